From an optimization exercise on the open Yosys and OpenROAD flow, aimed at small area, a short achievable clock period and few clock cycles per item; shortcuts taken in it are not production practice.
Function was checked by simulation only, so behaviour that the tests miss may differ from the original.
The runs stand in the order in which they began. Some may have run side by side, so a run need not build on the results above it, and the first need not be the original design.
The series may have gaps, and a smaller design here may also do less where the tests do not look.
Power is estimated from default activity; no workload was simulated.

<file path="design/flow/constraint.sdc">
create_clock -name core_clock -period 5.2 [get_ports {i_clk}]
set_input_delay 1.0400 -clock core_clock [delete_from_list [all_inputs] [get_ports {i_clk}]]
set_output_delay 1.0400 -clock core_clock [all_outputs]
set_load 0.01 [all_outputs]
</file>
<file path="design/flow/design.v">
`default_nettype none
package ple_pkg;
    localparam int ACTION_W = 3;
    localparam int VALUE_W  = 32;
    localparam int POS_W    = 8;
    localparam int STATUS_W = 2;
    localparam int CNT_W    = 5;
    localparam int SLOT_W   = 8;
    localparam logic [ACTION_W-1:0] ACT_INS_FIRST = 3'd0;
    localparam logic [ACTION_W-1:0] ACT_INS_LAST  = 3'd1;
    localparam logic [ACTION_W-1:0] ACT_INS_AT    = 3'd2;
    localparam logic [ACTION_W-1:0] ACT_DEL_FIRST = 3'd3;
    localparam logic [ACTION_W-1:0] ACT_DEL_LAST  = 3'd4;
    localparam logic [ACTION_W-1:0] ACT_DEL_AT    = 3'd5;
    localparam logic [ACTION_W-1:0] ACT_READ      = 3'd6;
    localparam logic [STATUS_W-1:0] ST_OK     = 2'd0;
    localparam logic [STATUS_W-1:0] ST_BADPOS = 2'd1;
    localparam logic [STATUS_W-1:0] ST_FULL   = 2'd2;
    localparam logic [STATUS_W-1:0] ST_EMPTY  = 2'd3;
    typedef enum logic [1:0] {
        CELL_NOP  = 2'd0,
        CELL_INS  = 2'd1,
        CELL_DEL  = 2'd2,
        CELL_READ = 2'd3
    } t_cell_op;
    typedef struct packed {
        t_cell_op                   op;
        logic [SLOT_W-1:0]          slot;
        logic signed [VALUE_W-1:0]  value;
    } t_cell_cmd;
endpackage
`default_nettype wire
`default_nettype none
module ple_cell #(
    parameter int INDEX = 0
) (
    input  wire logic                              i_clk,
    input  wire ple_pkg::t_cell_cmd                i_cmd,
    input  wire logic signed [ple_pkg::VALUE_W-1:0] i_left,
    input  wire logic signed [ple_pkg::VALUE_W-1:0] i_right,
    output logic signed [ple_pkg::VALUE_W-1:0]      o_value,
    output logic signed [ple_pkg::VALUE_W-1:0]      o_rd_data
);
    localparam logic [ple_pkg::SLOT_W-1:0] IDX = ple_pkg::SLOT_W'(INDEX);
    logic signed [ple_pkg::VALUE_W-1:0] r_value;
    logic signed [ple_pkg::VALUE_W-1:0] n_value;
    always_comb begin
        n_value = r_value;
        case (i_cmd.op)
            ple_pkg::CELL_INS: begin
                if (IDX == i_cmd.slot) begin
                    n_value = i_cmd.value;
                end else if (IDX > i_cmd.slot) begin
                    n_value = i_left;
                end
            end
            ple_pkg::CELL_DEL: begin
                if (IDX >= i_cmd.slot) begin
                    n_value = i_right;
                end
            end
            default: begin
                n_value = r_value;
            end
        endcase
    end
    always_ff @(posedge i_clk) begin
        r_value <= n_value;
    end
    assign o_value   = r_value;
    assign o_rd_data = (i_cmd.op == ple_pkg::CELL_READ && IDX == i_cmd.slot) ?
                       r_value : '0;
endmodule
`default_nettype wire
`default_nettype none
module ple_ctrl #(
    parameter int LIST_DEPTH = 16,
    localparam int CW = $clog2(LIST_DEPTH + 1)
) (
    input  wire logic                               i_fire,
    input  wire logic [ple_pkg::ACTION_W-1:0]       i_action,
    input  wire logic signed [ple_pkg::VALUE_W-1:0] i_value,
    input  wire logic [ple_pkg::POS_W-1:0]          i_position,
    input  wire logic [CW-1:0]                      i_count,
    output ple_pkg::t_cell_cmd                      o_cmd,
    output logic [ple_pkg::STATUS_W-1:0]            o_status,
    output logic [CW-1:0]                           o_count_next,
    output logic [ple_pkg::CNT_W-1:0]               o_count_field
);
    localparam int CMPW = (CW > 9) ? CW : 9;
    logic [CMPW-1:0]            w_cnt;
    logic [CMPW-1:0]            w_pos;
    logic [CMPW-1:0]            w_next_ext;
    logic                       w_pos_zero;
    logic [ple_pkg::SLOT_W-1:0] w_pos_slot;
    ple_pkg::t_cell_op          w_op;
    logic [ple_pkg::SLOT_W-1:0] w_slot;
    assign w_cnt      = CMPW'(i_count);
    assign w_pos      = CMPW'(i_position);
    assign w_pos_zero = (i_position == '0);
    assign w_pos_slot = ple_pkg::SLOT_W'(i_position - ple_pkg::POS_W'(1));
    always_comb begin
        o_status     = ple_pkg::ST_OK;
        o_count_next = i_count;
        w_op         = ple_pkg::CELL_NOP;
        w_slot       = '0;
        case (i_action)
            ple_pkg::ACT_INS_FIRST, ple_pkg::ACT_INS_LAST, ple_pkg::ACT_INS_AT: begin
                if (i_action == ple_pkg::ACT_INS_AT &&
                    (w_pos_zero || w_pos > w_cnt + CMPW'(1))) begin
                    o_status = ple_pkg::ST_BADPOS;
                end else if (w_cnt == CMPW'(LIST_DEPTH)) begin
                    o_status = ple_pkg::ST_FULL;
                end else begin
                    w_op = ple_pkg::CELL_INS;
                    if (i_action == ple_pkg::ACT_INS_FIRST) begin
                        w_slot = '0;
                    end else if (i_action == ple_pkg::ACT_INS_LAST) begin
                        w_slot = ple_pkg::SLOT_W'(i_count);
                    end else begin
                        w_slot = w_pos_slot;
                    end
                    o_count_next = i_count + CW'(1);
                end
            end
            ple_pkg::ACT_DEL_FIRST, ple_pkg::ACT_DEL_LAST, ple_pkg::ACT_DEL_AT: begin
                if (w_cnt == '0) begin
                    o_status = ple_pkg::ST_EMPTY;
                end else if (i_action == ple_pkg::ACT_DEL_AT &&
                             (w_pos_zero || w_pos > w_cnt)) begin
                    o_status = ple_pkg::ST_BADPOS;
                end else begin
                    w_op = ple_pkg::CELL_DEL;
                    if (i_action == ple_pkg::ACT_DEL_FIRST) begin
                        w_slot = '0;
                    end else if (i_action == ple_pkg::ACT_DEL_LAST) begin
                        w_slot = ple_pkg::SLOT_W'(i_count - CW'(1));
                    end else begin
                        w_slot = w_pos_slot;
                    end
                    o_count_next = i_count - CW'(1);
                end
            end
            ple_pkg::ACT_READ: begin
                if (w_pos_zero || w_pos > w_cnt) begin
                    o_status = ple_pkg::ST_BADPOS;
                end else begin
                    w_op   = ple_pkg::CELL_READ;
                    w_slot = w_pos_slot;
                end
            end
            default: begin
                o_status = ple_pkg::ST_OK;
            end
        endcase
    end
    always_comb begin
        o_cmd.op    = (i_fire || w_op == ple_pkg::CELL_READ) ? w_op : ple_pkg::CELL_NOP;
        o_cmd.slot  = w_slot;
        o_cmd.value = i_value;
    end
    assign w_next_ext    = CMPW'(o_count_next);
    assign o_count_field = w_next_ext[ple_pkg::CNT_W-1:0];
endmodule
`default_nettype wire
`default_nettype none
module positional_list_engine_core #(
    parameter int LIST_DEPTH = 16
) (
    input  wire logic                               i_clk,
    input  wire logic                               i_rst_n,
    input  wire logic                               i_in_valid,
    output logic                                    o_in_ready,
    input  wire logic [ple_pkg::ACTION_W-1:0]       i_action,
    input  wire logic signed [ple_pkg::VALUE_W-1:0] i_value,
    input  wire logic [ple_pkg::POS_W-1:0]          i_position,
    output logic                                    o_out_valid,
    input  wire logic                               i_out_ready,
    output logic [ple_pkg::STATUS_W-1:0]            o_status,
    output logic [ple_pkg::CNT_W-1:0]               o_element_count,
    output logic signed [ple_pkg::VALUE_W-1:0]      o_read_value
);
    localparam int CW = $clog2(LIST_DEPTH + 1);
    logic                               w_fire;
    ple_pkg::t_cell_cmd                 w_cmd;
    logic [ple_pkg::STATUS_W-1:0]       w_status;
    logic [CW-1:0]                      w_count_next;
    logic [ple_pkg::CNT_W-1:0]          w_count_field;
    logic signed [ple_pkg::VALUE_W-1:0] w_cell_val [LIST_DEPTH];
    logic signed [ple_pkg::VALUE_W-1:0] w_cell_rd  [LIST_DEPTH];
    logic signed [ple_pkg::VALUE_W-1:0] w_rd;
    logic [CW-1:0]                      r_count;
    logic                               r_out_valid;
    logic [ple_pkg::STATUS_W-1:0]       r_status;
    logic [ple_pkg::CNT_W-1:0]          r_count_out;
    logic signed [ple_pkg::VALUE_W-1:0] r_rd;
    assign o_in_ready = i_rst_n && (!r_out_valid || i_out_ready);
    assign w_fire     = i_in_valid && o_in_ready;
    ple_ctrl #(
        .LIST_DEPTH (LIST_DEPTH)
    ) u_ctrl (
        .i_fire        (w_fire),
        .i_action      (i_action),
        .i_value       (i_value),
        .i_position    (i_position),
        .i_count       (r_count),
        .o_cmd         (w_cmd),
        .o_status      (w_status),
        .o_count_next  (w_count_next),
        .o_count_field (w_count_field)
    );
    for (genvar k = 0; k < LIST_DEPTH; k++) begin : g_cell
        logic signed [ple_pkg::VALUE_W-1:0] w_left;
        logic signed [ple_pkg::VALUE_W-1:0] w_right;
        if (k == 0) begin : g_first
            assign w_left = '0;
        end else begin : g_mid_l
            assign w_left = w_cell_val[k-1];
        end
        if (k == LIST_DEPTH - 1) begin : g_last
            assign w_right = '0;
        end else begin : g_mid_r
            assign w_right = w_cell_val[k+1];
        end
        ple_cell #(
            .INDEX (k)
        ) u_cell (
            .i_clk     (i_clk),
            .i_cmd     (w_cmd),
            .i_left    (w_left),
            .i_right   (w_right),
            .o_value   (w_cell_val[k]),
            .o_rd_data (w_cell_rd[k])
        );
    end
    always_comb begin
        w_rd = '0;
        for (int k = 0; k < LIST_DEPTH; k++) begin
            w_rd = w_rd | w_cell_rd[k];
        end
    end
    always_ff @(posedge i_clk) begin
        if (!i_rst_n) begin
            r_count     <= '0;
            r_out_valid <= 1'b0;
        end else begin
            if (w_fire) begin
                r_count     <= w_count_next;
                r_out_valid <= 1'b1;
            end else if (i_out_ready) begin
                r_out_valid <= 1'b0;
            end
        end
    end
    always_ff @(posedge i_clk) begin
        if (w_fire) begin
            r_status    <= w_status;
            r_count_out <= w_count_field;
            r_rd        <= w_rd;
        end
    end
    assign o_out_valid     = r_out_valid;
    assign o_status        = r_status;
    assign o_element_count = r_count_out;
    assign o_read_value    = r_rd;
endmodule
`default_nettype wire
</file>
<file path="design/flow/run.sh">
#!/bin/bash
# synth_recipe.tcl (not shown) runs the flow's synth.tcl, then flattens the netlist and writes it again
# the make line also repeats each setting of config.mk as NAME=value (left out here)
make -C /OpenROAD-flow-scripts/flow DESIGN_CONFIG=/design/flow/config.mk WORK_HOME=/design/flow/orfs CLKGATE_MAP_FILE= SYNTH_SCRIPT=/design/flow/synth_recipe.tcl finish
</file>
<file path="design/flow/config.mk">
export PLATFORM = sky130hd
export DESIGN_NAME = positional_list_engine_core
export DESIGN_NICKNAME = positional_list_engine_core
export VERILOG_FILES = /design/flow/design.v
export SDC_FILE = /design/flow/constraint.sdc
export NUM_CORES = 4
export LEC_CHECK = 0
export CAP_MARGIN = 20
export CORE_MARGIN = 2
export CORE_UTILIZATION = 40
export SLEW_MARGIN = 20
</file>
==> flow_metrics.py, run 1 <==
metrics = {
    "status": {
        "outcome": "complete, no violations",
    },
    "clock_tree": {
        "clock_latency_ns": 0.66,
        "clkSlewWorstSetupHoldPaths_ns": 0.06,
        "cts_htree_levels": 2,
        "clockBufferDepth": 3,
        "post_cts.repair.setup_buffers": 0,
        "tritoncts.num_buffers": 61,
        "clock_tree_from_tritoncts": "built",
        "cts_root_buf": "sky130_fd_sc_hd__clkbuf_16",
        "clkSinkCount": 557,
    },
    "global_routing": {
        "global_route.overflow_total": 0,
        "global_route.usage.total_pct": 30.1,
        "grt_pass1_vias": 26000,
        "grt_first_pass_wirelength_mm": 183,
        "antenna_violations_before_repair": 1,
        "grt_start_max_net_pins": 210,
    },
    "power": {
        "netSwitchingFraction_pct": 28.0,
        "power.share.combinational_pct": 14.8,
        "p_int_mw": 8.50,
        "clockPowerShare_pct": 37.8,
        "sequentialPowerShare_pct": 47.4,
        "power.total_mw": 11.8,
        "p_switching_mw": 3.30,
        "power-per-cell-area_nw_per_um2": 305,
        "ir_worst_vdd_v": 0.000270,
        "p_leak_nw": 14.2,
    },
    "synth": {
        "synthDistinctLibCells": 87,
        "synthesis_stage_register_bit_count": 557,
        "synthesis.instances": 3085,
        "synth_async_sr_flop_share_pct": 0,
        "syn-cell-area_um2": 32300,
        "avg_synthesized_cell_area_um2": 10.5,
        "synth.yosys.warnings": 20,
        "postSynth.topFlopCell": "sky130_fd_sc_hd__edfxtp_1",
        "post_synth_edffs": 551,
        "yosysSeqAreaShare_pct": 51.7,
    },
    "drt": {
        "avgViaCountPerCell": 6.33,
        "drtPass1Iterations": 7,
        "antenna_left": 0,
        "wirelength_mm": 128,
        "drc_errors": 0,
        "num_vias": 27700,
        "drt-initial-drc-count": 4545,
        "routedWlPerCell_um": 29.3,
    },
    "timing": {
        "post-route-worst-setup-slack_ns": 0.286,
        "maxSlewHeadroom_pct": 29.3,
        "finalSetupTns_ns": 0,
        "worst_slew_pin_slew_ns": 1.06,
        "maxSlewViolCount": 0,
        "layout_min_cycle_time_ns": 4.91,
        "finalHoldViolCount": 0,
        "setup_viol": 0,
        "finClkSkew_ns": 0.0298,
        "fmax_ghz": 0.204,
        "unrepaired_setup_endpoints_after_global_routing": "no",
        "fin_crit_sh_pct": 94.5,
    },
    "finish": {
        "flow.area_growth_from_synthesis_pct": 19.9,
        "final-instance-count-excl-fill": 4373,
        "final_nets": 3331,
        "drive_gt1_share_pct": 14.4,
        "final_core_util_pct": 48.3,
    },
    "floorplanning": {
        "core.rowCount": 104,
        "floorplan.die_area_um2": 82900,
        "floorplan.initialDensity_pct": 40.2,
        "floorplan.io_pins": 88,
        "die_width_um": 288,
        "chipHeight_um": 288,
        "core_area_um2": 80200,
    },
    "critical_path": {
        "timing_worst_setup_path_type": "flip-flop to flip-flop",
        "critPathCaptureType": "flip-flop",
        "cp_data_arrival_time_ns": 5.43,
        "worstPathRequired_ns": 5.72,
        "worstPathMaxFanout": 11,
        "worstSetupStartpointType": "flip-flop",
    },
    "job": {
        "maxCapViolCount": 0,
    },
    "worst_hold_path": {
        "min-delay-path-class": "flip-flop to flip-flop",
    },
    "placed_design": {
        "portBuffers": 87,
        "dp.cells": 4263,
        "detailedPlacementHpwl_mm": 81.9,
        "worst_slack_after_detailed_placement_ns": -0.171,
        "place_congestion": 0.929,
    },
}
-- worst max-delay path: stages, from the launching register on --
cell and delay, ns:
sky130_fd_sc_hd__dfxtp_1 0.48, sky130_fd_sc_hd__ha_1 0.28, sky130_fd_sc_hd__nand3_1 0.14, sky130_fd_sc_hd__xnor2_2 0.23, sky130_fd_sc_hd__ha_1 0.28, sky130_fd_sc_hd__a21o_1 0.16, sky130_fd_sc_hd__a211oi_1 0.38, sky130_fd_sc_hd__nand2b_1 0.13
sky130_fd_sc_hd__nand2_1 0.11, sky130_fd_sc_hd__a211o_1 0.15, sky130_fd_sc_hd__nand2_1 0.08, sky130_fd_sc_hd__nor2_1 0.15, sky130_fd_sc_hd__a21o_1 0.18, sky130_fd_sc_hd__ha_1 0.18, sky130_fd_sc_hd__inv_1 0.04, sky130_fd_sc_hd__a2111o_1 0.33
sky130_fd_sc_hd__buf_12 0.17, sky130_fd_sc_hd__buf_4 0.14, sky130_fd_sc_hd__nor4_4 0.38, sky130_fd_sc_hd__buf_4 0.32, sky130_fd_sc_hd__a22oi_1 0.11, sky130_fd_sc_hd__o211ai_1 0.22, sky130_fd_sc_hd__a21oi_1 0.06, sky130_fd_sc_hd__nand3_1 0.07
-- sequential cells by signal, summed over array words and instances (netlist names) --
signal                 count
g_cell.u_cell.r_value    512
r_rd                      32
r_count                    5
r_count_out                5
r_status                   2
r_out_valid                1
-- routing by layer --
metal  vias to the layer above  GRT usage, %  part of all wire [%]
met3                       337          5.86                    12
met1                     13500          42.0                    39
met5                         -             0                     0
li1                      11900             -                     -
met4                         0          10.9                   4.2
met2                      1981          46.6                    44
-- power by group through the flow --
stage	logic, mW	clock network (mW)	registers (mW)
after floorplan	0.929	0	5.59
after global placement	1.66	0	5.67
after detailed placement	1.70	0	5.67
after CTS	1.71	4.49	5.58
after global routing	1.84	4.65	5.61
final	1.75	4.46	5.59
-- cell usage in the layout (no fill, tap or decap), types with 13 or more instances in the layout --
master and count:
sky130_fd_sc_hd__a211o_1 13, sky130_fd_sc_hd__a21oi_1 65, sky130_fd_sc_hd__a221oi_1 35, sky130_fd_sc_hd__a222oi_1 20, sky130_fd_sc_hd__a22o_1 40, sky130_fd_sc_hd__a22oi_1 81, sky130_fd_sc_hd__and3_1 15, sky130_fd_sc_hd__buf_12 81
sky130_fd_sc_hd__buf_4 210, sky130_fd_sc_hd__clkbuf_1 14, sky130_fd_sc_hd__clkbuf_16 62, sky130_fd_sc_hd__clkdlybuf4s50_1 87, sky130_fd_sc_hd__clkinv_2 13, sky130_fd_sc_hd__edfxtp_1 551, sky130_fd_sc_hd__ha_1 17, sky130_fd_sc_hd__inv_1 14
sky130_fd_sc_hd__mux2i_1 452, sky130_fd_sc_hd__nand2_1 687, sky130_fd_sc_hd__nand3_1 39, sky130_fd_sc_hd__nand4_1 27, sky130_fd_sc_hd__nor2_1 36, sky130_fd_sc_hd__nor2_4 17, sky130_fd_sc_hd__o21ai_0 369, sky130_fd_sc_hd__o21ai_1 130
-- worst paths after layout --
path                     from          end  slack (ns)  depth (start not counted)
setup / recovery   r_count[0]     r_rd[18]        0.29                         23
hold / removal    r_out_valid  r_out_valid        0.57                          2
setup reg to reg   r_count[0]     r_rd[18]        0.29                         23
hold reg to reg   r_out_valid  r_out_valid        0.57                          2
-- synth_stat cells (all sizes together) (5+ instances only) --
cell / number / area [um2]
o211ai: 5 / 42.5
a22oi: 81 / 608
nand2b: 5 / 31.3
a2111o: 5 / 56.3
nor2: 55 / 216
a221oi: 36 / 333
buf: 93 / 582
nand4: 28 / 181
nand2: 692 / 2600
a32oi: 7 / 61.3
ha: 18 / 225
a221o: 6 / 60.1
inv: 16 / 60.1
a21o: 8 / 60.1
o22ai: 6 / 37.5
a22o: 40 / 350
mux2i: 452 / 4520
nor4: 11 / 193
nand3: 40 / 200
and2: 13 / 81.3
and3: 17 / 111
dfxtp: 6 / 120
xnor2: 8 / 70.1
a21boi: 6 / 45.1
or2: 7 / 46.3
or3: 5 / 31.3
a211o: 13 / 114
nor3: 23 / 209
o21ai: 501 / 2510
a222oi: 20 / 200
clkbuf: 167 / 627
nor3b: 6 / 66.3
edfxtp: 551 / 16500
a211oi: 16 / 160
mux2: 10 / 113
a31oi: 6 / 43.8
a21oi: 68 / 348
-- cell type report --
| cell class | instances | area [um2] |
|---|---|---|
| antenna | 1 | 2.50 |
| timing repair buffer | 378 | 4070 |
| clock buffer | 76 | 1600 |
| multi-input combinational | 2252 | 14600 |
| sequential | 557 | 16700 |
| inverter | 16 | 63.8 |
| fill | 7349 | 41500 |
| tap | 1060 | 1330 |
| clock inverter | 33 | 379 |
-- timing repair --
item | 4_1_cts | 5_1_grt
gates resized for setup | 0 | 3
hold buffers | 0 | 0
setup endpoints to repair | 0 | 16
-- kinds of logic after synthesis --
| kind of cell | count (synthesis) | synth area share (%) |
|---|---|---|
| buffers and inverters | 276 | 3.93 |
| DFF | 557 | 51.7 |
| xor gates and xnor gates | 11 | 0.299 |
| adders and majority gates | 18 | 0.698 |
| muxes | 462 | 14.4 |
| and+or+nand+nor | 918 | 12.8 |
| AOI/OAI and AO/OA | 843 | 16.3 |
-- per-stage QoR --
stage                     instance area (um2)  hold WS (ns)
after detailed placement                36700         0.552
after CTS                               38700         0.565
after global routing                    38700         0.593
after floorplan                         32300         0.516
after global placement                  36700         0.541
final                                   38700         0.566
Testbench counts, summed over its fixed seeds: cycles 24,008, items 24,000.
==> run 2: changes to the inputs <==
==> design/flow/design.v (replaced) <==
`default_nettype none
package ple_pkg;
    localparam int ACTION_W = 3;
    localparam int VALUE_W  = 32;
    localparam int POS_W    = 8;
    localparam int STATUS_W = 2;
    localparam int CNT_W    = 5;
    localparam int DEPTH    = 16;
    localparam logic [ACTION_W-1:0] ACT_INS_FIRST = 3'd0;
    localparam logic [ACTION_W-1:0] ACT_INS_LAST  = 3'd1;
    localparam logic [ACTION_W-1:0] ACT_INS_AT    = 3'd2;
    localparam logic [ACTION_W-1:0] ACT_DEL_FIRST = 3'd3;
    localparam logic [ACTION_W-1:0] ACT_DEL_LAST  = 3'd4;
    localparam logic [ACTION_W-1:0] ACT_DEL_AT    = 3'd5;
    localparam logic [ACTION_W-1:0] ACT_READ      = 3'd6;
    localparam logic [STATUS_W-1:0] ST_OK     = 2'd0;
    localparam logic [STATUS_W-1:0] ST_BADPOS = 2'd1;
    localparam logic [STATUS_W-1:0] ST_FULL   = 2'd2;
    localparam logic [STATUS_W-1:0] ST_EMPTY  = 2'd3;
endpackage
`default_nettype wire
`default_nettype none
module ple_cell (
    input  wire logic                       i_clk,
    input  wire logic                       i_en,
    input  wire logic                       i_sv,
    input  wire logic                       i_sl,
    input  wire logic                       i_sr,
    input  wire logic [ple_pkg::VALUE_W-1:0] i_vin,
    input  wire logic [ple_pkg::VALUE_W-1:0] i_left,
    input  wire logic [ple_pkg::VALUE_W-1:0] i_right,
    output logic [ple_pkg::VALUE_W-1:0]      o_raw
);
    localparam int W = ple_pkg::VALUE_W;
    logic [W-1:0] r_raw;
    always_ff @(posedge i_clk) begin
        if (i_en) begin
            r_raw <= ~(({W{i_sv}} & i_vin) | ({W{i_sl}} & i_left) | ({W{i_sr}} & i_right));
        end
    end
    assign o_raw = r_raw;
endmodule
`default_nettype wire
`default_nettype none
module ple_ctrl (
    input  wire logic                        i_exec,
    input  wire logic [ple_pkg::ACTION_W-1:0] i_action,
    input  wire logic [ple_pkg::POS_W-1:0]    i_position,
    input  wire logic [ple_pkg::CNT_W-1:0]    i_count,
    output logic [ple_pkg::DEPTH-1:0]         o_en,
    output logic [ple_pkg::DEPTH-1:0]         o_sv,
    output logic [ple_pkg::DEPTH-1:0]         o_sl,
    output logic                              o_sr,
    output logic [ple_pkg::DEPTH-1:0]         o_rsel,
    output logic [ple_pkg::STATUS_W-1:0]      o_status,
    output logic [ple_pkg::CNT_W-1:0]         o_count_next
);
    localparam int D = ple_pkg::DEPTH;
    logic         w_is_ins;
    logic         w_pos_zero;
    logic         w_pos_le_n;     
    logic         w_pos_le_n1;    
    logic         w_full;
    logic         w_empty;
    logic         w_ins_ok;
    logic         w_del_ok;
    logic [D-1:0] w_pos_eq;       
    logic [D-1:0] w_pos_ge;       
    logic [D-1:0] w_cnt_gt;       
    logic [D-1:0] w_cnt_eq;       
    logic [D-1:0] w_eq;
    logic [D-1:0] w_ge;
    assign w_pos_zero  = (i_position == '0);
    assign w_pos_le_n  = !w_pos_zero && ({3'b000, i_count} >= i_position);
    assign w_pos_le_n1 = !w_pos_zero && ({3'b000, i_count} + 8'd1 >= i_position);
    assign w_full      = i_count[4];
    assign w_empty     = (i_count == '0);
    for (genvar k = 0; k < D; k++) begin : g_dec
        assign w_pos_eq[k] = (i_position == 8'(k + 1));
        assign w_pos_ge[k] = (i_position <= 8'(k + 1));
        assign w_cnt_gt[k] = (i_count > 5'(k));
        assign w_cnt_eq[k] = (i_count == 5'(k));
    end
    assign w_is_ins = (i_action == ple_pkg::ACT_INS_FIRST) ||
                      (i_action == ple_pkg::ACT_INS_LAST) ||
                      (i_action == ple_pkg::ACT_INS_AT);
    always_comb begin
        o_status = ple_pkg::ST_OK;
        w_ins_ok = 1'b0;
        w_del_ok = 1'b0;
        w_eq     = '0;
        w_ge     = '0;
        case (i_action)
            ple_pkg::ACT_INS_FIRST: begin
                w_eq = D'(1);
                w_ge = '1;
            end
            ple_pkg::ACT_INS_LAST: begin
                w_eq = w_cnt_eq;
                w_ge = ~w_cnt_gt;
            end
            ple_pkg::ACT_INS_AT, ple_pkg::ACT_DEL_AT: begin
                w_eq = w_pos_eq;
                w_ge = w_pos_ge;
            end
            ple_pkg::ACT_DEL_FIRST: begin
                w_ge = '1;
            end
            default: begin
            end
        endcase
        case (i_action)
            ple_pkg::ACT_INS_FIRST, ple_pkg::ACT_INS_LAST, ple_pkg::ACT_INS_AT: begin
                if (i_action == ple_pkg::ACT_INS_AT && !w_pos_le_n1) begin
                    o_status = ple_pkg::ST_BADPOS;
                end else if (w_full) begin
                    o_status = ple_pkg::ST_FULL;
                end else begin
                    w_ins_ok = 1'b1;
                end
            end
            ple_pkg::ACT_DEL_FIRST, ple_pkg::ACT_DEL_LAST, ple_pkg::ACT_DEL_AT: begin
                if (w_empty) begin
                    o_status = ple_pkg::ST_EMPTY;
                end else if (i_action == ple_pkg::ACT_DEL_AT && !w_pos_le_n) begin
                    o_status = ple_pkg::ST_BADPOS;
                end else begin
                    w_del_ok = 1'b1;
                end
            end
            ple_pkg::ACT_READ: begin
                if (!w_pos_le_n) begin
                    o_status = ple_pkg::ST_BADPOS;
                end
            end
            default: begin
            end
        endcase
    end
    assign o_en   = {D{i_exec && (w_ins_ok || w_del_ok)}} & w_ge;
    assign o_sv   = {D{w_is_ins}} & w_eq;
    assign o_sl   = {D{w_is_ins}} & ~w_eq;
    assign o_sr   = !w_is_ins;
    assign o_rsel = {D{i_action == ple_pkg::ACT_READ}} & w_pos_eq & w_cnt_gt;
    assign o_count_next = w_ins_ok ? i_count + 5'd1 :
                          w_del_ok ? i_count - 5'd1 : i_count;
endmodule
`default_nettype wire
`default_nettype none
module positional_list_engine_core #(
    parameter int LIST_DEPTH = 16
) (
    input  wire logic                               i_clk,
    input  wire logic                               i_rst_n,
    input  wire logic                               i_in_valid,
    output logic                                    o_in_ready,
    input  wire logic [ple_pkg::ACTION_W-1:0]       i_action,
    input  wire logic signed [ple_pkg::VALUE_W-1:0] i_value,
    input  wire logic [ple_pkg::POS_W-1:0]          i_position,
    output logic                                    o_out_valid,
    input  wire logic                               i_out_ready,
    output logic [ple_pkg::STATUS_W-1:0]            o_status,
    output logic [ple_pkg::CNT_W-1:0]               o_element_count,
    output logic signed [ple_pkg::VALUE_W-1:0]      o_read_value
);
    localparam int D  = ple_pkg::DEPTH;
    localparam int W  = ple_pkg::VALUE_W;
    localparam int RW = ple_pkg::STATUS_W + ple_pkg::CNT_W + W;
    logic                          r_ready;
    logic                          r_a_valid;
    logic [ple_pkg::ACTION_W-1:0]  r_a_act;
    logic [W-1:0]                  r_a_val;
    logic [ple_pkg::POS_W-1:0]     r_a_pos;
    always_ff @(posedge i_clk) begin
        if (r_ready) begin
            r_a_act <= i_action;
            r_a_val <= i_value;
            r_a_pos <= i_position;
        end
    end
    logic                          w_exec;
    logic [ple_pkg::CNT_W-1:0]     r_count;
    logic [D-1:0]                  w_en;
    logic [D-1:0]                  w_sv;
    logic [D-1:0]                  w_sl;
    logic                          w_sr;
    logic [D-1:0]                  w_rsel;
    logic [ple_pkg::STATUS_W-1:0]  w_status;
    logic [ple_pkg::CNT_W-1:0]     w_count_next;
    assign w_exec = r_a_valid && r_ready;
    ple_ctrl u_ctrl (
        .i_exec       (w_exec),
        .i_action     (r_a_act),
        .i_position   (r_a_pos),
        .i_count      (r_count),
        .o_en         (w_en),
        .o_sv         (w_sv),
        .o_sl         (w_sl),
        .o_sr         (w_sr),
        .o_rsel       (w_rsel),
        .o_status     (w_status),
        .o_count_next (w_count_next)
    );
    logic [W-1:0] w_raw [D];
    logic [W-1:0] w_rd;
    for (genvar k = 0; k < D; k++) begin : g_cell
        logic [W-1:0] w_left;
        logic [W-1:0] w_right;
        logic [W-1:0] w_vin;
        assign w_vin = (k % 2 == 1) ? r_a_val : ~r_a_val;
        if (k == 0) begin : g_first
            assign w_left = '0;
        end else begin : g_mid_l
            assign w_left = w_raw[k-1];
        end
        if (k == D - 1) begin : g_last
            assign w_right = '0;
        end else begin : g_mid_r
            assign w_right = w_raw[k+1];
        end
        ple_cell u_cell (
            .i_clk   (i_clk),
            .i_en    (w_en[k]),
            .i_sv    (w_sv[k]),
            .i_sl    (w_sl[k]),
            .i_sr    (w_sr),
            .i_vin   (w_vin),
            .i_left  (w_left),
            .i_right (w_right),
            .o_raw   (w_raw[k])
        );
    end
    always_comb begin
        w_rd = '0;
        for (int k = 0; k < D; k++) begin
            if (k % 2 == 1) begin
                w_rd = w_rd | ({W{w_rsel[k]}} & ~w_raw[k]);
            end else begin
                w_rd = w_rd | ({W{w_rsel[k]}} & w_raw[k]);
            end
        end
    end
    logic [RW-1:0] w_res;
    logic          r_h_valid;
    logic [RW-1:0] r_h;
    logic          r_s_valid;
    logic [RW-1:0] r_s;
    logic          w_h_load;
    assign w_res    = {w_status, w_count_next, w_rd};
    assign w_h_load = !r_h_valid || i_out_ready;
    always_ff @(posedge i_clk) begin
        if (w_exec) begin
            r_s <= w_res;
        end
        if (w_h_load) begin
            r_h <= r_s_valid ? r_s : w_res;
        end
    end
    logic w_a_valid_n;
    logic w_h_valid_n;
    logic w_s_valid_n;
    assign w_a_valid_n = r_ready ? i_in_valid : r_a_valid;
    assign w_h_valid_n = w_h_load ? (r_s_valid || w_exec) : 1'b1;
    assign w_s_valid_n = w_h_load ? (r_s_valid && w_exec) : (r_s_valid || w_exec);
    always_ff @(posedge i_clk) begin
        if (!i_rst_n) begin
            r_a_valid <= 1'b0;
            r_h_valid <= 1'b0;
            r_s_valid <= 1'b0;
            r_ready   <= 1'b1;
            r_count   <= '0;
        end else begin
            r_a_valid <= w_a_valid_n;
            r_h_valid <= w_h_valid_n;
            r_s_valid <= w_s_valid_n;
            r_ready   <= !w_a_valid_n || !(w_h_valid_n && w_s_valid_n);
            if (w_exec) begin
                r_count <= w_count_next;
            end
        end
    end
    assign o_in_ready      = r_ready;
    assign o_out_valid     = r_h_valid;
    assign o_status        = r_h[RW-1 -: ple_pkg::STATUS_W];
    assign o_element_count = r_h[W +: ple_pkg::CNT_W];
    assign o_read_value    = r_h[W-1:0];
endmodule
`default_nettype wire
==> flow_metrics.py, run 2 <==
metrics = {
    "synth": {
        "netlist_top_cells_area": "sky130_fd_sc_hd__edfxtp_1 (56%), sky130_fd_sc_hd__mux2i_1 (6.7%), sky130_fd_sc_hd__a21oi_1 (5.6%)",
        "synthesis.instances": 3136,
        "synth_most_common_cell": "sky130_fd_sc_hd__edfxtp_1",
        "synth.yosys.warnings": 4,
        "synth.largest_area_cell": "sky130_fd_sc_hd__edfxtp_1",
        "yosysSeqAreaShare_pct": 56.1,
        "synthDistinctLibCells": 95,
        "syn-cell-area_um2": 34200,
        "synthesis_stage_register_bit_count": 642,
        "postSynth.topFlopCell": "sky130_fd_sc_hd__edfxtp_1",
        "yosys.area.top_type_share_pct": 55.6,
        "post_synth_edffs": 633,
        "synthTopCellsByCount": "sky130_fd_sc_hd__edfxtp_1 (633), sky130_fd_sc_hd__nor2_1 (439), sky130_fd_sc_hd__a21oi_1 (384), sky130_fd_sc_hd__mux2i_1 (229), sky130_fd_sc_hd__nand2_1 (199)",
        "synth_async_sr_flop_share_pct": 0,
        "avg_synthesized_cell_area_um2": 10.9,
    },
    "finish": {
        "mostFrequentLayoutCell": "sky130_fd_sc_hd__edfxtp_1",
        "final_cell_mix": "sky130_fd_sc_hd__edfxtp_1 (633), sky130_fd_sc_hd__nor2_1 (428), sky130_fd_sc_hd__a21oi_1 (378)",
        "multi_input_area_um2": 14000,
        "flow.area_growth_from_synthesis_pct": 13.7,
        "largest_reg_flops": 512,
        "drive_gt1_share_pct": 10.5,
        "seq_area_um2": 19200,
        "top_register": "g_cell.u_cell.r_raw",
        "final_nets": 3198,
        "reg.largest.list": "g_cell.u_cell.r_raw: 512 flops, r_h: 39 flops, r_s: 39 flops",
        "final-instance-count-excl-fill": 4326,
        "layout.filler_cells": 7845,
    },
    "timing": {
        "finalSetupTns_ns": 0,
        "worst_slew_pin_slew_ns": 1.19,
        "fmax_ghz": 0.225,
        "maxSlewHeadroom_pct": 20.8,
        "finalHoldViolCount": 0,
        "setup_viol": 0,
        "unrepaired_setup_endpoints_after_global_routing": "no",
        "maxSlewViolCount": 0,
        "finClkSkew_ns": 0.0234,
        "fin_crit_sh_pct": 85.4,
        "layout_min_cycle_time_ns": 4.44,
    },
    "global_routing": {
        "antenna_violations_before_repair": 1,
        "global_route.usage.total_pct": 28.9,
        "grt_start_max_net_pins": 284,
        "grt_pass1_vias": 27000,
        "global_route.overflow_total": 0,
        "grt_first_pass_wirelength_mm": 187,
    },
    "clock_tree": {
        "tritoncts.num_buffers": 72,
        "clock_tree_from_tritoncts": "built",
        "cts_hold_buf": 0,
        "post_cts.repair.setup_buffers": 0,
        "cts_root_buf": "sky130_fd_sc_hd__clkbuf_16",
        "cts_htree_levels": 3,
        "clock_latency_ns": 0.63,
        "clkSlewWorstSetupHoldPaths_ns": 0.06,
        "clockBufferDepth": 3,
        "cts_repair_resized_insts": 0,
        "clkSinkCount": 642,
    },
    "critical_path": {
        "path_common_cell": "sky130_fd_sc_hd__ha_1",
        "critPathCaptureType": "flip-flop",
        "critical_path_cell_by_cell": "ha_1 -> inv_1 -> nor2_1 -> ha_1 -> inv_1 -> ha_1 -> a21oi_1 -> nor2b_1 -> a2111oi_2 -> nor4_2 -> o21ai_1 -> o21bai_2 -> buf_4 -> a21oi_4 -> buf_4",
        "timing_worst_setup_path_type": "flip-flop to flip-flop",
        "worstPathMaxFanout": 20,
        "critical_path.n_buffers_inverters": 4,
        "worstSetupStartpointType": "flip-flop",
        "crit_path_max_cell_delay_ns": 0.59,
        "worstPathRequired_ns": 5.46,
        "cp_data_arrival_time_ns": 4.70,
        "worst_path_max_delay_cell": "sky130_fd_sc_hd__nor4_2",
        "worst_path_dominant_cell_family": "compound AO/OA/AOI/OAI gates",
    },
    "power": {
        "power.total_mw": 11.7,
        "ir_worst_vdd_v": 0.000270,
        "power-per-cell-area_nw_per_um2": 300,
        "p_leak_nw": 13.0,
    },
    "placed_design": {
        "portBuffers": 87,
        "dp.cells": 4202,
        "detailedPlacementHpwl_mm": 79.8,
        "place_congestion": 0.892,
    },
    "floorplanning": {
        "chipHeight_um": 296,
        "floorplan.die_area_um2": 87800,
        "core.rowCount": 107,
        "core_area_um2": 84900,
        "die_width_um": 296,
        "floorplan.initialDensity_pct": 40.3,
        "floorplan.io_pins": 88,
    },
    "drt": {
        "num_vias": 28400,
        "drtPass1Iterations": 6,
        "wirelength_mm": 129,
        "drt-initial-drc-count": 4267,
        "routedWlPerCell_um": 29.8,
        "drc_errors": 0,
        "antenna_left": 0,
        "avgViaCountPerCell": 6.56,
    },
    "job": {
        "maxCapViolCount": 0,
    },
    "status": {
        "outcome": "complete, no violations",
    },
    "worst_hold_path": {
        "min-delay-path-class": "flip-flop to flip-flop",
    },
}
-- run 2: metal layers --
metal | vias up | routed length (um) | global-route usage, %
met1 | 14000 | 50500 | 38.9
met3 | 354 | 14500 | 6.78
met2 | 1932 | 57500 | 44.2
met4 | 2 | 6230 | 13.6
li1 | 12100 | - | -
met5 | - | 13 | 0
-- run 2: path summary, 6_finish.rpt --
kind | start | end | slack (ns) | depth (start not counted)
setup / recovery | r_count[1] | g_cell[0].u_cell.r_raw[20] | 0.76 | 15
setup reg to reg | r_count[1] | g_cell[0].u_cell.r_raw[20] | 0.76 | 15
hold / removal | r_a_valid | r_a_valid | 0.54 | 2
hold reg to reg | r_a_valid | r_a_valid | 0.54 | 2
-- run 2: stage by stage --
stage	hold WS, ns	utilization (%)	instance area [um2]	setup WS, ns
after CTS	0.545	45.7	38800	0.825
after global routing	0.562	45.8	38900	0.593
after global placement	0.524	43.2	36700	0.908
after detailed placement	0.533	43.2	36700	0.873
after floorplan	0.499	-	34200	0.0751
final	0.542	45.8	38900	0.762
-- run 2: where the power goes --
part	switching [mW]	leakage, nW	internal, mW
sequential	0.143	5.98	5.82
clock	2.17	1.04	2.70
combinational	0.548	5.94	0.288
total	2.86	13.0	8.80
-- run 2: final cells by class --
cell class / count / share of cell area [%]
clock buffers: 98 / 4.94
clock inverters: 23 / 0.550
flip-flops and latches: 642 / 49.4
well taps: 1144 / 3.68
diodes: 1 / 0.00644
inverters: 20 / 0.193
multi-input cells: 2183 / 36.0
repair buffers: 215 / 5.29
-- run 2: cell families (layout without fill, tap and decap cells) --
family / count (synthesis) / count (layout) / share of synthesized area [%]
other: 0 / 1 / 0
multiplexers: 266 / 266 / 7.92
flip-flops: 642 / 642 / 56.1
AO/OA/AOI/OAI: 1088 / 1088 / 20.9
adder cells (fa/ha/maj): 17 / 17 / 0.622
AND/OR/NAND/NOR: 806 / 806 / 10.3
buffers and inverters: 311 / 356 / 4.03
XOR/XNOR: 6 / 6 / 0.154
-- run 2: tightest hold or removal path: cells and delay by family, from the launching register on --
kind | cells | cell delay [ns]
flops | 1 | 0.31
simple gates | 1 | 0.07
mux | 1 | 0.12
Testbench counts for the RTL of run 2, summed over its fixed seeds: cycles 24,016, items 24,000.
==> run 3: changes to the inputs <==
==> design/flow/design.v (replaced) <==
`default_nettype none
package ple_pkg;
    localparam int ACTION_W = 3;
    localparam int VALUE_W  = 32;
    localparam int POS_W    = 8;
    localparam int STATUS_W = 2;
    localparam int CNT_W    = 5;
    localparam int DEPTH    = 16;
    localparam logic [ACTION_W-1:0] ACT_INS_FIRST = 3'd0;
    localparam logic [ACTION_W-1:0] ACT_INS_LAST  = 3'd1;
    localparam logic [ACTION_W-1:0] ACT_INS_AT    = 3'd2;
    localparam logic [ACTION_W-1:0] ACT_DEL_FIRST = 3'd3;
    localparam logic [ACTION_W-1:0] ACT_DEL_LAST  = 3'd4;
    localparam logic [ACTION_W-1:0] ACT_DEL_AT    = 3'd5;
    localparam logic [ACTION_W-1:0] ACT_READ      = 3'd6;
    localparam logic [STATUS_W-1:0] ST_OK     = 2'd0;
    localparam logic [STATUS_W-1:0] ST_BADPOS = 2'd1;
    localparam logic [STATUS_W-1:0] ST_FULL   = 2'd2;
    localparam logic [STATUS_W-1:0] ST_EMPTY  = 2'd3;
endpackage
`default_nettype wire
`default_nettype none
module ple_cell (
    input  wire logic                       i_clk,
    input  wire logic                       i_en,
    input  wire logic                       i_sv,
    input  wire logic                       i_sl,
    input  wire logic                       i_sr,
    input  wire logic [ple_pkg::VALUE_W-1:0] i_vin,
    input  wire logic [ple_pkg::VALUE_W-1:0] i_left,
    input  wire logic [ple_pkg::VALUE_W-1:0] i_right,
    output logic [ple_pkg::VALUE_W-1:0]      o_raw
);
    localparam int W = ple_pkg::VALUE_W;
    logic [W-1:0] r_raw;
    always_ff @(posedge i_clk) begin
        if (i_en) begin
            r_raw <= ~(({W{i_sv}} & i_vin) | ({W{i_sl}} & i_left) | ({W{i_sr}} & i_right));
        end
    end
    assign o_raw = r_raw;
endmodule
`default_nettype wire
`default_nettype none
module ple_ctrl (
    input  wire logic                        i_valid,
    input  wire logic [ple_pkg::ACTION_W-1:0] i_action,
    input  wire logic [ple_pkg::POS_W-1:0]    i_position,
    input  wire logic [ple_pkg::DEPTH-1:0]    i_cnt_gt,
    output logic [ple_pkg::DEPTH-1:0]         o_pos_le,
    output logic                              o_ins_first,
    output logic                              o_ins_last,
    output logic                              o_ins_at,
    output logic                              o_ok_first,
    output logic                              o_ok_last,
    output logic                              o_ok_at,
    output logic [ple_pkg::DEPTH-1:0]         o_rsel,
    output logic [ple_pkg::STATUS_W-1:0]      o_status,
    output logic                              o_ins_ok,
    output logic                              o_del_ok
);
    localparam int D = ple_pkg::DEPTH;
    logic         w_ins_first, w_ins_last, w_ins_at;
    logic         w_del_first, w_del_last, w_del_at;
    logic         w_read;
    logic         w_is_ins;
    logic         w_is_del;
    logic [D:0]   w_pos_le;       
    logic [D-1:0] w_pos_eq;       
    logic         w_pos_le_n;     
    logic         w_pos_le_n1;    
    logic         w_full;
    logic         w_empty;
    logic         w_bad;
    logic         w_ok_end;       
    logic         w_ok_at;        
    assign w_ins_first = (i_action == ple_pkg::ACT_INS_FIRST);
    assign w_ins_last  = (i_action == ple_pkg::ACT_INS_LAST);
    assign w_ins_at    = (i_action == ple_pkg::ACT_INS_AT);
    assign w_del_first = (i_action == ple_pkg::ACT_DEL_FIRST);
    assign w_del_last  = (i_action == ple_pkg::ACT_DEL_LAST);
    assign w_del_at    = (i_action == ple_pkg::ACT_DEL_AT);
    assign w_read      = (i_action == ple_pkg::ACT_READ);
    assign w_is_ins    = w_ins_first | w_ins_last | w_ins_at;
    assign w_is_del    = w_del_first | w_del_last | w_del_at;
    for (genvar k = 0; k <= D; k++) begin : g_pos
        assign w_pos_le[k] = (i_position[7:5] == 3'b000) && (i_position[4:0] != 5'd0) &&
                             (i_position[4:0] <= 5'(k + 1));
    end
    assign w_pos_eq    = w_pos_le[D-1:0] & ~{w_pos_le[D-2:0], 1'b0};
    assign w_pos_le_n  = |(w_pos_le[D-1:0] & i_cnt_gt);
    assign w_pos_le_n1 = w_pos_le[0] | (|(w_pos_le[D:1] & i_cnt_gt));
    assign w_full      = i_cnt_gt[D-1];
    assign w_empty     = !i_cnt_gt[0];
    assign w_bad    = (w_ins_at & !w_pos_le_n1) | ((w_del_at & !w_empty) | w_read) & !w_pos_le_n;
    assign w_ok_end = (w_ins_first & !w_full) | (w_del_first & !w_empty);
    assign w_ok_at  = (w_ins_at & !w_full & w_pos_le_n1) | (w_del_at & !w_empty & w_pos_le_n);
    assign o_ins_ok = i_valid & (((w_ins_first | w_ins_last) & !w_full) | (w_ins_at & !w_full & w_pos_le_n1));
    assign o_del_ok = i_valid & (((w_del_first | w_del_last) & !w_empty) | (w_del_at & !w_empty & w_pos_le_n));
    assign o_status[1] = (w_is_del & w_empty) | (w_is_ins & w_full & !(w_ins_at & !w_pos_le_n1));
    assign o_status[0] = (w_is_del & w_empty) | w_bad;
    assign o_pos_le    = w_pos_le[D-1:0];
    assign o_ins_first = w_ins_first;
    assign o_ins_last  = w_ins_last;
    assign o_ins_at    = w_ins_at;
    assign o_ok_first  = i_valid & w_ok_end;
    assign o_ok_last   = i_valid & w_ins_last & !w_full;
    assign o_ok_at     = i_valid & w_ok_at;
    assign o_rsel   = {D{w_read}} & w_pos_eq & i_cnt_gt;
endmodule
`default_nettype wire
`default_nettype none
module positional_list_engine_core #(
    parameter int LIST_DEPTH = 16
) (
    input  wire logic                               i_clk,
    input  wire logic                               i_rst_n,
    input  wire logic                               i_in_valid,
    output logic                                    o_in_ready,
    input  wire logic [ple_pkg::ACTION_W-1:0]       i_action,
    input  wire logic signed [ple_pkg::VALUE_W-1:0] i_value,
    input  wire logic [ple_pkg::POS_W-1:0]          i_position,
    output logic                                    o_out_valid,
    input  wire logic                               i_out_ready,
    output logic [ple_pkg::STATUS_W-1:0]            o_status,
    output logic [ple_pkg::CNT_W-1:0]               o_element_count,
    output logic signed [ple_pkg::VALUE_W-1:0]      o_read_value
);
    localparam int D = ple_pkg::DEPTH;
    localparam int W = ple_pkg::VALUE_W;
    logic                          r_ready;
    logic                          r_a_valid;
    logic                          w_exec;
    logic [ple_pkg::CNT_W-1:0]     r_count;
    logic [D-1:0]                  r_cnt_gt;      
    logic [ple_pkg::CNT_W-1:0]     w_count_next;
    logic [D-1:0]                  w_cnt_gt_next;
    logic                          r_a_ins_ok;
    logic                          r_a_del_ok;
    assign w_exec = r_a_valid && r_ready;
    always_comb begin
        if (w_exec && r_a_ins_ok) begin
            w_count_next  = r_count + 5'd1;
            w_cnt_gt_next = {r_cnt_gt[D-2:0], 1'b1};
        end else if (w_exec && r_a_del_ok) begin
            w_count_next  = r_count - 5'd1;
            w_cnt_gt_next = {1'b0, r_cnt_gt[D-1:1]};
        end else begin
            w_count_next  = r_count;
            w_cnt_gt_next = r_cnt_gt;
        end
    end
    logic [D-1:0]                  w_pos_le;
    logic                          w_ins_first;
    logic                          w_ins_last;
    logic                          w_ins_at;
    logic                          w_ok_first;
    logic                          w_ok_last;
    logic                          w_ok_at;
    logic [D-1:0]                  w_rsel;
    logic [ple_pkg::STATUS_W-1:0]  w_status;
    logic                          w_ins_ok;
    logic                          w_del_ok;
    ple_ctrl u_ctrl (
        .i_valid    (i_in_valid),
        .i_action   (i_action),
        .i_position (i_position),
        .i_cnt_gt   (w_cnt_gt_next),
        .o_pos_le   (w_pos_le),
        .o_ins_first(w_ins_first),
        .o_ins_last (w_ins_last),
        .o_ins_at   (w_ins_at),
        .o_ok_first (w_ok_first),
        .o_ok_last  (w_ok_last),
        .o_ok_at    (w_ok_at),
        .o_rsel     (w_rsel),
        .o_status   (w_status),
        .o_ins_ok   (w_ins_ok),
        .o_del_ok   (w_del_ok)
    );
    logic [D-1:0]                  r_a_pos_le;    
    logic                          r_a_ins_first;
    logic                          r_a_ins_last;
    logic                          r_a_ins_at;
    logic                          r_a_ok_first;  
    logic                          r_a_ok_last;   
    logic                          r_a_ok_at;     
    logic                          w_a_is_ins;
    logic [D-1:0]                  r_a_rsel;
    logic [ple_pkg::STATUS_W-1:0]  r_a_status;
    logic [W-1:0]                  r_a_val;
    always_ff @(posedge i_clk) begin
        if (r_ready) begin
            r_a_pos_le    <= w_pos_le;
            r_a_ins_first <= w_ins_first;
            r_a_ins_last  <= w_ins_last;
            r_a_ins_at    <= w_ins_at;
            r_a_ok_first  <= w_ok_first;
            r_a_ok_last   <= w_ok_last;
            r_a_ok_at     <= w_ok_at;
            r_a_rsel   <= w_rsel;
            r_a_status <= w_status;
            r_a_ins_ok <= w_ins_ok;
            r_a_del_ok <= w_del_ok;
            r_a_val    <= i_value;
        end
    end
    assign w_a_is_ins = r_a_ins_first || r_a_ins_last || r_a_ins_at;
    logic [W-1:0] w_raw [D];
    logic [W-1:0] w_rd;
    for (genvar k = 0; k < D; k++) begin : g_cell
        logic [W-1:0] w_left;
        logic [W-1:0] w_right;
        logic [W-1:0] w_vin;
        logic         w_en_k;
        logic         w_sv_k;
        logic         w_sl_k;
        assign w_vin  = (k % 2 == 1) ? r_a_val : ~r_a_val;
        assign w_en_k = w_exec && (r_a_ok_first || (r_a_ok_last && !r_cnt_gt[k]) ||
                                   (r_a_ok_at && r_a_pos_le[k]));
        if (k == 0) begin : g_first
            assign w_left = '0;
            assign w_sv_k = w_a_is_ins;
            assign w_sl_k = 1'b0;
        end else begin : g_mid_l
            logic w_at_k;
            assign w_at_k = r_a_pos_le[k] && !r_a_pos_le[k-1];
            assign w_left = w_raw[k-1];
            assign w_sv_k = r_a_ins_last || (r_a_ins_at && w_at_k);
            assign w_sl_k = r_a_ins_first || (r_a_ins_at && !w_at_k);
        end
        if (k == D - 1) begin : g_last
            assign w_right = '0;
        end else begin : g_mid_r
            assign w_right = w_raw[k+1];
        end
        ple_cell u_cell (
            .i_clk   (i_clk),
            .i_en    (w_en_k),
            .i_sv    (w_sv_k),
            .i_sl    (w_sl_k),
            .i_sr    (!w_a_is_ins),
            .i_vin   (w_vin),
            .i_left  (w_left),
            .i_right (w_right),
            .o_raw   (w_raw[k])
        );
    end
    logic [D-1:0]                  w_rsel_eff;
    logic                          r_h_valid;
    logic [ple_pkg::STATUS_W-1:0]  r_h_status;
    logic [ple_pkg::CNT_W-1:0]     r_h_count;
    logic [W-1:0]                  r_h_rd;
    logic                          r_s_valid;
    logic [ple_pkg::STATUS_W-1:0]  r_s_status;
    logic [ple_pkg::CNT_W-1:0]     r_s_count;
    logic [D-1:0]                  r_s_rsel;
    logic                          w_h_load;
    assign w_h_load   = !r_h_valid || i_out_ready;
    assign w_rsel_eff = r_s_valid ? r_s_rsel : r_a_rsel;
    always_comb begin
        w_rd = '0;
        for (int k = 0; k < D; k++) begin
            if (k % 2 == 1) begin
                w_rd = w_rd | ({W{w_rsel_eff[k]}} & ~w_raw[k]);
            end else begin
                w_rd = w_rd | ({W{w_rsel_eff[k]}} & w_raw[k]);
            end
        end
    end
    always_ff @(posedge i_clk) begin
        if (w_exec) begin
            r_s_status <= r_a_status;
            r_s_count  <= w_count_next;
            r_s_rsel   <= r_a_rsel;
        end
        if (w_h_load) begin
            r_h_status <= r_s_valid ? r_s_status : r_a_status;
            r_h_count  <= r_s_valid ? r_s_count : w_count_next;
            r_h_rd     <= w_rd;
        end
    end
    logic w_a_valid_n;
    logic w_h_valid_n;
    logic w_s_valid_n;
    assign w_a_valid_n = r_ready ? i_in_valid : r_a_valid;
    assign w_h_valid_n = w_h_load ? (r_s_valid || w_exec) : 1'b1;
    assign w_s_valid_n = w_h_load ? (r_s_valid && w_exec) : (r_s_valid || w_exec);
    always_ff @(posedge i_clk) begin
        if (!i_rst_n) begin
            r_a_valid <= 1'b0;
            r_h_valid <= 1'b0;
            r_s_valid <= 1'b0;
            r_ready   <= 1'b1;
            r_count   <= '0;
            r_cnt_gt  <= '0;
        end else begin
            r_a_valid <= w_a_valid_n;
            r_h_valid <= w_h_valid_n;
            r_s_valid <= w_s_valid_n;
            r_ready   <= !w_a_valid_n || !(w_h_valid_n && w_s_valid_n);
            r_count   <= w_count_next;
            r_cnt_gt  <= w_cnt_gt_next;
        end
    end
    assign o_in_ready      = r_ready;
    assign o_out_valid     = r_h_valid;
    assign o_status        = r_h_status;
    assign o_element_count = r_h_count;
    assign o_read_value    = r_h_rd;
endmodule
`default_nettype wire
--- a/design/flow/config.mk
+++ b/design/flow/config.mk
@@ -8,4 +8,6 @@
 export CAP_MARGIN = 20
 export CORE_MARGIN = 2
 export CORE_UTILIZATION = 40
+export SETUP_SLACK_MARGIN = 2.9
 export SLEW_MARGIN = 20
+export SYNTH_HIERARCHICAL = 1
==> flow_metrics.py, run 3 <==
metrics = {
    "timing": {
        "worst_slew_pin_slew_ns": 1.23,
        "maxSlewViolCount": 0,
        "finalSetupTns_ns": 0,
        "unrepaired_setup_endpoints_after_global_routing": "yes",
        "layout_min_cycle_time_ns": 2.83,
        "timing.hold.ws_ns": 0.464,
        "setup_viol": 0,
        "fmax_ghz": 0.354,
        "maxSlewHeadroom_pct": 17.7,
        "finClkSkew_ns": 0.0254,
        "fin_crit_sh_pct": 54.3,
        "finalHoldViolCount": 0,
        "post-route-worst-setup-slack_ns": 2.37,
    },
    "finish": {
        "final_nets": 2491,
        "flow.area_growth_from_synthesis_pct": 21.0,
        "final_cell_mix": "sky130_fd_sc_hd__edfxtp_1 (648), sky130_fd_sc_hd__a222oi_1 (513), sky130_fd_sc_hd__buf_4 (152)",
        "reg.largest.list": "g_cell.u_cell.r_raw: 512 flops, r_a_val: 32 flops, r_h_rd: 32 flops",
        "mostFrequentLayoutCell": "sky130_fd_sc_hd__edfxtp_1",
        "top_register": "g_cell.u_cell.r_raw",
        "largest_reg_flops": 512,
        "layout.filler_cells": 6742,
        "drive_gt1_share_pct": 21.8,
        "final-instance-count-excl-fill": 3553,
    },
    "critical_path": {
        "worst_path_dominant_cell_family": "compound AO/OA/AOI/OAI gates",
        "worst_path_max_delay_cell": "sky130_fd_sc_hd__or4_4",
        "reg2reg_depth": 9,
        "worstSetupStartpointType": "flip-flop",
        "crit_path_max_cell_delay_ns": 0.54,
        "critPathCaptureType": "flip-flop",
        "timing_worst_setup_path_type": "flip-flop to flip-flop",
        "crit_cells": 9,
        "worstPathMaxFanout": 12,
        "worstPathRequired_ns": 5.57,
        "cp_data_arrival_time_ns": 3.19,
        "critical_path.n_buffers_inverters": 1,
        "critical_path_cell_by_cell": "nand2_8 -> clkinvlp_4 -> o21ai_2 -> a22o_1 -> a21oi_1 -> o21ai_1 -> and2_4 -> or4_4 -> a311o_1",
    },
    "power": {
        "ir_worst_vdd_v": 0.000203,
        "power.total_mw": 12.9,
        "power.share.combinational_pct": 10.5,
        "power-per-cell-area_nw_per_um2": 334,
        "p_leak_nw": 13.3,
        "p_int_mw": 9.54,
        "p_switching_mw": 3.36,
        "netSwitchingFraction_pct": 26.0,
        "clockPowerShare_pct": 40.9,
        "sequentialPowerShare_pct": 48.6,
    },
    "global_routing": {
        "gr-usage-met2_pct": 46.4,
        "antenna_violations_before_repair": 4,
        "use_met3_pct": 12.5,
        "grt_first_pass_wirelength_mm": 194,
        "global_route.overflow_total": 0,
        "grt_pass1_vias": 26600,
        "met1_track_utilization_from_global_routing_pct": 42.3,
        "busiest_layer": "met2",
        "global_route.usage.total_pct": 32.9,
        "grt_start_max_net_pins": 145,
    },
    "synth": {
        "synth.largest_area_cell": "sky130_fd_sc_hd__edfxtp_1",
        "synth_most_common_cell": "sky130_fd_sc_hd__edfxtp_1",
        "yosys.area.top_type_share_pct": 61.0,
        "post_synth_edffs": 648,
        "netlist_top_cells_area": "sky130_fd_sc_hd__edfxtp_1 (61%), sky130_fd_sc_hd__a222oi_1 (16%), sky130_fd_sc_hd__buf_6 (3.5%)",
        "synthDistinctLibCells": 71,
        "synthesis.instances": 2191,
        "synthTopCellsByCount": "sky130_fd_sc_hd__edfxtp_1 (648), sky130_fd_sc_hd__a222oi_1 (513), sky130_fd_sc_hd__buf_6 (100), sky130_fd_sc_hd__nor2_1 (95), sky130_fd_sc_hd__buf_2 (77)",
        "synth_async_sr_flop_share_pct": 0,
        "synth.yosys.warnings": 9,
        "synthesis_stage_register_bit_count": 673,
        "yosysSeqAreaShare_pct": 62.6,
        "syn-cell-area_um2": 31900,
        "postSynth.topFlopCell": "sky130_fd_sc_hd__edfxtp_1",
        "avg_synthesized_cell_area_um2": 14.6,
    },
    "floorplanning": {
        "floorplan.io_pins": 88,
        "core.rowCount": 103,
        "chipHeight_um": 286,
        "core_area_um2": 79000,
        "floorplan.initialDensity_pct": 40.4,
        "floorplan.die_area_um2": 82000,
        "die_width_um": 286,
    },
    "clock_tree": {
        "cts_root_buf": "sky130_fd_sc_hd__clkbuf_16",
        "tritoncts.num_buffers": 77,
        "clockBufferDepth": 3,
        "clock_tree_from_tritoncts": "built",
        "clkSlewWorstSetupHoldPaths_ns": 0.06,
        "clkSinkCount": 673,
        "clock_latency_ns": 0.64,
        "cts_htree_levels": 3,
    },
    "placed_design": {
        "portBuffers": 87,
        "detailedPlacementHpwl_mm": 70.7,
        "place_congestion": 0.901,
        "worst_slack_after_detailed_placement_ns": 1.08,
        "dp.cells": 3248,
    },
    "drt": {
        "drtPass1Iterations": 17,
        "wirelength_mm": 143,
        "num_vias": 28100,
        "avgViaCountPerCell": 7.91,
        "drc_errors": 0,
        "drt-initial-drc-count": 8781,
        "routedWlPerCell_um": 40.3,
        "antenna_left": 0,
    },
    "worst_hold_path": {
        "worstHoldPathCells": 0,
        "min-delay-path-class": "flip-flop to flip-flop",
    },
    "job": {
        "maxCapViolCount": 0,
    },
    "status": {
        "outcome": "complete, no violations",
    },
}
[run 3: changes by cell type after synthesis, sizes merged, moves of 57 or more]
cell,delta
buf,+75
nand2,-160
mux2i,-204
a222oi,+511
a22oi,-57
clkbuf,-138
nor2,-345
a211oi,-70
a21oi,-357
o211ai,-133
o21ai,-138
[run 3: final cells by class]
class,instances,area (um2),area share (%)
diodes,2,5.00,0.0130
repair buffers,324,3400,8.81
multi-input cells,1295,11300,29.1
well taps,1050,1310,3.40
flip-flops and latches,673,20000,51.7
inverters,69,273,0.707
clock buffers,95,2060,5.33
clock inverters,43,310,0.804
repair inverters,2,15.0,0.0389
[run 3: what timing repair did]
| item | in CTS | in global routing |
|---|---|---|
| gates resized for setup | 226 | 109 |
| hold buffers | 0 | 0 |
| setup buffers | 92 | 55 |
| cloned | 11 | 7 |
| pin swaps | 40 | 52 |
| setup endpoints to repair | 1163 | 468 |
[run 3: cells by family (layout without fill, tap and decap cells)]
logic type / count (synthesis) / after routing / share of synthesized area [%]
AOI/OAI and AO/OA: 892 / 892 / 25.0
DFF: 673 / 673 / 62.6
buffers and inverters: 297 / 533 / 6.16
and+or+nand+nor: 281 / 283 / 4.55
muxes: 39 / 43 / 1.47
xor gates and xnor gates: 5 / 5 / 0.137
adders and majority gates: 3 / 3 / 0.110
other: 1 / 71 / 0.0118
[run 3: per-module statistics from Yosys (local to each module, per instance)]
module / flip-flops and latches / cell area, um2
ple_cell: 32 / 1360
ple_ctrl: 0 / 970
positional_list_engine_core: 161 / 9110
[run 3: power by group through the flow]
stage          registers, mW  clock network, mW  logic, mW
6_report                6.27               5.28       1.35
5_1_grt                 6.28               5.51       1.36
4_1_cts                 6.26               5.29       1.23
3_5_place_dp            6.38                  0       1.19
3_3_place_gp            6.38                  0       1.16
2_1_floorplan           6.34                  0      0.756
[run 3: metal layers]
layer / up-vias / share of wire [%]
li1: 10500 / -
met1: 13600 / 33
met2: 3280 / 41
met3: 777 / 18
met4: 4 / 8.3
met5: - / 0.041
[run 3: final timing paths]
kind / from / endpoint / slack, ns
setup reg to reg: r_ready / r_a_status[1] / 2.37
setup / recovery: r_ready / r_a_status[1] / 2.37
hold / removal: r_a_rsel[0] / r_s_rsel[0] / 0.46
hold reg to reg: r_a_rsel[0] / r_s_rsel[0] / 0.46
[run 3: metrics by stage]
stage	utilization [%]	instance area (um2)
after floorplan	-	32400
after global routing	48.9	38600
after global placement	42.7	33700
final	48.9	38600
after CTS	47.5	37500
after detailed placement	42.8	33800
Testbench counts for the RTL of run 3, summed over its fixed seeds: cycles 24,016, items 24,000.
==> run 4: changes to the inputs <==
==> design/flow/design.v (replaced) <==
`default_nettype none
package ple_pkg;
    localparam int ACTION_W = 3;
    localparam int VALUE_W  = 32;
    localparam int POS_W    = 8;
    localparam int STATUS_W = 2;
    localparam int CNT_W    = 5;
    localparam int DEPTH    = 16;
    localparam logic [ACTION_W-1:0] ACT_INS_FIRST = 3'd0;
    localparam logic [ACTION_W-1:0] ACT_INS_LAST  = 3'd1;
    localparam logic [ACTION_W-1:0] ACT_INS_AT    = 3'd2;
    localparam logic [ACTION_W-1:0] ACT_DEL_FIRST = 3'd3;
    localparam logic [ACTION_W-1:0] ACT_DEL_LAST  = 3'd4;
    localparam logic [ACTION_W-1:0] ACT_DEL_AT    = 3'd5;
    localparam logic [ACTION_W-1:0] ACT_READ      = 3'd6;
    localparam logic [STATUS_W-1:0] ST_OK     = 2'd0;
    localparam logic [STATUS_W-1:0] ST_BADPOS = 2'd1;
    localparam logic [STATUS_W-1:0] ST_FULL   = 2'd2;
    localparam logic [STATUS_W-1:0] ST_EMPTY  = 2'd3;
endpackage
`default_nettype wire
`default_nettype none
module ple_cell (
    input  wire logic                       i_clk,
    input  wire logic                       i_en,
    input  wire logic                       i_sv,
    input  wire logic                       i_sl,
    input  wire logic                       i_sr,
    input  wire logic [ple_pkg::VALUE_W-1:0] i_vin,
    input  wire logic [ple_pkg::VALUE_W-1:0] i_left,
    input  wire logic [ple_pkg::VALUE_W-1:0] i_right,
    output logic [ple_pkg::VALUE_W-1:0]      o_raw
);
    localparam int W = ple_pkg::VALUE_W;
    logic [W-1:0] r_raw;
    always_ff @(posedge i_clk) begin
        if (i_en) begin
            r_raw <= ~(({W{i_sv}} & i_vin) | ({W{i_sl}} & i_left) | ({W{i_sr}} & i_right));
        end
    end
    assign o_raw = r_raw;
endmodule
`default_nettype wire
`default_nettype none
module ple_ctrl (
    input  wire logic                        i_valid,
    input  wire logic [ple_pkg::ACTION_W-1:0] i_action,
    input  wire logic [ple_pkg::POS_W-1:0]    i_position,
    input  wire logic [ple_pkg::DEPTH-1:0]    i_cnt_gt,
    input  wire logic                         i_inc,
    input  wire logic                         i_dec,
    output logic [ple_pkg::DEPTH-1:0]         o_pos_le,
    output logic [6:0]                        o_act,       
    output logic                              o_is_ins,
    output logic                              o_ok_first,
    output logic                              o_ok_last,
    output logic                              o_ok_at,
    output logic                              o_le_n,      
    output logic                              o_le_n1,     
    output logic [ple_pkg::DEPTH-1:0]         o_rsel,
    output logic                              o_ins_ok,
    output logic                              o_del_ok
);
    localparam int D = ple_pkg::DEPTH;
    logic         w_ins_first, w_ins_last, w_ins_at;
    logic         w_del_first, w_del_last, w_del_at;
    logic         w_read;
    logic [D:0]   w_pos_eq;       
    logic [D-1:0] w_cg;           
    logic         w_full;
    logic         w_empty;
    logic [D:0]   w_v_le_n;       
    logic [D:0]   w_v_le_n1;      
    logic [D:0]   w_v_ins;        
    logic [D:0]   w_v_at;         
    assign w_ins_first = (i_action == ple_pkg::ACT_INS_FIRST);
    assign w_ins_last  = (i_action == ple_pkg::ACT_INS_LAST);
    assign w_ins_at    = (i_action == ple_pkg::ACT_INS_AT);
    assign w_del_first = (i_action == ple_pkg::ACT_DEL_FIRST);
    assign w_del_last  = (i_action == ple_pkg::ACT_DEL_LAST);
    assign w_del_at    = (i_action == ple_pkg::ACT_DEL_AT);
    assign w_read      = (i_action == ple_pkg::ACT_READ);
    for (genvar j = 0; j <= D; j++) begin : g_pos
        assign w_pos_eq[j] = (i_position == 8'(j + 1));
    end
    for (genvar j = 0; j < D; j++) begin : g_le
        assign o_pos_le[j] = |w_pos_eq[j:0];
    end
    always_comb begin
        if (i_inc) begin
            w_cg = {i_cnt_gt[D-2:0], 1'b1};
        end else if (i_dec) begin
            w_cg = {1'b0, i_cnt_gt[D-1:1]};
        end else begin
            w_cg = i_cnt_gt;
        end
    end
    assign w_full    = w_cg[D-1];
    assign w_empty   = !w_cg[0];
    assign w_v_le_n  = {1'b0, w_cg};
    assign w_v_le_n1 = {w_cg, 1'b1};
    assign w_v_ins   = w_v_le_n1 & {(D+1){!w_full}};
    assign w_v_at    = ({(D+1){w_ins_at}} & w_v_ins) | ({(D+1){w_del_at}} & w_v_le_n);
    assign o_le_n   = |(w_pos_eq & w_v_le_n);
    assign o_le_n1  = |(w_pos_eq & w_v_le_n1);
    assign o_ok_at  = i_valid & (|(w_pos_eq & w_v_at));
    assign o_ok_first = i_valid & ((w_ins_first & !w_full) | (w_del_first & !w_empty));
    assign o_ok_last  = i_valid & w_ins_last & !w_full;
    assign o_ins_ok = i_valid & (((w_ins_first | w_ins_last) & !w_full) |
                                 (w_ins_at & (|(w_pos_eq & w_v_ins))));
    assign o_del_ok = i_valid & (((w_del_first | w_del_last) & !w_empty) |
                                 (w_del_at & (|(w_pos_eq & w_v_le_n))));
    assign o_act    = {w_read, w_del_at, w_del_last, w_del_first, w_ins_at, w_ins_last, w_ins_first};
    assign o_is_ins = w_ins_first | w_ins_last | w_ins_at;
    assign o_rsel   = {D{w_read}} & w_pos_eq[D-1:0] & w_cg;
endmodule
`default_nettype wire
`default_nettype none
module positional_list_engine_core #(
    parameter int LIST_DEPTH = 16
) (
    input  wire logic                               i_clk,
    input  wire logic                               i_rst_n,
    input  wire logic                               i_in_valid,
    output logic                                    o_in_ready,
    input  wire logic [ple_pkg::ACTION_W-1:0]       i_action,
    input  wire logic signed [ple_pkg::VALUE_W-1:0] i_value,
    input  wire logic [ple_pkg::POS_W-1:0]          i_position,
    output logic                                    o_out_valid,
    input  wire logic                               i_out_ready,
    output logic [ple_pkg::STATUS_W-1:0]            o_status,
    output logic [ple_pkg::CNT_W-1:0]               o_element_count,
    output logic signed [ple_pkg::VALUE_W-1:0]      o_read_value
);
    localparam int D = ple_pkg::DEPTH;
    localparam int W = ple_pkg::VALUE_W;
    logic                          r_ready;
    logic                          r_ready_out;   
    logic                          r_a_valid;
    logic                          w_exec;
    logic [ple_pkg::CNT_W-1:0]     r_count;
    logic [D-1:0]                  r_cnt_gt;      
    logic [ple_pkg::CNT_W-1:0]     w_count_next;
    logic [D-1:0]                  w_cnt_gt_next;
    logic                          r_a_ins_ok;
    logic                          r_a_del_ok;
    assign w_exec = r_a_valid && r_ready;
    always_comb begin
        if (w_exec && r_a_ins_ok) begin
            w_count_next  = r_count + 5'd1;
            w_cnt_gt_next = {r_cnt_gt[D-2:0], 1'b1};
        end else if (w_exec && r_a_del_ok) begin
            w_count_next  = r_count - 5'd1;
            w_cnt_gt_next = {1'b0, r_cnt_gt[D-1:1]};
        end else begin
            w_count_next  = r_count;
            w_cnt_gt_next = r_cnt_gt;
        end
    end
    logic [D-1:0]                  w_pos_le;
    logic [6:0]                    w_act;
    logic                          w_is_ins;
    logic                          w_ok_first;
    logic                          w_ok_last;
    logic                          w_ok_at;
    logic                          w_le_n;
    logic                          w_le_n1;
    logic [D-1:0]                  w_rsel;
    logic                          w_ins_ok;
    logic                          w_del_ok;
    ple_ctrl u_ctrl (
        .i_valid    (i_in_valid),
        .i_action   (i_action),
        .i_position (i_position),
        .i_cnt_gt   (r_cnt_gt),
        .i_inc      (w_exec && r_a_ins_ok),
        .i_dec      (w_exec && r_a_del_ok),
        .o_pos_le   (w_pos_le),
        .o_act      (w_act),
        .o_is_ins   (w_is_ins),
        .o_ok_first (w_ok_first),
        .o_ok_last  (w_ok_last),
        .o_ok_at    (w_ok_at),
        .o_le_n     (w_le_n),
        .o_le_n1    (w_le_n1),
        .o_rsel     (w_rsel),
        .o_ins_ok   (w_ins_ok),
        .o_del_ok   (w_del_ok)
    );
    logic [D-1:0]                  r_a_pos_le;    
    logic [6:0]                    r_a_act;       
    logic                          r_a_is_ins;
    logic                          r_a_ok_first;  
    logic                          r_a_ok_last;   
    logic                          r_a_ok_at;     
    logic                          r_a_le_n;      
    logic                          r_a_le_n1;     
    logic [D-1:0]                  w_a_rsel;
    logic [W-1:0]                  r_a_val;
    always_ff @(posedge i_clk) begin
        if (r_ready) begin
            r_a_pos_le   <= w_pos_le;
            r_a_act      <= w_act;
            r_a_is_ins   <= w_is_ins;
            r_a_ok_first <= w_ok_first;
            r_a_ok_last  <= w_ok_last;
            r_a_ok_at    <= w_ok_at;
            r_a_le_n     <= w_le_n;
            r_a_le_n1    <= w_le_n1;
            r_a_ins_ok   <= w_ins_ok;
            r_a_del_ok   <= w_del_ok;
            r_a_val      <= i_value;
        end
    end
    logic                          w_a_full;
    logic                          w_a_empty;
    logic                          w_a_is_del;
    logic [ple_pkg::STATUS_W-1:0]  w_a_status;
    assign w_a_rsel   = {D{r_a_act[ple_pkg::ACT_READ]}} & r_a_pos_le & ~{r_a_pos_le[D-2:0], 1'b0} &
                        r_cnt_gt;
    assign w_a_full   = r_cnt_gt[D-1];
    assign w_a_empty  = !r_cnt_gt[0];
    assign w_a_is_del = r_a_act[ple_pkg::ACT_DEL_FIRST] || r_a_act[ple_pkg::ACT_DEL_LAST] ||
                        r_a_act[ple_pkg::ACT_DEL_AT];
    always_comb begin
        if (w_a_is_del && w_a_empty) begin
            w_a_status = ple_pkg::ST_EMPTY;
        end else if ((r_a_act[ple_pkg::ACT_INS_AT] && !r_a_le_n1) ||
                     ((r_a_act[ple_pkg::ACT_DEL_AT] || r_a_act[ple_pkg::ACT_READ]) && !r_a_le_n)) begin
            w_a_status = ple_pkg::ST_BADPOS;
        end else if (r_a_is_ins && w_a_full) begin
            w_a_status = ple_pkg::ST_FULL;
        end else begin
            w_a_status = ple_pkg::ST_OK;
        end
    end
    logic [W-1:0] w_raw [D];
    logic [W-1:0] w_rd;
    for (genvar k = 0; k < D; k++) begin : g_cell
        logic [W-1:0] w_left;
        logic [W-1:0] w_right;
        logic [W-1:0] w_vin;
        logic         w_en_k;
        logic         w_sv_k;
        logic         w_sl_k;
        assign w_vin  = (k % 2 == 1) ? r_a_val : ~r_a_val;
        assign w_en_k = w_exec && (r_a_ok_first || (r_a_ok_last && !r_cnt_gt[k]) ||
                                   (r_a_ok_at && r_a_pos_le[k]));
        if (k == 0) begin : g_first
            assign w_left = '0;
            assign w_sv_k = r_a_is_ins;
            assign w_sl_k = 1'b0;
        end else begin : g_mid_l
            logic w_at_k;
            assign w_at_k = r_a_pos_le[k] && !r_a_pos_le[k-1];
            assign w_left = w_raw[k-1];
            assign w_sv_k = r_a_act[ple_pkg::ACT_INS_LAST] || (r_a_act[ple_pkg::ACT_INS_AT] && w_at_k);
            assign w_sl_k = r_a_act[ple_pkg::ACT_INS_FIRST] || (r_a_act[ple_pkg::ACT_INS_AT] && !w_at_k);
        end
        if (k == D - 1) begin : g_last
            assign w_right = '0;
        end else begin : g_mid_r
            assign w_right = w_raw[k+1];
        end
        ple_cell u_cell (
            .i_clk   (i_clk),
            .i_en    (w_en_k),
            .i_sv    (w_sv_k),
            .i_sl    (w_sl_k),
            .i_sr    (!r_a_is_ins),
            .i_vin   (w_vin),
            .i_left  (w_left),
            .i_right (w_right),
            .o_raw   (w_raw[k])
        );
    end
    logic [D-1:0]                  r_e_rsel;
    logic                          r_h_valid;
    logic                          r_h_valid_out;  
    logic [ple_pkg::STATUS_W-1:0]  r_h_status;
    logic [ple_pkg::CNT_W-1:0]     r_h_count;
    logic [W-1:0]                  r_h_rd;
    logic                          r_s_valid;
    logic [ple_pkg::STATUS_W-1:0]  r_s_status;
    logic [ple_pkg::CNT_W-1:0]     r_s_count;
    logic                          w_h_load;
    assign w_h_load   = !r_h_valid || i_out_ready;
    always_comb begin
        w_rd = '0;
        for (int k = 0; k < D; k++) begin
            if (k % 2 == 1) begin
                w_rd = w_rd | ({W{r_e_rsel[k]}} & ~w_raw[k]);
            end else begin
                w_rd = w_rd | ({W{r_e_rsel[k]}} & w_raw[k]);
            end
        end
    end
    always_ff @(posedge i_clk) begin
        if (w_exec) begin
            r_s_status <= w_a_status;
            r_s_count  <= w_count_next;
        end
        if (w_h_load) begin
            r_h_status <= r_s_valid ? r_s_status : w_a_status;
            r_h_count  <= r_s_valid ? r_s_count : w_count_next;
            r_h_rd     <= w_rd;
        end
    end
    logic w_a_valid_n;
    logic w_h_valid_n;
    logic w_s_valid_n;
    assign w_a_valid_n = r_ready ? i_in_valid : r_a_valid;
    assign w_h_valid_n = w_h_load ? (r_s_valid || w_exec) : 1'b1;
    assign w_s_valid_n = w_h_load ? (r_s_valid && w_exec) : (r_s_valid || w_exec);
    always_ff @(posedge i_clk) begin
        if (i_rst_n && w_s_valid_n) begin
            r_e_rsel <= r_s_valid ? r_e_rsel : w_a_rsel;
        end else begin
            r_e_rsel <= r_ready ? w_rsel : w_a_rsel;
        end
    end
    always_ff @(posedge i_clk) begin
        if (!i_rst_n) begin
            r_a_valid <= 1'b0;
            r_h_valid <= 1'b0;
            r_h_valid_out <= 1'b0;
            r_s_valid <= 1'b0;
            r_ready   <= 1'b1;
            r_ready_out <= 1'b1;
            r_count   <= '0;
            r_cnt_gt  <= '0;
        end else begin
            r_a_valid <= w_a_valid_n;
            r_h_valid <= w_h_valid_n;
            r_h_valid_out <= w_h_load ? (r_s_valid || w_exec) : r_h_valid;
            r_s_valid <= w_s_valid_n;
            r_ready   <= !w_a_valid_n || !(w_h_valid_n && w_s_valid_n);
            r_ready_out <= !(w_a_valid_n && w_h_valid_n && w_s_valid_n);
            r_count   <= w_count_next;
            r_cnt_gt  <= w_cnt_gt_next;
        end
    end
    assign o_in_ready      = r_ready_out;
    assign o_out_valid     = r_h_valid_out;
    assign o_status        = r_h_status;
    assign o_element_count = r_h_count;
    assign o_read_value    = r_h_rd;
endmodule
`default_nettype wire
--- a/design/flow/config.mk
+++ b/design/flow/config.mk
@@ -8,6 +8,7 @@
 export CAP_MARGIN = 20
 export CORE_MARGIN = 2
 export CORE_UTILIZATION = 40
+export CTS_CLUSTER_DIAMETER = 60
+export CTS_CLUSTER_SIZE = 30
 export SETUP_SLACK_MARGIN = 2.9
 export SLEW_MARGIN = 20
-export SYNTH_HIERARCHICAL = 1
==> flow_metrics.py, run 4 <==
metrics = {
    "clock_tree": {
        "clock_latency_ns": 0.68,
        "clkSlewWorstSetupHoldPaths_ns": 0.10,
        "tritoncts.num_buffers": 51,
        "cts_root_buf": "sky130_fd_sc_hd__clkbuf_16",
        "clock_tree_from_tritoncts": "built",
        "cts_htree_levels": 2,
        "clkSinkCount": 664,
        "cts_hold_buf": 0,
        "clockBufferDepth": 3,
    },
    "drt": {
        "routedWlPerCell_um": 38.4,
        "drt-initial-drc-count": 7650,
        "num_vias": 28000,
        "drc_errors": 0,
        "avgViaCountPerCell": 7.69,
        "antenna_left": 0,
        "drtPass1Iterations": 13,
        "wirelength_mm": 140,
    },
    "synth": {
        "syn-cell-area_um2": 31300,
        "netlist_top_cells_area": "sky130_fd_sc_hd__edfxtp_1 (61%), sky130_fd_sc_hd__a221oi_1 (7.8%), sky130_fd_sc_hd__a222oi_1 (7.2%)",
        "synthDistinctLibCells": 71,
        "synth.largest_area_cell": "sky130_fd_sc_hd__edfxtp_1",
        "post_synth_edffs": 637,
        "synthesis_stage_register_bit_count": 664,
        "synth.yosys.warnings": 4,
        "synth_async_sr_flop_share_pct": 0,
        "yosys.area.top_type_share_pct": 61.2,
        "yosysSeqAreaShare_pct": 62.9,
        "synthTopCellsByCount": "sky130_fd_sc_hd__edfxtp_1 (637), sky130_fd_sc_hd__a221oi_1 (278), sky130_fd_sc_hd__nor2_1 (262), sky130_fd_sc_hd__clkbuf_1 (233), sky130_fd_sc_hd__a222oi_1 (224)",
        "avg_synthesized_cell_area_um2": 12.3,
        "postSynth.topFlopCell": "sky130_fd_sc_hd__edfxtp_1",
        "synth_most_common_cell": "sky130_fd_sc_hd__edfxtp_1",
        "synthesis.instances": 2536,
    },
    "critical_path": {
        "worst_path_max_delay_cell": "sky130_fd_sc_hd__or4_1",
        "crit_cells": 8,
        "worstPathMaxFanout": 13,
        "worstSetupStartpointType": "flip-flop",
        "worstPathRequired_ns": 5.57,
        "crit-reg2reg-launch": "r_ready",
        "critical_path_cell_by_cell": "buf_8 -> buf_16 -> nand4b_1 -> a21oi_2 -> o21ai_1 -> a32oi_1 -> o311ai_2 -> or4_1",
        "reg2reg_depth": 8,
        "worst_path_dominant_cell_family": "compound AO/OA/AOI/OAI gates",
        "setup.reg_to_reg.worst_slack_ns": 2.73,
        "critical_path.n_buffers_inverters": 2,
        "timing_worst_setup_path_type": "flip-flop to flip-flop",
        "crit-reg2reg-capture": "r_a_le_n1",
        "cp_data_arrival_time_ns": 2.84,
        "critPathCaptureType": "flip-flop",
        "crit_path_max_cell_delay_ns": 0.43,
    },
    "floorplanning": {
        "chipHeight_um": 284,
        "core_area_um2": 77500,
        "floorplan.initialDensity_pct": 40.3,
        "die_width_um": 284,
        "floorplan.die_area_um2": 80400,
        "floorplan.io_pins": 88,
        "core.rowCount": 102,
    },
    "finish": {
        "top_register": "g_cell.u_cell.r_raw",
        "drive_gt1_share_pct": 17.6,
        "final_nets": 2609,
        "flow.area_growth_from_synthesis_pct": 17.0,
        "reg.largest.list": "g_cell.u_cell.r_raw: 512 flops, r_a_val: 32 flops, r_h_rd: 32 flops",
        "layout.filler_cells": 6875,
        "mostFrequentLayoutCell": "sky130_fd_sc_hd__edfxtp_1",
        "largest_reg_flops": 512,
        "final_cell_mix": "sky130_fd_sc_hd__edfxtp_1 (637), sky130_fd_sc_hd__a221oi_1 (275), sky130_fd_sc_hd__nor2_1 (256)",
    },
    "power": {
        "power.share.combinational_pct": 9.1,
        "netSwitchingFraction_pct": 27.9,
        "power.total_mw": 11.6,
        "p_leak_nw": 11.9,
        "p_int_mw": 8.36,
        "ir_worst_vdd_v": 0.000287,
        "sequentialPowerShare_pct": 52.8,
        "clockPowerShare_pct": 38.2,
        "p_switching_mw": 3.24,
        "power-per-cell-area_nw_per_um2": 317,
    },
    "job": {
        "maxCapViolCount": 0,
    },
    "timing": {
        "worst_slew_pin_slew_ns": 1.22,
        "timing.hold.ws_ns": 0.548,
        "fmax_ghz": 0.405,
        "finalHoldViolCount": 0,
        "maxSlewHeadroom_pct": 18.6,
        "unrepaired_setup_endpoints_after_global_routing": "yes",
        "setup_viol": 0,
        "finClkSkew_ns": 0.0685,
        "maxSlewViolCount": 0,
        "fin_crit_sh_pct": 47.4,
        "finalSetupTns_ns": 0,
        "layout_min_cycle_time_ns": 2.47,
    },
    "global_routing": {
        "grt_start_max_net_pins": 174,
        "global_route.overflow_total": 0,
        "antenna_violations_before_repair": 3,
        "grt_pass1_vias": 26300,
        "grt_first_pass_wirelength_mm": 194,
        "global_route.usage.total_pct": 33.3,
    },
    "placed_design": {
        "portBuffers": 87,
        "place_congestion": 0.915,
        "detailedPlacementHpwl_mm": 70.6,
    },
    "worst_hold_path": {
        "min-delay-path-class": "flip-flop to flip-flop",
        "worstHoldPathCells": 2,
        "sink_of_the_worst_hold_path": "r_h_count[1]",
        "hold_start": "r_s_count[1]",
    },
    "status": {
        "outcome": "complete, no violations",
    },
}
## run 4: routing by layer
layer	vias to the layer above	wire length, um	track usage [%]
met5	-	23	0.714
met4	4	9870	17.2
met3	713	26400	12.9
met2	3156	56300	46.9
met1	13500	47300	44.3
li1	10700	-	-
## run 4: worst max-delay path by stage
stage,slack (ns),start,end
global route,2.76,r_a_del_ok,r_a_le_n1
finish,2.73,r_ready,r_a_le_n1
global placement,1.72,i_position[4],r_a_ok_at
floorplan,2.67,i_out_ready,r_e_rsel[1]
CTS,2.88,r_h_rd[9],o_read_value[9]
detailed placement,1.62,i_position[4],r_a_ok_at
## run 4: power groups by stage
stage	Clock, mW	Sequential [mW]	Combinational, mW
after floorplan	0	6.15	0.581
after global placement	0	6.24	0.885
after detailed placement	0	6.24	0.909
after CTS	4.42	6.11	0.968
after global routing	4.61	6.13	1.06
final	4.43	6.12	1.05
## run 4: worst min-delay path, cell delays in order, from the launching register on
cell and delay (ns):
sky130_fd_sc_hd__edfxtp_1 0.33, sky130_fd_sc_hd__nand2_1 0.05, sky130_fd_sc_hd__o31ai_1 0.06
## run 4: cell type report
class,instances,area [um2],share of cell area (%)
multi-input combinational,1516,11100,30.4
inverter,76,382,1.04
sequential,664,19700,53.8
clock buffer,52,1280,3.50
tap,1040,1300,3.56
antenna,1,2.50,0.00684
timing repair buffer,251,2250,6.14
clock inverter,42,583,1.59
## run 4: cells by family (layout without fill, tap and decap cells)
logic type / Yosys count / in the layout / share of synthesized area, %
compound gates: 967 / 973 / 24.2
flops: 664 / 664 / 62.9
simple gates: 521 / 525 / 7.65
buf+inv: 366 / 421 / 4.57
mux: 11 / 11 / 0.392
xor+xnor: 5 / 5 / 0.140
fa+ha+maj: 2 / 2 / 0.0801
other cells: 0 / 1 / 0
## run 4: timing repair
action / in CTS / in global routing
resized for setup: 228 / 60
setup buffers: 63 / 27
pin swaps: 33 / 14
endpoints found under the setup margin: 1126 / 180
cloned: 12 / 1
## run 4: metrics by stage
| stage | setup slack, ns | util, % | std cells | cell area (um2) |
|---|---|---|---|---|
| floorplan | 2.67 | - | 2536 | 31700 |
| global placement | 1.72 | 43.1 | 3443 | 33400 |
| detailed placement | 1.62 | 43.2 | 3444 | 33400 |
| CTS | 2.88 | 46.7 | 3613 | 36200 |
| global route | 2.76 | 47.2 | 3641 | 36600 |
| finish | 2.73 | 47.2 | 3642 | 36600 |
Testbench counts for the RTL of run 4, summed over its fixed seeds: cycles 24,016, items 24,000.
==> run 5: changes to the inputs <==
--- a/design/flow/config.mk
+++ b/design/flow/config.mk
@@ -8,7 +8,6 @@
 export CAP_MARGIN = 20
 export CORE_MARGIN = 2
 export CORE_UTILIZATION = 40
-export CTS_CLUSTER_DIAMETER = 60
-export CTS_CLUSTER_SIZE = 30
+export CTS_CLUSTER_SIZE = 25
 export SETUP_SLACK_MARGIN = 2.9
 export SLEW_MARGIN = 20
==> flow_metrics.py, run 5 <==
metrics = {
    "drt": {
        "drc_errors": 0,
        "avgViaCountPerCell": 7.71,
        "wirelength_mm": 142,
        "num_vias": 28400,
        "drtPass1Iterations": 13,
        "drt-initial-drc-count": 8172,
        "routedWlPerCell_um": 38.5,
        "antenna_left": 0,
    },
    "critical_path": {
        "timing_worst_setup_path_type": "flip-flop to flip-flop",
        "crit-reg2reg-launch": "r_a_pos_le[0]",
        "worstSetupStartpointType": "flip-flop",
        "worstPathMaxFanout": 25,
        "crit_start": "r_a_pos_le[0]",
        "critical_path.n_buffers_inverters": 1,
        "critical_path_cell_by_cell": "nor2b_2 -> a21o_2 -> buf_4 -> a222oi_1",
        "cp_data_arrival_time_ns": 2.71,
        "critPathCaptureType": "flip-flop",
        "crit_path_max_cell_delay_ns": 0.58,
        "worst_path_max_delay_cell": "sky130_fd_sc_hd__buf_4",
        "worst_path_dominant_cell_family": "compound AO/OA/AOI/OAI gates",
        "worstPathRequired_ns": 5.54,
    },
    "power": {
        "ir_worst_vdd_v": 0.000214,
        "power-per-cell-area_nw_per_um2": 340,
        "p_leak_nw": 12.2,
        "power.total_mw": 12.7,
    },
    "clock_tree": {
        "clock_tree_from_tritoncts": "built",
        "cts_htree_levels": 3,
        "clockBufferDepth": 3,
        "clkSinkCount": 664,
        "clock_latency_ns": 0.66,
        "tritoncts.num_buffers": 74,
        "clkSlewWorstSetupHoldPaths_ns": 0.06,
        "cts_hold_buf": 0,
        "cts_root_buf": "sky130_fd_sc_hd__clkbuf_16",
    },
    "synth": {
        "syn-cell-area_um2": 31300,
        "netlist_top_cells_area": "sky130_fd_sc_hd__edfxtp_1 (61%), sky130_fd_sc_hd__a221oi_1 (7.8%), sky130_fd_sc_hd__a222oi_1 (7.2%)",
        "synth.largest_area_cell": "sky130_fd_sc_hd__edfxtp_1",
        "synthDistinctLibCells": 71,
        "yosysSeqAreaShare_pct": 62.9,
        "yosys.area.top_type_share_pct": 61.2,
        "synthesis_stage_register_bit_count": 664,
        "synth.yosys.warnings": 4,
        "synthTopCellsByCount": "sky130_fd_sc_hd__edfxtp_1 (637), sky130_fd_sc_hd__a221oi_1 (278), sky130_fd_sc_hd__nor2_1 (262), sky130_fd_sc_hd__clkbuf_1 (233), sky130_fd_sc_hd__a222oi_1 (224)",
        "synth_most_common_cell": "sky130_fd_sc_hd__edfxtp_1",
        "postSynth.topFlopCell": "sky130_fd_sc_hd__edfxtp_1",
        "synthesis.instances": 2536,
        "avg_synthesized_cell_area_um2": 12.3,
        "post_synth_edffs": 637,
        "synth_async_sr_flop_share_pct": 0,
    },
    "floorplanning": {
        "floorplan.initialDensity_pct": 40.3,
        "core.rowCount": 102,
        "chipHeight_um": 284,
        "floorplan.io_pins": 88,
        "floorplan.die_area_um2": 80400,
        "die_width_um": 284,
        "core_area_um2": 77500,
    },
    "finish": {
        "final-instance-count-excl-fill": 3679,
        "drive_gt1_share_pct": 17.5,
        "final_nets": 2625,
        "reg.largest.list": "g_cell.u_cell.r_raw: 512 flops, r_a_val: 32 flops, r_h_rd: 32 flops",
        "mostFrequentLayoutCell": "sky130_fd_sc_hd__edfxtp_1",
        "finish.instance_area_um2": 37200,
        "flow.area_growth_from_synthesis_pct": 19.2,
        "final_core_util_pct": 48.1,
        "top_register": "g_cell.u_cell.r_raw",
        "final_cell_mix": "sky130_fd_sc_hd__edfxtp_1 (637), sky130_fd_sc_hd__a221oi_1 (275), sky130_fd_sc_hd__nor2_1 (256)",
        "largest_reg_flops": 512,
    },
    "placed_design": {
        "detailedPlacementHpwl_mm": 70.6,
        "placement.cell_area_um2": 33400,
        "dp.cells": 3444,
        "place_congestion": 0.915,
        "worst_slack_after_detailed_placement_ns": 1.62,
        "portBuffers": 87,
    },
    "timing": {
        "unrepaired_setup_endpoints_after_global_routing": "yes",
        "layout_min_cycle_time_ns": 2.37,
        "fin_crit_sh_pct": 45.6,
        "maxSlewHeadroom_pct": 14.1,
        "finalHoldViolCount": 0,
        "finClkSkew_ns": 0.0361,
        "post-route-worst-setup-slack_ns": 2.83,
        "worst_slew_pin_slew_ns": 1.29,
        "fmax_ghz": 0.421,
        "setup_viol": 0,
        "finalSetupTns_ns": 0,
        "maxSlewViolCount": 0,
        "timing.hold.ws_ns": 0.541,
    },
    "global_routing": {
        "grt_first_pass_wirelength_mm": 195,
        "grt_start_max_net_pins": 174,
        "grt_pass1_vias": 26500,
        "global_route.usage.total_pct": 33.5,
        "antenna_violations_before_repair": 6,
        "global_route.overflow_total": 0,
    },
    "job": {
        "maxCapViolCount": 0,
    },
    "worst_hold_path": {
        "hold_start": "r_s_count[1]",
        "min-delay-path-class": "flip-flop to flip-flop",
    },
    "status": {
        "outcome": "complete, no violations",
    },
}
==> run 5: timing repair <==
action | in CTS | in global routing
pin swaps | 29 | 17
endpoints found under the hold margin | 0 | 0
setup endpoints to repair | 1126 | 223
setup buffers | 61 | 19
cloned | 11 | 4
resized for setup | 190 | 89
==> run 5: layer usage <==
metal,share of wire [%],up-vias,track usage [%]
met5,0.18,-,2.02
met4,7.5,8,18.3
met3,19,761,13.1
met2,40,3192,46.8
met1,34,13600,44.5
li1,-,10800,-
==> run 5: kinds of logic (layout without fill, tap and decap cells) <==
family / count (synthesis) / in the layout / synth area share, %
xor+xnor: 5 / 5 / 0.140
simple gates: 521 / 525 / 7.65
other cells: 0 / 5 / 0
fa+ha+maj: 2 / 2 / 0.0801
compound gates: 967 / 973 / 24.2
buf+inv: 366 / 454 / 4.57
flops: 664 / 664 / 62.9
mux: 11 / 11 / 0.392
==> run 5: area by class of cell <==
class / instances / area, um2
clock inverter: 43 / 478
sequential: 664 / 19700
fill: 6826 / 40200
antenna: 5 / 12.5
timing repair buffer: 243 / 2220
timing repair inverter: 1 / 8.76
tap: 1040 / 1300
clock buffer: 91 / 1990
inverter: 76 / 360
multi-input combinational: 1516 / 11200
==> run 5: worst min-delay path, stage by stage, from the launching register on <==
cell                       delay (ns)
sky130_fd_sc_hd__edfxtp_1        0.32
sky130_fd_sc_hd__nand2_1         0.05
sky130_fd_sc_hd__o31ai_1         0.06
==> run 5: worst paths after layout <==
| kind | to | slack (ns) | cells past startpoint |
|---|---|---|---|
| max reg2reg | g_cell[1].u_cell.r_raw[24] | 2.83 | 4 |
| max | g_cell[1].u_cell.r_raw[24] | 2.83 | 4 |
| min | r_h_count[1] | 0.54 | 2 |
| min reg2reg | r_h_count[1] | 0.54 | 2 |
==> run 5: power by group <==
group / switching [mW] / leakage (nW) / total (mW) / internal, mW
Combinational: 0.722 / 4.74 / 1.06 / 0.342
Clock: 2.28 / 1.20 / 5.46 / 3.18
Sequential: 0.137 / 6.26 / 6.13 / 5.99
Total: 3.14 / 12.2 / 12.7 / 9.52
==> run 6: changes to the inputs <==
--- a/design/flow/design.v
+++ b/design/flow/design.v
@@ -173,8 +173,8 @@
         .i_action   (i_action),
         .i_position (i_position),
         .i_cnt_gt   (r_cnt_gt),
-        .i_inc      (w_exec && r_a_ins_ok),
-        .i_dec      (w_exec && r_a_del_ok),
+        .i_inc      (r_a_valid && r_a_ins_ok),
+        .i_dec      (r_a_valid && r_a_del_ok),
         .o_pos_le   (w_pos_le),
         .o_act      (w_act),
         .o_is_ins   (w_is_ins),
--- a/design/flow/config.mk
+++ b/design/flow/config.mk
@@ -8,6 +8,7 @@
 export CAP_MARGIN = 20
 export CORE_MARGIN = 2
 export CORE_UTILIZATION = 40
-export CTS_CLUSTER_SIZE = 25
+export CTS_CLUSTER_DIAMETER = 60
+export CTS_CLUSTER_SIZE = 30
 export SETUP_SLACK_MARGIN = 2.9
 export SLEW_MARGIN = 20
==> flow_metrics.py, run 6 <==
metrics = {
    "status": {
        "outcome": "complete, no violations",
    },
    "drt": {
        "wirelength_mm": 138,
        "num_vias": 27800,
        "routedWlPerCell_um": 37.7,
        "drtPass1Iterations": 21,
        "drc_errors": 0,
        "drt-initial-drc-count": 7008,
        "antenna_left": 0,
        "avgViaCountPerCell": 7.63,
    },
    "timing": {
        "worst_slew_pin_slew_ns": 1.36,
        "maxSlewViolCount": 0,
        "fin_crit_sh_pct": 46.8,
        "setup_viol": 0,
        "maxSlewHeadroom_pct": 9.52,
        "layout_min_cycle_time_ns": 2.43,
        "fmax_ghz": 0.411,
        "finalHoldViolCount": 0,
        "unrepaired_setup_endpoints_after_global_routing": "yes",
        "finalSetupTns_ns": 0,
        "post-route-worst-setup-slack_ns": 2.77,
        "finClkSkew_ns": 0.0284,
    },
    "synth": {
        "post_synth_edffs": 637,
        "postSynth.topFlopCell": "sky130_fd_sc_hd__edfxtp_1",
        "synthTopCellsByCount": "sky130_fd_sc_hd__edfxtp_1 (637), sky130_fd_sc_hd__a221oi_1 (268), sky130_fd_sc_hd__nor2_1 (262), sky130_fd_sc_hd__clkbuf_1 (243), sky130_fd_sc_hd__a222oi_1 (225)",
        "synth.yosys.warnings": 4,
        "netlist_top_cells_area": "sky130_fd_sc_hd__edfxtp_1 (61%), sky130_fd_sc_hd__a221oi_1 (7.5%), sky130_fd_sc_hd__a222oi_1 (7.2%)",
        "synth_async_sr_flop_share_pct": 0,
        "yosysSeqAreaShare_pct": 62.6,
        "yosys.area.top_type_share_pct": 60.9,
        "synthesis_stage_register_bit_count": 664,
        "avg_synthesized_cell_area_um2": 12.4,
        "synth.largest_area_cell": "sky130_fd_sc_hd__edfxtp_1",
        "synthesis.instances": 2531,
        "syn-cell-area_um2": 31400,
        "synth_most_common_cell": "sky130_fd_sc_hd__edfxtp_1",
        "synthDistinctLibCells": 79,
    },
    "global_routing": {
        "grt_start_max_net_pins": 152,
        "grt_first_pass_wirelength_mm": 193,
        "grt_pass1_vias": 26300,
        "global_route.usage.total_pct": 32.8,
        "global_route.overflow_total": 0,
        "antenna_violations_before_repair": 1,
    },
    "critical_path": {
        "cp_data_arrival_time_ns": 2.83,
        "timing_worst_setup_path_type": "flip-flop to flip-flop",
        "critPathCaptureType": "flip-flop",
        "worstPathRequired_ns": 5.60,
        "worstPathMaxFanout": 8,
        "setup.reg_to_reg.worst_slack_ns": 2.77,
        "reg2reg_depth": 9,
        "crit-reg2reg-launch": "r_a_ins_ok",
        "crit-reg2reg-capture": "r_a_del_ok",
        "worstSetupStartpointType": "flip-flop",
    },
    "finish": {
        "layout.filler_cells": 6949,
        "mostFrequentLayoutCell": "sky130_fd_sc_hd__edfxtp_1",
        "reg.largest.list": "g_cell.u_cell.r_raw: 512 flops, r_a_val: 32 flops, r_h_rd: 32 flops",
        "final_cell_mix": "sky130_fd_sc_hd__edfxtp_1 (637), sky130_fd_sc_hd__a221oi_1 (264), sky130_fd_sc_hd__nor2_1 (253)",
        "final_nets": 2608,
        "drive_gt1_share_pct": 17.7,
        "flow.area_growth_from_synthesis_pct": 16.9,
        "finish.instance_area_um2": 36700,
        "top_register": "g_cell.u_cell.r_raw",
        "largest_reg_flops": 512,
    },
    "clock_tree": {
        "clock_tree_from_tritoncts": "built",
        "clkSlewWorstSetupHoldPaths_ns": 0.08,
        "cts_htree_levels": 2,
        "cts_root_buf": "sky130_fd_sc_hd__clkbuf_16",
        "tritoncts.num_buffers": 53,
        "cts_hold_buf": 0,
        "clkSinkCount": 664,
        "clock_latency_ns": 0.67,
        "clockBufferDepth": 3,
    },
    "floorplanning": {
        "floorplan.io_pins": 88,
        "floorplan.die_area_um2": 80800,
        "die_width_um": 284,
        "chipHeight_um": 284,
        "floorplan.initialDensity_pct": 40.5,
        "core.rowCount": 102,
        "core_area_um2": 77600,
    },
    "worst_hold_path": {
        "hold_start": "r_s_count[1]",
        "sink_of_the_worst_hold_path": "r_h_count[1]",
        "min-delay-path-class": "flip-flop to flip-flop",
        "worstHoldPathCells": 1,
    },
    "job": {
        "maxCapViolCount": 0,
    },
    "power": {
        "p_leak_nw": 12.0,
        "ir_worst_vdd_v": 0.000306,
        "power-per-cell-area_nw_per_um2": 322,
        "power.total_mw": 11.8,
    },
    "placed_design": {
        "worst_slack_after_detailed_placement_ns": 1.68,
        "placement.cell_area_um2": 33600,
        "portBuffers": 87,
        "place_congestion": 0.905,
        "detailedPlacementHpwl_mm": 72.5,
    },
}
-- run 6: cell count changes after synthesis, moves of 6 or more --
cell / previous run / this run
sky130_fd_sc_hd__a221oi_1: 278 / 268
sky130_fd_sc_hd__a22oi_1: 51 / 60
sky130_fd_sc_hd__a32o_1: 4 / 14
sky130_fd_sc_hd__buf_2: 10 / 4
sky130_fd_sc_hd__clkbuf_1: 233 / 243
sky130_fd_sc_hd__nand3_1: 24 / 17
sky130_fd_sc_hd__nand4_1: 35 / 27
sky130_fd_sc_hd__nor3_1: 10 / 16
sky130_fd_sc_hd__o221ai_1: 2 / 13
sky130_fd_sc_hd__o22ai_1: 132 / 121
-- run 6: timing repair --
item / 4_1_cts / 5_1_grt
hold endpoints to repair: 0 / 0
resized for setup: 248 / 37
cloned: 10 / 1
pin swaps: 39 / 14
setup buffers: 62 / 24
setup endpoints to repair: 1124 / 352
-- run 6: how the worst max path moves through the flow --
stage,from,to,slack [ns]
floorplan,i_position[6],r_a_del_ok,2.68
global placement,i_position[3],r_a_del_ok,1.75
detailed placement,i_position[3],r_a_del_ok,1.68
CTS,r_a_ins_ok,r_a_del_ok,2.78
global route,r_a_ins_ok,r_a_del_ok,2.71
finish,r_a_ins_ok,r_a_del_ok,2.77
-- run 6: stage by stage --
stage | std cells | hold slack [ns] | utilization, %
6_report | 3648 | 0.558 | 47.3
5_1_grt | 3644 | 0.586 | 47.3
4_1_cts | 3619 | 0.562 | 46.9
3_5_place_dp | 3447 | 0.540 | 43.3
3_3_place_gp | 3444 | 0.540 | 43.2
2_1_floorplan | 2531 | 0.523 | -
-- run 6: worst max-delay path, cell delays in order, from the launching register on --
cell                       delay (ns)
sky130_fd_sc_hd__edfxtp_1        0.42
sky130_fd_sc_hd__buf_6           0.16
sky130_fd_sc_hd__buf_8           0.13
sky130_fd_sc_hd__or3b_1          0.36
sky130_fd_sc_hd__o21ai_2         0.10
sky130_fd_sc_hd__a211oi_2        0.11
sky130_fd_sc_hd__a221o_1         0.33
sky130_fd_sc_hd__a221oi_2        0.19
sky130_fd_sc_hd__and4_4          0.30
sky130_fd_sc_hd__o32ai_2         0.08
-- run 6: power breakdown --
part / total (mW) / switching (mW) / internal [mW]
Sequential: 6.12 / 0.144 / 5.98
Combinational: 1.04 / 0.692 / 0.348
Clock: 4.65 / 2.30 / 2.35
-- run 6: per-layer routing --
| metal | up-vias | global-route usage (%) | share of wire (%) |
|---|---|---|---|
| met1 | 13300 | 41.4 | 33 |
| li1 | 10700 | - | - |
| met3 | 782 | 13.4 | 18 |
| met4 | 2 | 19.5 | 7.7 |
| met5 | - | 0 | 0.014 |
| met2 | 2998 | 47.0 | 41 |
-- run 6: final cells by class --
class	instances	area [um2]	share of cell area, %
timing repair buffer	255	2210	6.01
clock inverter	45	577	1.57
multi-input combinational	1517	11300	30.7
clock buffer	55	1380	3.75
antenna	4	10.0	0.0273
inverter	68	289	0.787
sequential	664	19700	53.6
tap	1040	1300	3.54
-- run 6: cells by family after synthesis --
kind of cell / count (synthesis) / share of synthesized area, %
adders and majority gates: 2 / 0.0797
buffers and inverters: 360 / 4.58
xor gates and xnor gates: 5 / 0.139
muxes: 15 / 0.518
AOI/OAI and AO/OA: 985 / 24.7
and+or+nand+nor: 500 / 7.30
DFF: 664 / 62.6
Testbench counts for the RTL of run 6, summed over its fixed seeds: cycles 24,016, items 24,000.
==> run 7: changes to the inputs <==
--- a/design/flow/config.mk
+++ b/design/flow/config.mk
@@ -8,7 +8,6 @@
 export CAP_MARGIN = 20
 export CORE_MARGIN = 2
 export CORE_UTILIZATION = 40
-export CTS_CLUSTER_DIAMETER = 60
-export CTS_CLUSTER_SIZE = 30
+export CTS_CLUSTER_SIZE = 25
 export SETUP_SLACK_MARGIN = 2.9
 export SLEW_MARGIN = 20
==> flow_metrics.py, run 7 <==
metrics = {
    "floorplanning": {
        "core.rowCount": 102,
        "floorplan.initialDensity_pct": 40.5,
        "chipHeight_um": 284,
        "floorplan.die_area_um2": 80800,
        "floorplan.io_pins": 88,
        "core_area_um2": 77600,
        "die_width_um": 284,
    },
    "timing": {
        "post-route-worst-setup-slack_ns": 2.74,
        "maxSlewHeadroom_pct": 39.1,
        "fin_crit_sh_pct": 47.3,
        "timing.hold.ws_ns": 0.553,
        "layout_min_cycle_time_ns": 2.46,
        "finalHoldViolCount": 0,
        "setup_viol": 0,
        "finalSetupTns_ns": 0,
        "unrepaired_setup_endpoints_after_global_routing": "yes",
        "finClkSkew_ns": 0.0239,
        "fmax_ghz": 0.406,
        "worst_slew_pin_slew_ns": 0.913,
        "maxSlewViolCount": 0,
    },
    "synth": {
        "syn-cell-area_um2": 31400,
        "synthDistinctLibCells": 79,
        "synthesis_stage_register_bit_count": 664,
        "synth_adder_area_share_pct": 0.0797,
        "dominant_combinational_cell_family_by_area_after_synthesis": "compound AO/OA/AOI/OAI gates",
        "synthSimpleGateAreaFrac_pct": 7.30,
        "post_synth_xor_area_fraction_pct": 0.139,
        "yosys.area.top_type_share_pct": 60.9,
        "netlist_top_cells_area": "sky130_fd_sc_hd__edfxtp_1 (61%), sky130_fd_sc_hd__a221oi_1 (7.5%), sky130_fd_sc_hd__a222oi_1 (7.2%)",
        "synth_most_common_cell": "sky130_fd_sc_hd__edfxtp_1",
        "postSynth.topFlopCell": "sky130_fd_sc_hd__edfxtp_1",
        "avg_synthesized_cell_area_um2": 12.4,
        "muxShareOfSynthArea_pct": 0.518,
        "synthTopCellsByCount": "sky130_fd_sc_hd__edfxtp_1 (637), sky130_fd_sc_hd__a221oi_1 (268), sky130_fd_sc_hd__nor2_1 (262), sky130_fd_sc_hd__clkbuf_1 (243), sky130_fd_sc_hd__a222oi_1 (225)",
        "yosysSeqAreaShare_pct": 62.6,
        "synth_compound_area_share_pct": 24.7,
        "synth.largest_area_cell": "sky130_fd_sc_hd__edfxtp_1",
        "post_synth_edffs": 637,
        "synth_async_sr_flop_share_pct": 0,
        "synthesis.instances": 2531,
        "synth.yosys.warnings": 4,
    },
    "global_routing": {
        "antenna_violations_before_repair": 1,
        "grt_first_pass_wirelength_mm": 194,
        "grt_start_max_net_pins": 152,
        "global_route.usage.total_pct": 32.9,
        "global_route.overflow_total": 0,
        "grt_pass1_vias": 26600,
    },
    "drt": {
        "drtPass1Iterations": 14,
        "drt-initial-drc-count": 6841,
        "num_vias": 28000,
        "drc_errors": 0,
        "wirelength_mm": 138,
        "routedWlPerCell_um": 37.5,
        "avgViaCountPerCell": 7.59,
        "antenna_left": 0,
    },
    "critical_path": {
        "worst_path_dominant_cell_family": "compound AO/OA/AOI/OAI gates",
        "worst_path_max_delay_cell": "sky130_fd_sc_hd__edfxtp_1",
        "critical_path_cell_by_cell": "buf_6 -> buf_8 -> or3b_1 -> o21ai_2 -> a211oi_2 -> a221o_1 -> a221oi_2 -> and4_4 -> o32ai_2",
        "worstPathMaxFanout": 8,
        "worstSetupStartpointType": "flip-flop",
        "crit_path_max_cell_delay_ns": 0.42,
        "crit_cells": 9,
        "worstPathRequired_ns": 5.59,
        "setup.reg_to_reg.worst_slack_ns": 2.74,
        "cp_data_arrival_time_ns": 2.85,
        "critPathCaptureType": "flip-flop",
        "timing_worst_setup_path_type": "flip-flop to flip-flop",
        "critical_path.n_buffers_inverters": 2,
        "reg2reg_depth": 9,
    },
    "finish": {
        "antenna-diode-count": 0,
        "mostFrequentLayoutCell": "sky130_fd_sc_hd__edfxtp_1",
        "largest_reg_flops": 512,
        "final-instance-count-excl-fill": 3686,
        "top_register": "g_cell.u_cell.r_raw",
        "finish.instance_area_um2": 37300,
        "final_core_util_pct": 48.0,
        "final_cell_mix": "sky130_fd_sc_hd__edfxtp_1 (637), sky130_fd_sc_hd__a221oi_1 (264), sky130_fd_sc_hd__nor2_1 (253)",
        "final_nets": 2637,
        "drive_gt1_share_pct": 18.1,
        "reg.largest.list": "g_cell.u_cell.r_raw: 512 flops, r_a_val: 32 flops, r_h_rd: 32 flops",
        "flow.area_growth_from_synthesis_pct": 18.7,
    },
    "job": {
        "maxCapViolCount": 0,
    },
    "placed_design": {
        "dp.cells": 3447,
        "worst_slack_after_detailed_placement_ns": 1.68,
        "place_congestion": 0.905,
        "placement.cell_area_um2": 33600,
        "detailedPlacementHpwl_mm": 72.5,
        "portBuffers": 87,
    },
    "status": {
        "outcome": "complete, no violations",
    },
    "power": {
        "p_leak_nw": 12.3,
        "ir_worst_vdd_v": 0.000253,
        "power.total_mw": 12.5,
        "power-per-cell-area_nw_per_um2": 335,
    },
    "clock_tree": {
        "clock_latency_ns": 0.66,
        "cts_htree_levels": 3,
        "cts_root_buf": "sky130_fd_sc_hd__clkbuf_16",
        "tritoncts.num_buffers": 74,
        "clkSinkCount": 664,
        "clkSlewWorstSetupHoldPaths_ns": 0.06,
        "clockBufferDepth": 3,
        "clock_tree_from_tritoncts": "built",
    },
    "worst_hold_path": {
        "min-delay-path-class": "flip-flop to flip-flop",
        "worstHoldPathCells": 1,
    },
}
## run 7: path summary, 6_finish.rpt
kind / start / end
worst min register to register: r_s_count[2] / r_h_count[2]
worst max register to register: r_a_ins_ok / r_a_del_ok
worst min-delay path: r_s_count[2] / r_h_count[2]
worst max-delay path: r_a_ins_ok / r_a_del_ok
## run 7: cells by family (layout without fill, tap and decap cells)
| family | count (synthesis) | after routing |
|---|---|---|
| fa+ha+maj | 2 | 2 |
| buf+inv | 360 | 465 |
| mux | 15 | 15 |
| simple gates | 500 | 501 |
| compound gates | 985 | 994 |
| flops | 664 | 664 |
| xor+xnor | 5 | 5 |
## run 7: what timing repair did
action,4_1_cts,5_1_grt
cloned,10,1
hold buffers,0,0
hold endpoints to repair,0,0
setup buffers,63,30
setup endpoints to repair,1115,260
pin swaps,35,19
resized for setup,219,67
## run 7: power breakdown
group / leakage, nW / internal (mW) / switching, mW
sequential: 6.26 / 5.99 / 0.144
combinational: 4.85 / 0.353 / 0.694
clock: 1.18 / 2.97 / 2.33
## run 7: final cells by class
class,count,area [um2]
inverter,68,289
tap,1040,1300
clock inverter,45,430
timing repair buffer,263,2320
fill,6940,40300
sequential,664,19700
multi-input combinational,1517,11300
clock buffer,89,1960
## run 7: layer usage
metal / GRT usage [%] / share of wire, % / vias to the layer above
met1: 41.7 / 33 / 13400
met5: 0 / 0.061 / -
met2: 46.8 / 41 / 3040
met4: 20.2 / 8.0 / 4
met3: 13.5 / 18 / 776
li1: - / - / 10800

-- afterwards: timing with drivers on the ports --
No port has a modelled driver above. Below, the same layouts with a new extraction and two added sets of constraints. Step 1 (the two cells are an assumption about what drives the block):
set clk [get_ports {i_clk}]
set_driving_cell -lib_cell sky130_fd_sc_hd__clkbuf_16 $clk
set_driving_cell -lib_cell sky130_fd_sc_hd__buf_2 [delete_from_list [all_inputs] $clk]
Step 2, shift: input delay + t, output delay - t, t = (earliest + latest rising clock arrival at the registers) / 2. This alone moves slack from input paths to output paths. Three values: ideal ports, drivers, drivers and shift; two values: the first two.
run | t (ns) | setup WS [ns] | pins driven straight from the clock port
run 1 | 0.717 | 0.286 / 0.286 / -0.175 | 1
run 2 | 0.689 | 0.762 / 0.762 / 0.762 | 1
run 3 | 0.694 | 2.375 / 2.375 / 1.727 | 1
run 4 | 0.717 | 2.733 / 2.733 / 2.223 | 1
run 5 | 0.700 | 2.827 / 2.800 / 2.225 | 1
run 6 | 0.719 | 2.768 / 2.768 / 2.135 | 1
run 7 | 0.714 | 2.740 / 2.740 / 2.101 | 1
Met with ideal ports but missed after step 2: setup timing in run 1. For run 3, which loses most, drivers alone change the setup slack by 0.000 ns; drivers and shift together by -0.648 ns.
